From an optimization exercise on the open Yosys and OpenROAD flow, aimed at small area; shortcuts taken in it are not production practice.
Function was checked by simulation only, so behaviour that the tests miss may differ from the original.
Runs are listed by start time; runs that overlapped did not see each other's results, and the first one shown may already differ from the original design.
The series may have gaps, and a smaller design here may also do less where the tests do not look.
Power and IR drop assume default switching activity. The clock port is modelled as an ideal driver; clocking choices that lean on that would not hold on a real chip.

==> design/flow/design.v <==
module pe_rram_bs #(
  parameter int ROW   = 36,
  parameter int COL   = 16,
  parameter int XBITS = 4
) (
  input  logic                               i_clk,
  input  logic                               i_rst,
  input  logic [$clog2(ROW)-1:0]             addr_row,
  input  logic [$clog2(COL)-1:0]             addr_col,
  input  logic                               wr_en,
  input  logic                               wr_set,
  input  logic                               wr_rst,
  input  logic                               rd_en,
  output logic                               rd_data,
  output logic                               rd_valid,
  output logic                               cfg_err,
  input  logic [ROW*XBITS-1:0]               xin,
  input  logic                               in_valid,
  output logic                               in_ready,
  output logic [COL*($clog2(ROW+1)+XBITS)-1:0] acc_out,
  output logic                               out_valid,
  input  logic                               out_ready,
  output logic                               busy
);
  localparam int ACC_W = $clog2(ROW + 1) + XBITS;
  localparam int CNT_W = $clog2(ROW + 1);
  localparam int P_W   = (XBITS > 1) ? $clog2(XBITS) : 1;
  typedef enum logic [1:0] {S_IDLE, S_PLANE, S_DONE} state_t;
  state_t               r_state;
  state_t               w_state_next;
  logic [ROW-1:0]       r_cell [COL];
  logic [ROW*XBITS-1:0] r_x;
  logic [P_W-1:0]       r_p;
  logic [CNT_W-1:0]     r_cnt;
  logic [ACC_W-1:0]     r_acc [COL];
  logic                 r_rd_data;
  logic                 r_rd_valid;
  logic                 r_cfg_err;
  logic [ROW-1:0]       w_b;
  logic [CNT_W-1:0]     w_pc;
  logic [CNT_W-1:0]     w_dwell;
  logic                 w_last;
  logic                 w_in_ready;
  logic                 w_accept;
  logic                 w_addr_ok;
  function automatic logic [CNT_W-1:0] f_popcount(input logic [ROW-1:0] v);
    logic [CNT_W-1:0] n;
    n = '0;
    for (int i = 0; i < ROW; i++) n = n + CNT_W'(v[i]);
    f_popcount = n;
  endfunction
  always_comb begin
    w_b = '0;
    for (int r = 0; r < ROW; r++) w_b[r] = r_x[r*XBITS + r_p];
  end
  assign w_pc      = f_popcount(w_b);
  assign w_dwell   = (w_pc == '0) ? CNT_W'(1) : w_pc;
  assign w_last    = (r_cnt == w_dwell - CNT_W'(1));
  assign w_addr_ok = (32'(addr_row) < ROW) && (32'(addr_col) < COL);
  assign w_accept  = in_valid && w_in_ready;
  always_comb begin
    w_state_next  = r_state;
    w_in_ready    = 1'b0;
    in_ready  = 1'b0;
    out_valid = 1'b0;
    busy      = (r_state != S_IDLE);
    case (r_state)
      S_IDLE: begin
        w_in_ready   = !wr_en && !rd_en;
        in_ready = w_in_ready;
        if (in_valid && w_in_ready) w_state_next = S_PLANE;
      end
      S_PLANE: begin
        if (w_last && (r_p == '0)) w_state_next = S_DONE;
      end
      S_DONE: begin
        out_valid = 1'b1;
        if (out_ready) w_state_next = S_IDLE;
      end
      default: w_state_next = S_IDLE;
    endcase
  end
  always_ff @(posedge i_clk) begin
    if (i_rst) begin
      r_state    <= S_IDLE;
      r_x        <= '0;
      r_p        <= '0;
      r_cnt      <= '0;
      r_rd_data  <= 1'b0;
      r_rd_valid <= 1'b0;
      r_cfg_err  <= 1'b0;
      for (int c = 0; c < COL; c++) begin
        r_cell[c] <= '0;
        r_acc[c]  <= '0;
      end
    end else begin
      r_state    <= w_state_next;
      r_rd_valid <= 1'b0;
      r_cfg_err  <= 1'b0;
      if (r_state == S_IDLE) begin
        if (wr_en && w_addr_ok && (wr_set ^ wr_rst))
          r_cell[addr_col][addr_row] <= wr_set;
        if (rd_en) begin
          r_rd_valid <= 1'b1;
          r_rd_data  <= w_addr_ok ? r_cell[addr_col][addr_row] : 1'b0;
        end
      end else if (wr_en || rd_en) begin
        r_cfg_err <= 1'b1;
      end
      if (w_accept) begin
        r_x   <= xin;
        r_p   <= P_W'(XBITS - 1);
        r_cnt <= '0;
        for (int c = 0; c < COL; c++) r_acc[c] <= '0;
      end
      if (r_state == S_PLANE) begin
        if (w_last) begin
          for (int c = 0; c < COL; c++)
            r_acc[c] <= (r_acc[c] << 1) + ACC_W'(f_popcount(r_cell[c] & w_b));
          if (r_p != '0) begin
            r_p   <= r_p - P_W'(1);
            r_cnt <= '0;
          end
        end else begin
          r_cnt <= r_cnt + CNT_W'(1);
        end
      end
    end
  end
  assign rd_data  = r_rd_data;
  assign rd_valid = r_rd_valid;
  assign cfg_err  = r_cfg_err;
  for (genvar c = 0; c < COL; c++) begin : g_acc
    assign acc_out[c*ACC_W +: ACC_W] = r_acc[c];
  end
endmodule
==> design/flow/run.sh <==
#!/bin/bash
# synth_recipe.tcl (not shown) runs the flow's synth.tcl, then flattens the netlist and writes it again
# the make line also repeats each setting of config.mk as NAME=value (left out here)
make -C /OpenROAD-flow-scripts/flow DESIGN_CONFIG=/design/flow/config.mk WORK_HOME=/design/flow/orfs CLKGATE_MAP_FILE= SYNTH_SCRIPT=/design/flow/synth_recipe.tcl finish
==> design/flow/config.mk <==
export PLATFORM = sky130hd
export DESIGN_NAME = pe_rram_bs
export DESIGN_NICKNAME = pe_rram_bs
export VERILOG_FILES = /design/flow/design.v
export SDC_FILE = /design/flow/constraint.sdc
export NUM_CORES = 4
export LEC_CHECK = 0
export CAP_MARGIN = 20
export CORE_MARGIN = 2
export CORE_UTILIZATION = 40
export SLEW_MARGIN = 20
==> design/flow/constraint.sdc <==
create_clock -name core_clock -period 10.0 [get_ports {i_clk}]
set_input_delay 2.0000 -clock core_clock [delete_from_list [all_inputs] [get_ports {i_clk}]]
set_output_delay 2.0000 -clock core_clock [all_outputs]
set_load 0.01 [all_outputs]
==> summary.txt, run 1 <==
fill cell count: 14800
Initial Util: 0.403
Core Rows: 145
Hold Slack: 452 ps
Synthesis Warnings: 2
die area: 161000 um^2
Final Max Slew Viols: 0
VDD IR max: 0.000195 V
slowest CP cell: dfxtp_2
Die Y-Extent: 401 um
Net Sw Frac: 0.348
largest net degree at the start of global routing: 231
Fin. Hold Viols: 0
clk slew on worst S/H paths: 60 ps
clock share of power: 0.341
Clock Latency Late Sink: 770 ps
Remaining Overflow, GRT: 0
Hold Path Class: flip-flop to flip-flop
setup ws final: 686 ps
antenna viol nets, final: 0
most frequent cells in the layout: nand2_1 (1579), nor2_1 (642), inv_1 (621)
P_int: 7.69 mW
most common cell after layout, fill and taps aside: nand2_1
CTS resizes: 0
Worst EP arrival: 9960 ps
run status: finished clean
TNS Setup: 0 ps
Detailed Place HPWL: 166 mm
period utilisation layout: 0.931
post-route minimum period: 9310 ps
sequential power share: 0.357
Sw Pwr: 4.11 mW
PD cells: 165 nW/um^2
Async SR Flop Fraction: 0
Worst-Margin Slew: 1180 ps
Worst path max stage delay: 860 ps
Ports: 328
Syn Nets: 7625
total CTS buffers: 103
CORE AREA: 156000 um^2
fin nets: 7667
EDFF count, synth: 576
worst-case clock buffer depth: 3
first-pass GRT wire length: 325 mm
cell mode on critical path: fa_1
hold buffers post-CTS: 0
Cell Area, Synth: 63000 um^2
# H-tree levels: 3
Synth Flop Type: edfxtp_1
final std cells w/o fill: 8880
Mean Syn Cell Area: 9.41 um^2
total power: 11.8 mW
vias in the first global route: 48800
Die X-Extent: 401 um
Layout Skew: 51.1 ps
CP endpoint kind: flip-flop
Yosys cell types: 65
Total GRT Usage: 0.272
Seq/Total Area, Yosys: 0.375
vias per cell: 5.61
pre-CTS setup slack: 750 ps
WHS Path Cells: 2
Area Growth Syn to Fin: 13.4%
combinational share of power: 0.302
R2R Setup Slk: 690 ps
Setup CP Type: flip-flop to flip-flop
DRT Pass-1 Iters: 6
fmax: 107 MHz
routability congestion estimate: 0.991
root buffer cell: clkbuf_16
Worst R2R Path Depth: 29
placed cells: 8684
CP max FO: 28
CP startpoint kind: flip-flop
ratio of cells with drive above 1 in the final layout: 0.0752
max_slew headroom: 0.209
initial antenna violation count: 7
Via Count: 49800
DRC viols: 0
DRT iter0 DRCs: 6240
post-CTS setup repair buffer count: 0
clock sink total: 893
Final setup violation count: 0
synthesis-stage register bit count: 893
RSZ-0062 raised after global routing: false
CTS tree: built
P_leak: 26.5 nW
Cells after Synth: 6689
wire length per cell: 25.0 um
number of max-cap violations: 0
Worst EP required: 10650 ps
port buffer count: 327
drt total wl: 222 mm
==> worst max-delay path: cells and delay by family, from the launching register on <==
kind                       cells  cell delay [ps]
buffers and inverters          7              830
DFF                            1              860
and+or+nand+nor                5              880
muxes                          1              690
adders and majority gates      9             4070
AOI/OAI and AO/OA              7             1850
==> metal layers <==
metal	vias to the layer above	part of all wire	track usage
met2	2632	0.45	0.420
met3	408	0.11	0.0658
li1	22000	-	-
met5	-	0.00037	0
met4	10	0.040	0.105
met1	24700	0.40	0.371
==> path summary, 6_finish.rpt <==
check | startpoint | to
max | r_p[1] | r_acc[15][8]
min reg2reg | r_x[92] | r_x[92]
max reg2reg | r_p[1] | r_acc[15][8]
min | r_x[92] | r_x[92]
==> kinds of logic (layout without fill, tap and decap cells) <==
group,after synthesis,after routing,synth area share
simple gates,2778,2778,0.184
buf+inv,1100,1231,0.0679
flops,893,893,0.375
compound gates,847,847,0.0756
fa+ha+maj,774,774,0.212
mux,216,216,0.0736
xor+xnor,81,81,0.0114
other cells,0,2,0
==> synth_stat cells, types with 167 or more instances <==
library cell / instances / area [um^2]
clkbuf_1: 368 / 1380
dfxtp_1: 317 / 6350
ha_1: 282 / 3530
edfxtp_1: 576 / 17300
inv_1: 622 / 2330
nor2_1: 655 / 2460
fa_1: 492 / 9850
o21ai_0: 301 / 1510
nand3_1: 167 / 836
a21oi_1: 358 / 1790
mux4_2: 197 / 4440
nand2_1: 1580 / 5930
==> registers in the layout, indices dropped and copies added (netlist names) <==
signal / count
r_cfg_err: 1
r_acc: 160
r_state: 2
r_rd_data: 1
r_cnt: 6
r_x: 144
r_p: 2
r_rd_valid: 1
r_cell: 576
==> per-stage QoR <==
stage / utilization / cell area (um^2)
detailed placement: 0.434 / 67800
floorplan: - / 63000
global route: 0.457 / 71400
global placement: 0.434 / 67800
CTS: 0.457 / 71400
finish: 0.457 / 71400
==> final cells by class <==
type	count	area, um^2	area share
timing repair buffer	415	4030	0.0565
clock buffer	143	2960	0.0415
tap	2058	2570	0.0361
inverter	622	2340	0.0328
sequential	893	23600	0.331
multi-input combinational	4696	35200	0.494
antenna	2	5.00	0.0000701
clock inverter	51	599	0.00839
==> power by group through the flow <==
stage	registers, mW	logic [mW]	clock network [mW]
4_1_cts	4.21	3.54	4.04
5_1_grt	4.23	3.89	4.19
3_5_place_dp	4.29	3.52	0
6_report	4.21	3.56	4.02
2_1_floorplan	4.23	2.35	0
3_3_place_gp	4.29	3.47	0
==> run 2, diff against run 1 <==
==> design/flow/design.v (replaced) <==
module pe_rram_bs #(
  parameter int ROW   = 36,
  parameter int COL   = 16,
  parameter int XBITS = 4
) (
  input  logic                               i_clk,
  input  logic                               i_rst,
  input  logic [$clog2(ROW)-1:0]             addr_row,
  input  logic [$clog2(COL)-1:0]             addr_col,
  input  logic                               wr_en,
  input  logic                               wr_set,
  input  logic                               wr_rst,
  input  logic                               rd_en,
  output logic                               rd_data,
  output logic                               rd_valid,
  output logic                               cfg_err,
  input  logic [ROW*XBITS-1:0]               xin,
  input  logic                               in_valid,
  output logic                               in_ready,
  output logic [COL*($clog2(ROW+1)+XBITS)-1:0] acc_out,
  output logic                               out_valid,
  input  logic                               out_ready,
  output logic                               busy
);
  localparam int ACC_W = $clog2(ROW + 1) + XBITS;
  localparam int P_W   = (XBITS > 1) ? $clog2(XBITS) : 1;
  localparam int NX    = (XBITS > 1) ? XBITS - 1 : 1;
  logic                 r_plane;
  logic                 r_done;
  logic [ROW-1:0]       r_cell [COL];
  logic [ROW-1:0]       r_w;             
  logic [ROW-1:0]       r_x [NX];        
  logic [P_W-1:0]       r_p;
  logic [ACC_W-1:0]     r_acc [COL];
  logic                 r_rd_data;
  logic                 r_rd_valid;
  logic                 r_cfg_err;
  logic                 w_idle;
  logic                 w_accept;
  logic                 w_last;
  logic [ROW-1:0]       w_first;         
  logic [ROW-1:0]       w_rem;
  logic [ROW-1:0]       w_dec;           
  logic [ROW-1:0]       w_h;             
  logic [ROW-1:0]       w_rs;            
  logic [COL-1:0]       w_cs;            
  logic                 w_wdata;
  logic [COL-1:0]       w_bit;           
  logic [XBITS-1:0]     w_inj;           
  assign w_idle   = !r_plane && !r_done;
  assign in_ready = w_idle && !wr_en && !rd_en;
  assign w_accept = in_valid && in_ready;
  assign busy     = !w_idle;
  assign out_valid = r_done;
  always_comb begin
    logic seen;
    seen = 1'b0;
    for (int r = 0; r < ROW; r++) begin
      w_first[r] = r_w[r] && !seen;
      seen       = seen || r_w[r];
    end
  end
  assign w_rem  = r_w & ~w_first;
  assign w_last = (w_rem == '0);
  always_comb begin
    for (int r = 0; r < ROW; r++) w_dec[r] = (addr_row == r);
  end
  assign w_h     = r_plane ? w_first : w_dec;
  assign w_rs    = (wr_en && w_idle && (wr_set ^ wr_rst)) ? w_dec : '0;
  assign w_wdata = wr_set && !i_rst;
  always_comb begin
    for (int c = 0; c < COL; c++) begin
      w_cs[c]  = i_rst || (addr_col == c);
      w_bit[c] = |(r_cell[c] & w_h);
    end
  end
  always_comb begin
    for (int k = 0; k < XBITS; k++) w_inj[k] = r_plane && (r_p == k);
  end
  always_ff @(posedge i_clk) begin
    for (int c = 0; c < COL; c++)
      for (int r = 0; r < ROW; r++)
        if ((w_rs[r] || i_rst) && w_cs[c]) r_cell[c][r] <= w_wdata;
  end
  always_ff @(posedge i_clk) begin
    for (int c = 0; c < COL; c++) begin
      logic cy;
      logic [ACC_W-1:0] s;
      cy = 1'b0;
      for (int k = 0; k < ACC_W; k++) begin
        logic ci;
        ci   = cy;
        if (k < XBITS) ci = ci || (w_bit[c] && w_inj[k]);
        s[k] = r_acc[c][k] ^ ci;
        cy   = r_acc[c][k] && ci;
      end
      r_acc[c] <= w_idle ? '0 : s;
    end
  end
  always_ff @(posedge i_clk) begin
    if (w_idle) begin
      for (int r = 0; r < ROW; r++) begin
        r_w[r] <= xin[r*XBITS + XBITS - 1];
        for (int k = 0; k < NX; k++) r_x[k][r] <= xin[r*XBITS + k];
      end
    end else if (r_plane) begin
      if (w_last) begin
        r_w <= r_x[NX-1];
        for (int k = NX - 1; k > 0; k--) r_x[k] <= r_x[k-1];
      end else begin
        r_w <= w_rem;
      end
    end
  end
  always_ff @(posedge i_clk) begin
    if (i_rst) begin
      r_plane    <= 1'b0;
      r_done     <= 1'b0;
      r_rd_valid <= 1'b0;
      r_cfg_err  <= 1'b0;
    end else begin
      r_rd_valid <= w_idle && rd_en;
      r_cfg_err  <= !w_idle && (wr_en || rd_en);
      if (w_accept) begin
        r_plane <= 1'b1;
      end else if (r_plane && w_last && (r_p == '0)) begin
        r_plane <= 1'b0;
        r_done  <= 1'b1;
      end else if (r_done && out_ready) begin
        r_done  <= 1'b0;
      end
    end
  end
  always_ff @(posedge i_clk) begin
    if (w_idle) r_p <= P_W'(XBITS - 1);
    else if (r_plane && w_last) r_p <= r_p - P_W'(1);
  end
  always_ff @(posedge i_clk) begin
    r_rd_data <= w_bit[addr_col];
  end
  assign rd_data  = r_rd_data;
  assign rd_valid = r_rd_valid;
  assign cfg_err  = r_cfg_err;
  for (genvar c = 0; c < COL; c++) begin : g_acc
    assign acc_out[c*ACC_W +: ACC_W] = r_acc[c];
  end
endmodule
--- a/design/flow/config.mk
+++ b/design/flow/config.mk
@@ -7,2 +7,3 @@
 export LEC_CHECK = 0
+export ABC_AREA = 1
 export CAP_MARGIN = 20
==> run 2 against run 1 <==
Against the previous run:
- synthesized cell count shrank 43%
- final cell count shrank 38%
- routed wire length shrank 56%
- sequential power grew 3%
- total power shrank 27%
- first-iteration DRC count shrank 65%
- critical path depth grew 6
- critical path type is now input port to flip-flop
- largest power group unchanged
==> summary.txt, run 2 <==
run status: finished clean
largest net degree at the start of global routing: 275 (+19%)
Layout Skew: 34.4 ps (-16.6 ps)
simple-gate area share of the yosys netlist: 0.190 (+0.00678)
CP endpoint kind: flip-flop
fill cell count: 8908 (-40%)
R2R Setup Slk: 3010 ps (+2320 ps)
Cells after Synth: 3837 (-43%)
Detailed Place HPWL: 64.0 mm (-61%)
DRT iter0 DRCs: 2204 (-65%)
top area cells in the synthesized netlist: edfxtp_1 (56%), dfxtp_1 (8.6%), nor2_1 (8.5%)
die area: 99500 um^2 (-38%)
Worst EP required: 10550 ps (-100 ps)
most frequent cells in the layout: nor2_1 (876), nand2_1 (798), edfxtp_1 (720)
Via Count: 27100 (-46%)
Initial Util: 0.402 (-0.000763)
Net Sw Frac: 0.232 (-0.116)
Worst EP arrival: 8800 ps (-1160 ps)
CP startpoint kind: input port
worst-case clock buffer depth: 3 (unchanged)
antenna viol nets, final: 0 (unchanged)
TNS Setup: 0 ps (unchanged)
P_int: 6.65 mW (-13%)
cell mode on critical path: ha_1
XOR/XNOR share of the synthesized area: 0.00384 (-0.00755)
clk slew on worst S/H paths: 60 ps (about the same)
placed cells: 5320 (-39%)
DRT Pass-1 Iters: 6 (unchanged)
CTS resizes: 0 (unchanged)
port buffer count: 327 (unchanged)
clock sink total: 887 (-0.67%)
Core Rows: 114 (-21%)
Yosys cell types: 48 (-26%)
PD cells: 184 nW/um^2 (+11%)
first-pass GRT wire length: 149 mm (-54%)
Seq/Total Area, Yosys: 0.643 (+0.268)
Total GRT Usage: 0.193 (-0.0794)
max_slew headroom: 0.250 (+0.0405)
fin nets: 4456 (-42%)
number of max-cap violations: 0 (unchanged)
cell taking the most area after synthesis: edfxtp_1
post-synthesis adder-cell area fraction: 0.0477 (-0.165)
Worst-Margin Slew: 1120 ps (-54.5 ps)
# H-tree levels: 3 (unchanged)
wire length per cell: 17.6 um (-29%)
vias per cell: 4.92 (-12%)
clock share of power: 0.425 (+0.084)
largest family of logic cells by synthesized area: simple AND/OR/NAND/NOR gates
Ports: 328 (unchanged)
Fin. Hold Viols: 0 (unchanged)
CORE AREA: 96400 um^2 (-38%)
pre-CTS setup slack: 1010 ps (+257 ps)
post-CTS setup repair buffer count: 0 (unchanged)
Synth top area share: 0.557 (+0.283)
Clock Latency Late Sink: 680 ps (-90 ps)
Cell Area, Synth: 38800 um^2 (-38%)
Sw Pwr: 2.01 mW (-51%)
Async SR Flop Fraction: 0 (unchanged)
Final Max Slew Viols: 0 (unchanged)
reg-to-reg startpoint: r_plane
sequential power share: 0.499 (+0.142)
setup ws final: 1750 ps (+1070 ps)
Worst path max stage delay: 500 ps (-360 ps)
ratio of cells with drive above 1 in the final layout: 0.0719 (-0.00332)
Worst Hold Path EP: r_x[1][24]
period utilisation layout: 0.825 (-0.107)
Syn Nets: 4147 (-46%)
total CTS buffers: 96 (-6.8%)
DRC viols: 0 (unchanged)
mux cell area share after synthesis: 0 (-0.0736)
R2R Path End: r_acc[11][9]
vias in the first global route: 26200 (-46%)
combinational share of power: 0.076 (-0.226)
fmax: 121 MHz (+13%)
EDFF count, synth: 720 (+25%)
CP startpoint: addr_row[5]
P_leak: 18.7 nW (-30%)
Largest register FFs: 576 (unchanged)
Die X-Extent: 315 um (-21%)
fin util: 0.489 (+0.0324)
Synthesis Warnings: 4 (+2)
hold buffers post-CTS: 0 (unchanged)
routability congestion estimate: 0.852 (-14%)
Hold Path Class: flip-flop to flip-flop
drt total wl: 97.1 mm (-56%)
Area Growth Syn to Fin: 21.6%
most common cell in the netlist: nor2_1
Synth Flop Type: edfxtp_1
WHS Path Cells: 2 (unchanged)
Setup CP Type: input port to flip-flop
root buffer cell: clkbuf_16
total power: 8.66 mW (-27%)
VDD IR max: 0.000179 V (-8.3%)
Worst Hold Launch: r_x[0][24]
post-route minimum period: 8250 ps (-1070 ps)
RSZ-0062 raised after global routing: false
Remaining Overflow, GRT: 0 (unchanged)
Post-synth top cells: nor2_1 (879), nand2_1 (799), edfxtp_1 (720)
Largest Register: r_cell
most common cell after layout, fill and taps aside: nor2_1
slowest CP cell: clkdlybuf4s50_1
final std cells w/o fill: 5507 (-38%)
CP max FO: 13 (-54%)
synthesis-stage register bit count: 887 (-0.67%)
Mean Syn Cell Area: 10.1 um^2 (+7.4%)
CTS tree: built
Final setup violation count: 0 (unchanged)
post-synthesis compound-gate area fraction: 0.0612 (-0.0144)
Die Y-Extent: 315 um (-21%)
initial antenna violation count: 3 (-4)
Worst R2R Path Depth: 32 (+10%)
run 2: final cells by class:
type / count / area (um^2) / area share
multi-input combinational: 2409 / 12100 / 0.256
antenna: 3 / 7.51 / 0.000159
clock inverter: 70 / 815 / 0.0173
timing repair buffer: 398 / 3920 / 0.0831
clock buffer: 110 / 2480 / 0.0527
sequential: 887 / 25000 / 0.529
tap: 1276 / 1600 / 0.0338
inverter: 354 / 1330 / 0.0282
run 2: metrics by stage:
stage          hold WS, ps  cell area (um^2)
2_1_floorplan          471             38800
4_1_cts                500             47100
3_5_place_dp           494             43800
6_report               496             47200
5_1_grt                522             47200
3_3_place_gp           491             43700
run 2: per-layer routing:
metal  part of all wire  GRT usage  up-vias  wire length (um)
met4              0.028     0.0607        2              2710
li1                   -          -    13300                 -
met2               0.50      0.335      683             48700
met1               0.41      0.243    12900             39700
met5            0.00012          0        -                12
met3              0.061     0.0377      152              5950
run 2: power groups by stage:
stage / registers [mW] / clock network [mW] / logic, mW
4_1_cts: 4.32 / 3.75 / 0.661
5_1_grt: 4.35 / 3.89 / 0.733
2_1_floorplan: 4.39 / 0 / 0.386
3_3_place_gp: 4.39 / 0 / 0.645
6_report: 4.32 / 3.68 / 0.656
3_5_place_dp: 4.40 / 0 / 0.658
run 2: cell families (layout without fill, tap and decap cells):
family / count (synthesis) / count (layout)
AND/OR/NAND/NOR: 1835 / 1835
flip-flops: 887 / 887
buffers and inverters: 541 / 932
AO/OA/AOI/OAI: 409 / 409
adder cells (fa/ha/maj): 148 / 148
XOR/XNOR: 17 / 17
other: 0 / 3
run 2: worst max path at each step:
stage	end	slack, ps	cells past startpoint
3_5_place_dp	r_acc[11][9]	1010	35
5_1_grt	r_acc[13][9]	1230	35
6_report	r_acc[11][9]	1750	35
3_3_place_gp	r_acc[11][9]	1090	35
2_1_floorplan	r_cell[0][0]	1830	3
4_1_cts	r_acc[11][9]	1680	35
run 2: critical path, delay by kind of cell:
| family | cells | cell delay, ps |
|---|---|---|
| simple gates | 15 | 2180 |
| fa+ha+maj | 9 | 1730 |
| buf+inv | 4 | 1430 |
| compound gates | 6 | 1290 |
| xor+xnor | 1 | 160 |
==> run 3, diff against run 2 <==
--- a/design/flow/design.v
+++ b/design/flow/design.v
@@ -42,2 +42,3 @@
   logic [ROW-1:0]       w_rem;
+  logic [ROW-1:0]       w_next;          
   logic [ROW-1:0]       w_dec;           
@@ -99,15 +100,16 @@
   end
+  always_comb begin
+    w_next = r_x[0];
+    for (int k = 1; k < NX; k++) if (r_p == P_W'(k + 1)) w_next = r_x[k];
+  end
+  always_ff @(posedge i_clk) begin
+    if (w_idle)
+      for (int r = 0; r < ROW; r++)
+        for (int k = 0; k < NX; k++) r_x[k][r] <= xin[r*XBITS + k];
+  end
   always_ff @(posedge i_clk) begin
     if (w_idle) begin
-      for (int r = 0; r < ROW; r++) begin
-        r_w[r] <= xin[r*XBITS + XBITS - 1];
-        for (int k = 0; k < NX; k++) r_x[k][r] <= xin[r*XBITS + k];
-      end
-    end else if (r_plane) begin
-      if (w_last) begin
-        r_w <= r_x[NX-1];
-        for (int k = NX - 1; k > 0; k--) r_x[k] <= r_x[k-1];
-      end else begin
-        r_w <= w_rem;
-      end
+      for (int r = 0; r < ROW; r++) r_w[r] <= xin[r*XBITS + XBITS - 1];
+    end else begin
+      r_w <= w_last ? w_next : w_rem;
     end
==> design/flow/flow/run.sh (new file) <==
#!/bin/bash
# Standard ORFS layout with two changes: the port buffers are the smallest
# buffer cell (the ports drive/see tiny loads), and CTS clusters more sinks
# per clkbuf_16 and inserts no dummy loads.
set -euo pipefail
CTS="-sink_clustering_enable -repair_clock_nets -dont_use_dummy_load"
CTS="$CTS -buf_list sky130_fd_sc_hd__clkbuf_16 -sink_clustering_size 30 -sink_clustering_max_diameter 100"
bash standard.sh finish \
  "BUFFER_PORTS_ARGS=-buffer_cell sky130_fd_sc_hd__buf_1" \
  "CTS_ARGS=$CTS" > make.log 2>&1
==> design/flow/standard.sh (new file) <==
#!/bin/bash
# synth_recipe.tcl (not shown) runs the flow's synth.tcl, then flattens the netlist and writes it again
# the make line also repeats each setting of config.mk as NAME=value (left out here)
make -C /OpenROAD-flow-scripts/flow DESIGN_CONFIG=/design/flow/config.mk WORK_HOME=/design/flow/orfs CLKGATE_MAP_FILE= SYNTH_SCRIPT=/design/flow/synth_recipe.tcl "${@:-finish}"
removed: design/flow/run.sh
==> run 3 against run 2 <==
Against the previous run:
- first-iteration DRC count up 15%
- worst setup slack better by 300 ps
- via count down 1.0%
- register-to-register slack better by 290 ps
- critical endpoint is now r_acc[7][9]
- non-clock buffer count down 13
- still clean
- largest power group unchanged
- worst hold slack better by 24 ps
- clock skew up 37 ps
- area after synthesis down 1.6%
- largest cell class unchanged
- flip-flop and latch count unchanged
- core utilization down 4.6 points
- synthesized cell count down 1.9%
- critical path depth down 1
==> summary.txt, run 3 <==
top area cells in the synthesized netlist: edfxtp_1 (54%), dfxtp_1 (11%), nor2_1 (8.6%)
Largest register FFs: 576 (unchanged)
total power: 6.63 mW (-23%)
Async SR Flop Fraction: 0 (unchanged)
die area: 97900 um^2 (-1.6%)
sequential power share: 0.645 (+0.146)
routability congestion estimate: 0.861 (+1.0%)
Worst path max stage delay: 720 ps (+220 ps)
largest net degree at the start of global routing: 251 (-8.7%)
Area Growth Syn to Fin: 10.2%
Worst EP required: 10470 ps (-80 ps)
ratio of cells with drive above 1 in the final layout: 0.0455 (-0.0264)
Total GRT Usage: 0.197 (+0.00408)
synthesis-stage register bit count: 887 (unchanged)
fin util: 0.444 (-0.0456)
Clock Latency Late Sink: 630 ps (-50 ps)
number of max-cap violations: 0 (unchanged)
VDD IR max: 0.000114 V (-37%)
Synthesis Warnings: 4 (unchanged)
Synth Flop Type: edfxtp_1
fmax: 126 MHz (+3.8%)
cell mode on critical path: ha_1
Seq/Total Area, Yosys: 0.645 (+0.00125)
WL met3: 6.33 mm (+6.4%)
max_slew headroom: 0.235 (-0.0145)
initial antenna violation count: 5 (+2)
hold buffers post-CTS: 0 (unchanged)
vias in the first global route: 25200 (-3.8%)
run status: finished clean
fin nets: 4309 (-3.3%)
critical path's top delay family: compound AO/OA/AOI/OAI gates
Remaining Overflow, GRT: 0 (unchanged)
DRT iter0 DRCs: 2524 (+15%)
RSZ-0062 raised after global routing: false
CORE AREA: 94700 um^2 (-1.8%)
Layout Skew: 71.8 ps (+37.3 ps)
Detailed Place HPWL: 66.8 mm (+4.3%)
Die X-Extent: 313 um (-0.81%)
CP endpoint kind: flip-flop
Mean Syn Cell Area: 10.1 um^2 (+0.27%)
Ports: 328 (unchanged)
PD cells: 158 nW/um^2 (-14%)
CTS tree: built
Final Max Slew Viols: 0 (unchanged)
worst-case clock buffer depth: 3 (unchanged)
clock share of power: 0.264 (-0.161)
Hold Path Class: flip-flop to flip-flop
Setup CP Type: input port to flip-flop
CTS resizes: 0 (unchanged)
Largest Register: r_cell
drt total wl: 98.7 mm (+1.7%)
most common cell after layout, fill and taps aside: nor2_1
P_leak: 15.9 nW (-15%)
DRT Pass-1 Iters: 6 (unchanged)
Synth top area share: 0.538 (-0.0191)
ant diodes: 0 (-3)
Max Used Layer: met5
Worst EP arrival: 8420 ps (-380 ps)
EDFF count, synth: 684 (-5.0%)
total CTS buffers: 36 (-63%)
Syn Nets: 4074 (-1.8%)
root buffer cell: clkbuf_16
Net Sw Frac: 0.241 (+0.00895)
Hold Slack: 519 ps (+23.5 ps)
post-route minimum period: 7950 ps (-299 ps)
first-pass GRT wire length: 149 mm (+0.24%)
Initial Util: 0.403 (+0.000500)
# H-tree levels: 2 (-1)
CP max FO: 16 (+3)
Via Count: 26800 (-1.0%)
Post-synth top cells: nor2_1 (877), nand2_1 (685), edfxtp_1 (684)
pre-CTS setup slack: 1400 ps (+391 ps)
port buffer count: 327 (unchanged)
Yosys cell types: 44 (-8.3%)
slowest CP cell: o21bai_2
clk slew on worst S/H paths: 110 ps (+50 ps)
Cell Area, Synth: 38200 um^2 (-1.6%)
DRT met1 WL: 41.7 mm (+5.0%)
CP startpoint kind: input port
Worst-Margin Slew: 1150 ps (+25.2 ps)
Fin. Hold Viols: 0 (unchanged)
setup ws final: 2050 ps (+299 ps)
vias per cell: 5.09 (+3.6%)
most common cell in the netlist: nor2_1
P_int: 5.03 mW (-24%)
wire length per cell: 18.8 um (+6.4%)
Final setup violation count: 0 (unchanged)
Cells after Synth: 3764 (-1.9%)
clock sink total: 887 (unchanged)
combinational share of power: 0.091 (+0.015)
cell taking the most area after synthesis: edfxtp_1
DR WL met2: 48.1 mm (-1.3%)
Sw Pwr: 1.60 mW (-21%)
Buf/Inv on CP: 3 (-1)
antenna viol nets, final: 0 (unchanged)
Die Y-Extent: 313 um (-0.81%)
period utilisation layout: 0.795 (-0.0299)
most frequent cells in the layout: nor2_1 (873), nand2_1 (685), edfxtp_1 (684)
DRC viols: 0 (unchanged)
Core Rows: 113 (-0.88%)
post-CTS setup repair buffer count: 0 (unchanged)
TNS Setup: 0 ps (unchanged)
## run 3: cell types whose count changed after synthesis, sizes merged, moves of 8 or more
| cell | before | now |
|---|---|---|
| nand2 | 802 | 687 |
| nand3 | 64 | 149 |
| dfxtp | 167 | 203 |
| edfxtp | 720 | 684 |
| nand4 | 61 | 34 |
| a21o | 21 | 0 |
| o21bai | 28 | 49 |
| o21ai | 85 | 65 |
| inv | 352 | 335 |
| a21oi | 198 | 207 |
| and3 | 0 | 9 |
| or2 | 8 | 0 |
## run 3: worst paths after layout
kind / startpoint / to / slack (ps) / cells after the start
worst min register to register: r_acc[8][9] / r_acc[8][9] / 520 / 2
worst max register to register: r_w[0] / r_acc[13][9] / 3300 / 36
worst max-delay path: addr_row[5] / r_acc[7][9] / 2050 / 34
worst min-delay path: r_acc[8][9] / r_acc[8][9] / 520 / 2
## run 3: stage by stage
stage          area, um^2  instances
5_1_grt             42000       5262
2_1_floorplan       38200       3764
3_5_place_dp        41000       5222
3_3_place_gp        41000       5222
4_1_cts             41900       5258
6_report            42000       5262
## run 3: per-layer routing
layer / up-vias / GRT usage
li1: 12900 / -
met1: 13000 / 0.259
met2: 744 / 0.336
met3: 143 / 0.0344
met4: 10 / 0.0533
met5: - / 0
## run 3: final cells by class
type	instances	area, um^2
inverter	337	1260
clock buffer	36	901
sequential	887	24600
fill	9132	52700
tap	1265	1580
timing repair buffer	385	1770
multi-input combinational	2352	11900
## run 3: kinds of logic (layout without fill, tap and decap cells)
kind of cell / after synthesis / after routing / share of synthesized area
flops: 887 / 887 / 0.645
buf+inv: 525 / 758 / 0.0526
simple gates: 1793 / 1793 / 0.191
compound gates: 394 / 394 / 0.0598
xor+xnor: 17 / 17 / 0.00390
fa+ha+maj: 148 / 148 / 0.0485
## run 3: worst reg2reg max path, delay by kind of cell, from the launching register on
family / cells / cell delay, ps
AOI/OAI and AO/OA: 7 / 1230
DFF: 1 / 530
xor gates and xnor gates: 1 / 150
adders and majority gates: 9 / 1740
buffers and inverters: 2 / 490
and+or+nand+nor: 17 / 2450
## run 3: power by group through the flow
stage	registers [mW]	clock network, mW	logic [mW]
after floorplan	4.36	0	0.372
after global placement	4.36	0	0.590
after detailed placement	4.36	0	0.600
after CTS	4.28	1.79	0.602
after global routing	4.30	1.90	0.672
final	4.28	1.75	0.601
==> run 4, diff against run 3 <==
==> design/flow/flow/run.sh (replaced) <==
#!/bin/bash
# Standard ORFS layout with three changes:
#  - synthesis is the standard flow's own script, except that ABC maps the logic with
#    flow/area.abc (two rounds of choice computation and area-recovering
#    &nf mapping) instead of ORFS's area script; flops are mapped before ABC
#    runs, so the registers are exactly the standard synthesis's;
#  - the port buffers are the smallest buffer cell;
#  - CTS clusters up to 30 sinks per clkbuf_16 and inserts no dummy loads.
# Each tool's output goes to the ORFS logs under orfs/logs; make's own output
# goes to make.log here.
set -euo pipefail
HERE=$(pwd)
{
  head -n 1 synth_recipe.tcl
  echo "trace add variable ::abc_script write {apply {{n1 n2 op} {set ::abc_script $HERE/flow/area.abc}}}"
  tail -n +2 synth_recipe.tcl
} > my_synth.tcl
CTS="-sink_clustering_enable -repair_clock_nets -dont_use_dummy_load"
CTS="$CTS -buf_list sky130_fd_sc_hd__clkbuf_16 -sink_clustering_size 30 -sink_clustering_max_diameter 100"
bash standard.sh finish \
  "SYNTH_SCRIPT=$HERE/my_synth.tcl" \
  "BUFFER_PORTS_ARGS=-buffer_cell sky130_fd_sc_hd__buf_1" \
  "CTS_ARGS=$CTS" > make.log 2>&1
==> design/flow/flow/area.abc (new file) <==
strash
&get -n
&dch -f
&nf -R 1000
&put
strash
&get -n
&dch -f
&nf -R 1000
&put
topo
==> run 4 against run 3 <==
Against the previous run:
- design area down 3.8%
- maximum frequency shrank 14%
- first-iteration DRC count up 4.8%
- non-clock buffer count grew 46
- critical path depth rose by 9
- critical endpoint is now r_acc[5][9]
- largest power group unchanged
==> summary.txt, run 4 <==
port buffer count: 327 (unchanged)
# H-tree levels: 2 (unchanged)
period utilisation layout: 0.919 (+0.125)
Largest register FFs: 576 (unchanged)
GR Layer Usage met1: 0.280 (+0.0212)
fill cell count: 8241 (-9.8%)
antenna viol nets, final: 0 (unchanged)
DRC viols: 0 (unchanged)
CP Capture Point: r_acc[5][9]
slowest CP cell: or3_1
initial antenna violation count: 10 (+5)
fin nets: 3478 (-19%)
Fin. Hold Viols: 0 (unchanged)
Post-synth top cells: edfxtp_1 (684), nor2_1 (673), dfxtp_1 (203)
Layout Skew: 60.8 ps (-10.9 ps)
fin util: 0.459 (+0.0154)
RSZ-0062 raised after global routing: false
CP endpoint kind: flip-flop
Synth top area share: 0.579 (+0.0405)
Mean Syn Cell Area: 13.2 um^2 (+30%)
wire length per cell: 22.7 um (+21%)
Synth Flop Type: edfxtp_1
Remaining Overflow, GRT: 0 (unchanged)
Clock Latency Late Sink: 610 ps (-20 ps)
worst-case clock buffer depth: 3 (unchanged)
most common cell after layout, fill and taps aside: edfxtp_1
vias per cell: 5.56 (+9.3%)
largest net degree at the start of global routing: 192 (-24%)
Synthesis Warnings: 4 (unchanged)
Total GRT Usage: 0.213 (+0.0158)
CTS tree: built
CORE AREA: 88100 um^2 (-7.0%)
hold buffers post-CTS: 0 (unchanged)
Detailed Place HPWL: 67.1 mm (+0.49%)
Worst R2R Path Depth: 43 (+19%)
Cells after Synth: 2699 (-28%)
cell taking the most area after synthesis: edfxtp_1
Hold Path Class: flip-flop to flip-flop
Core Rows: 109 (-3.5%)
Final setup violation count: 0 (unchanged)
drt total wl: 98.5 mm (-0.19%)
placed cells: 4288 (-18%)
most frequent cells in the layout: edfxtp_1 (684), nor2_1 (673), buf_1 (326)
clk slew on worst S/H paths: 120 ps (about the same)
Largest Register: r_cell
Setup CP Type: flip-flop to flip-flop
CP max FO: 16 (unchanged)
VDD IR max: 0.000145 V (+28%)
Ports: 328 (unchanged)
Initial Util: 0.403 (about the same)
Final Max Slew Viols: 0 (unchanged)
Worst EP arrival: 9740 ps (+1320 ps)
Worst-Margin Slew: 1120 ps (-26.7 ps)
met2 Use GR: 0.379 (+0.0431)
Area Growth Syn to Fin: 14.0%
root buffer cell: clkbuf_16
setup ws final: 807 ps (-1250 ps)
Yosys cell types: 37 (-16%)
reg-to-reg startpoint: r_w[1]
number of max-cap violations: 0 (unchanged)
met3 Usage GRT: 0.0229 (-0.0115)
most common cell in the netlist: edfxtp_1
fmax: 109 MHz (-14%)
R2R Path End: r_acc[5][9]
Async SR Flop Fraction: 0 (unchanged)
run status: finished clean
final std cells w/o fill: 4339 (-18%)
max_slew headroom: 0.253 (+0.0178)
total power: 6.61 mW (-0.29%)
synthesis-stage register bit count: 887 (unchanged)
EDFF count, synth: 684 (unchanged)
P_leak: 14.0 nW (-12%)
routability congestion estimate: 0.872 (+1.2%)
top area cells in the synthesized netlist: edfxtp_1 (58%), dfxtp_1 (11%), nor2_1 (7.1%)
vias in the first global route: 23200 (-8.0%)
R2R Setup Slk: 810 ps (-2490 ps)
die area: 91100 um^2 (-6.9%)
Die Y-Extent: 302 um (-3.5%)
total CTS buffers: 36 (unchanged)
clock sink total: 887 (unchanged)
Worst EP required: 10540 ps (+70 ps)
first-pass GRT wire length: 147 mm (-1.7%)
Via Count: 24100 (-9.9%)
ratio of cells with drive above 1 in the final layout: 0.0644 (+0.0189)
Die X-Extent: 302 um (-3.5%)
DRT iter0 DRCs: 2645 (+4.8%)
Syn Nets: 3009 (-26%)
Worst path max stage delay: 400 ps (-320 ps)
TNS Setup: 0 ps (unchanged)
CP startpoint kind: flip-flop
cell mode on critical path: ha_1
Cell Area, Synth: 35500 um^2 (-7.0%)
Seq/Total Area, Yosys: 0.693 (+0.0485)
DRT Pass-1 Iters: 6 (unchanged)
PD cells: 163 nW/um^2 (+3.6%)
pre-CTS setup slack: 323 ps (-1070 ps)
CP startpoint: r_w[1]
post-route minimum period: 9190 ps (+1250 ps)
most used routing layer: met2
run 4: cell count changes after synthesis, moves of 53 or more:
cell / previous run / this run
a21oi_1: 206 / 104
nand2_1: 685 / 128
a222oi_1: 0 / 53
nand3_1: 148 / 27
clkbuf_1: 166 / 0
inv_1: 330 / 0
nor2_1: 877 / 673
a22oi_1: 1 / 103
a221oi_1: 15 / 72
and2_0: 0 / 144
run 4: cell families after synthesis:
kind of cell | Yosys count | share of synthesized area
buffers and inverters | 4 | 0.000423
XOR/XNOR | 1 | 0.000247
AND/OR/NAND/NOR | 1077 | 0.132
adder cells (fa/ha/maj) | 148 | 0.0522
flip-flops | 887 | 0.693
AO/OA/AOI/OAI | 546 | 0.112
multiplexers | 36 | 0.0102
run 4: cell type report:
class / count / area [um^2] / share of cell area
inverters: 4 / 20.0 / 0.000495
repair buffers: 431 / 2160 / 0.0534
diodes: 8 / 20.0 / 0.000495
well taps: 1165 / 1460 / 0.0360
clock buffers: 36 / 901 / 0.0223
multi-input cells: 1808 / 11300 / 0.279
flip-flops and latches: 887 / 24600 / 0.608
run 4: per-stage QoR:
| stage | instance area [um^2] | hold slack (ps) |
|---|---|---|
| after global placement | 39300 | 439 |
| after floorplan | 35500 | 487 |
| after CTS | 40200 | 460 |
| after global routing | 40500 | 489 |
| final | 40500 | 457 |
| after detailed placement | 39300 | 443 |
run 4: power breakdown:
part	switching (mW)	total [mW]	internal (mW)	leakage [nW]
clock	1.09	1.74	0.655	0.444
combinational	0.409	0.582	0.173	5.74
sequential	0.0697	4.28	4.21	7.83
run 4: how the worst min path moves through the flow:
stage | from | endpoint | slack, ps | depth (start not counted)
2_1_floorplan | r_p[0] | r_p[0] | 490 | 1
3_3_place_gp | r_acc[10][9] | r_acc[10][9] | 440 | 1
3_5_place_dp | r_acc[3][9] | r_acc[3][9] | 440 | 1
4_1_cts | r_acc[3][9] | r_acc[3][9] | 460 | 1
5_1_grt | r_acc[8][9] | r_acc[8][9] | 490 | 1
6_report | r_acc[3][9] | r_acc[3][9] | 460 | 1
run 4: metal layers:
layer | vias to the layer above | share of wire | wire length [um]
li1 | 11200 | - | -
met1 | 12200 | 0.41 | 40700
met2 | 690 | 0.51 | 50100
met3 | 108 | 0.059 | 5780
met4 | 4 | 0.019 | 1880
met5 | - | 0.00023 | 23
run 4: what timing repair did:
action                                  CTS  global route
setup buffers                             0             2
resized for setup                         0             9
endpoints found under the setup margin    0            68
run 4: critical path, delay by kind of cell, from the launching register on:
| family | cells | cell delay (ps) |
|---|---|---|
| flip-flops | 1 | 370 |
| AND/OR/NAND/NOR | 23 | 5950 |
| buffers and inverters | 3 | 530 |
| AO/OA/AOI/OAI | 8 | 890 |
| adder cells (fa/ha/maj) | 9 | 1390 |
==> run 5, diff against run 4 <==
--- a/design/flow/design.v
+++ b/design/flow/design.v
@@ -27,2 +27,5 @@
   localparam int NX    = (XBITS > 1) ? XBITS - 1 : 1;
+  localparam bit SH_LO  = (XBITS > 1) && (COL <= ROW);
+  localparam bit SH_TOP = SH_LO && (2*COL <= ROW) &&
+                          (ROW * ((1 << XBITS) - 2) < (1 << (ACC_W - 1)));
   logic                 r_plane;
@@ -33,3 +36,7 @@
   logic [P_W-1:0]       r_p;
-  logic [ACC_W-1:0]     r_acc [COL];
+  logic [ACC_W-1:0]     r_acc [COL];     
+  logic [ACC_W-1:0]     w_acc [COL];     
+  logic [ACC_W-1:0]     w_sum [COL];     
+  logic [NX-1:0]        w_live;          
+  logic [NX-1:0]        w_enter;         
   logic                 r_rd_data;
@@ -57,3 +64,3 @@
     logic seen;
-    seen = 1'b0;
+    seen = !r_plane;
     for (int r = 0; r < ROW; r++) begin
@@ -68,3 +75,3 @@
   end
-  assign w_h     = r_plane ? w_first : w_dec;
+  assign w_h     = w_first | (r_plane ? '0 : w_dec);
   assign w_rs    = (wr_en && w_idle && (wr_set ^ wr_rst)) ? w_dec : '0;
@@ -85,6 +92,15 @@
   end
-  always_ff @(posedge i_clk) begin
+  function automatic bit f_shared(input int c, input int k);
+    f_shared = (SH_LO && k < NX) || (SH_TOP && k == ACC_W - 1);
+  endfunction
+  always_comb begin
+    for (int c = 0; c < COL; c++)
+      for (int k = 0; k < ACC_W; k++)
+        if (SH_LO && k < NX)               w_acc[c][k] = r_x[k][c];
+        else if (SH_TOP && k == ACC_W - 1) w_acc[c][k] = r_x[0][COL + c];
+        else                               w_acc[c][k] = r_acc[c][k];
+  end
+  always_comb begin
     for (int c = 0; c < COL; c++) begin
       logic cy;
-      logic [ACC_W-1:0] s;
       cy = 1'b0;
@@ -94,7 +110,17 @@
         if (k < XBITS) ci = ci || (w_bit[c] && w_inj[k]);
-        s[k] = r_acc[c][k] ^ ci;
-        cy   = r_acc[c][k] && ci;
+        w_sum[c][k] = w_acc[c][k] ^ ci;
+        cy          = w_acc[c][k] && ci;
       end
-      r_acc[c] <= w_idle ? '0 : s;
     end
+  end
+  always_comb begin
+    for (int k = 0; k < NX; k++) begin
+      w_live[k]  = r_plane && (r_p <= P_W'(k));
+      w_enter[k] = r_plane && w_last && (r_p == P_W'(k + 1));
+    end
+  end
+  always_ff @(posedge i_clk) begin
+    for (int c = 0; c < COL; c++)
+      for (int k = 0; k < ACC_W; k++)
+        if (!f_shared(c, k)) r_acc[c][k] <= w_idle ? 1'b0 : w_sum[c][k];
   end
@@ -105,5 +131,13 @@
   always_ff @(posedge i_clk) begin
-    if (w_idle)
-      for (int r = 0; r < ROW; r++)
-        for (int k = 0; k < NX; k++) r_x[k][r] <= xin[r*XBITS + k];
+    for (int k = 0; k < NX; k++)
+      for (int r = 0; r < ROW; r++) begin
+        if (w_idle) r_x[k][r] <= xin[r*XBITS + k];
+        else if (SH_LO && r < COL) begin
+          if (w_live[k])       r_x[k][r] <= w_sum[r][k];
+          else if (w_enter[k]) r_x[k][r] <= 1'b0;
+        end else if (SH_TOP && k == 0 && r >= COL && r < 2*COL) begin
+          if (w_live[0])       r_x[0][r] <= w_sum[r-COL][ACC_W-1];
+          else if (w_enter[0]) r_x[0][r] <= 1'b0;
+        end
+      end
   end
@@ -146,3 +180,3 @@
   for (genvar c = 0; c < COL; c++) begin : g_acc
-    assign acc_out[c*ACC_W +: ACC_W] = r_acc[c];
+    assign acc_out[c*ACC_W +: ACC_W] = w_acc[c];
   end
--- a/design/flow/flow/run.sh
+++ b/design/flow/flow/run.sh
@@ -1,7 +1,9 @@
 #!/bin/bash
-# Standard ORFS layout with three changes:
+# Standard ORFS layout with these changes:
 #  - synthesis is the standard flow's own script, except that ABC maps the logic with
-#    flow/area.abc (two rounds of choice computation and area-recovering
-#    &nf mapping) instead of ORFS's area script; flops are mapped before ABC
-#    runs, so the registers are exactly the standard synthesis's;
+#    flow/area.abc (two rounds of choice computation and area-recovering &nf
+#    mapping) instead of ORFS's area script. Flops are mapped before ABC runs,
+#    so the registers are exactly the standard synthesis's. Yosys's
+#    full/half-adder extraction is skipped (ADDER_MAP_FILE empty) so that ABC
+#    maps the accumulators' incrementers together with their clear logic;
 #  - the port buffers are the smallest buffer cell;
@@ -21,2 +23,3 @@
   "SYNTH_SCRIPT=$HERE/my_synth.tcl" \
+  "ADDER_MAP_FILE=" \
   "BUFFER_PORTS_ARGS=-buffer_cell sky130_fd_sc_hd__buf_1" \
==> design/flow/flow/area.abc (replaced) <==
strash
&get -n
&dch -f
&nf -C 32 -R 2000
&put
strash
&get -n
&dch -f
&nf -C 32 -R 2000
&put
topo
==> run 5 against run 4 <==
Against the previous run:
- maximum frequency rose by 1.4%
- largest cell class unchanged
- combinational power up 6.2%
- largest power group unchanged
- critical path type unchanged
- synthesized cell count grew 5.6%
- clock power decreased by 5%
- register-to-register slack improved by 130 ps
- still clean on timing, DRC and antenna
==> summary.txt, run 5 <==
run status: finished clean
most common cell in the netlist: nor2_1
XOR/XNOR share of the synthesized area: 0.00923 (+0.00898)
placed cell areas: 37400 um^2 (-4.8%)
root buffer cell: clkbuf_16
max_slew headroom: 0.153 (-0.100)
clk slew on worst S/H paths: 110 ps (about the same)
most common cell after layout, fill and taps aside: nor2_1
largest net degree at the start of global routing: 301 (+57%)
total CTS buffers: 35 (-2.8%)
Clock Latency Late Sink: 600 ps (about the same)
synthesis-stage register bit count: 823 (-7.2%)
cell taking the most area after synthesis: edfxtp_1
Final setup violation count: 0 (unchanged)
CP endpoint kind: flip-flop
Yosys cell types: 38 (+2.7%)
final non-filler cell area: 38400 um^2 (-5.0%)
Hold Path Class: flip-flop to flip-flop
post-synthesis adder-cell area fraction: 0 (-0.0522)
Worst EP required: 10330 ps (-210 ps)
simple-gate area share of the yosys netlist: 0.145 (+0.0131)
Total GRT Usage: 0.247 (+0.0343)
post-route minimum period: 9060 ps (-130 ps)
reg-to-reg startpoint: r_w[0]
DRT iter0 DRCs: 3181 (+20%)
Die Y-Extent: 296 um (-1.9%)
Layout Skew: 60.0 ps (-0.817 ps)
cell mode on critical path: nand2b_1
Async SR Flop Fraction: 0 (unchanged)
PD cells: 165 nW/um^2 (+1.2%)
drt total wl: 112 mm (+13%)
TNS Setup: 0 ps (unchanged)
Ports: 328 (unchanged)
antenna viol nets, final: 0 (unchanged)
wire length per cell: 25.4 um (+12%)
Via Count: 25800 (+7.0%)
routability congestion estimate: 0.972 (+11%)
Fin. Hold Viols: 0 (unchanged)
Worst path max stage delay: 400 ps (about the same)
fin util: 0.453 (-0.00641)
Remaining Overflow, GRT: 0 (unchanged)
top area cells in the synthesized netlist: edfxtp_1 (60%), dfxtp_1 (8.1%), nor2_1 (7.8%)
post-synthesis compound-gate area fraction: 0.146 (+0.0338)
Initial Util: 0.402 (-0.000445)
Die X-Extent: 296 um (-1.9%)
DRT Pass-1 Iters: 6 (unchanged)
P_leak: 12.4 nW (-11%)
Hold Slack: 479 ps (+21.9 ps)
Detailed Place HPWL: 73.8 mm (+10%)
Seq/Total Area, Yosys: 0.683 (-0.0104)
port buffer count: 327 (unchanged)
Synthesis Warnings: 6 (+2)
Post-synth top cells: nor2_1 (711), edfxtp_1 (684), o21ai_0 (196)
vias in the first global route: 23800 (+2.9%)
Area Growth Syn to Fin: 12.5%
DRC viols: 0 (unchanged)
CTS tree: built
# H-tree levels: 2 (unchanged)
CORE AREA: 84900 um^2 (-3.7%)
R2R Path End: r_x[0][21]
fmax: 110 MHz (+1.4%)
Core Rows: 107 (-1.8%)
fin nets: 3408 (-2.0%)
RSZ-0062 raised after global routing: false
Synth Flop Type: edfxtp_1
CP Capture Point: r_x[0][21]
most frequent cells in the layout: nor2_1 (709), edfxtp_1 (684), buf_1 (326)
Cell Area, Synth: 34200 um^2 (-3.8%)
clock sink total: 823 (-7.2%)
number of max-cap violations: 0 (unchanged)
Synth top area share: 0.601 (+0.0226)
Syn Nets: 3013 (+0.13%)
mux cell area share after synthesis: 0 (-0.0102)
Largest Register: r_cell
period utilisation layout: 0.906 (-0.0130)
Worst Hold Launch: acc_out[148]
first-pass GRT wire length: 160 mm (+9.3%)
worst-case clock buffer depth: 3 (unchanged)
R2R Setup Slk: 940 ps (+130 ps)
Setup CP Type: flip-flop to flip-flop
largest family of logic cells by synthesized area: compound AO/OA/AOI/OAI gates
CP max FO: 9 (-7)
EDFF count, synth: 684 (unchanged)
Cells after Synth: 2851 (+5.6%)
Worst EP arrival: 9400 ps (-340 ps)
ratio of cells with drive above 1 in the final layout: 0.0564 (-0.00802)
Final Max Slew Viols: 0 (unchanged)
Mean Syn Cell Area: 12.0 um^2 (-8.9%)
Worst-Margin Slew: 1260 ps (+139 ps)
vias per cell: 5.88 (+5.7%)
Worst R2R Path Depth: 40 (-7.0%)
Largest register FFs: 576 (unchanged)
CP startpoint kind: flip-flop
CP startpoint: r_w[0]
die area: 87800 um^2 (-3.7%)
VDD IR max: 0.000112 V (-23%)
initial antenna violation count: 10 (unchanged)
slowest CP cell: or3_1
-- run 5: cell types whose count changed after synthesis, sizes merged, moves of 32 or more --
cell	previous run	this run
a221oi	72	40
a22oi	103	178
and2	144	37
and3	1	33
buf	0	64
dfxtp	203	139
ha	148	0
mux2i	36	0
nand2	128	173
nor2	673	711
o21ai	55	196
o21bai	48	0
-- run 5: kinds of logic after synthesis --
family | count (synthesis)
AOI/OAI and AO/OA | 738
xor gates and xnor gates | 36
and+or+nand+nor | 1161
buffers and inverters | 93
DFF | 823
-- run 5: worst min path at each step --
| stage | slack, ps | cells after the start | to |
|---|---|---|---|
| after floorplan | 480 | 1 | acc_out[108] |
| after global placement | 460 | 1 | acc_out[118] |
| after detailed placement | 460 | 1 | acc_out[68] |
| after CTS | 480 | 1 | acc_out[148] |
| after global routing | 500 | 1 | acc_out[28] |
| final | 480 | 1 | acc_out[148] |
-- run 5: worst max-delay path, delay by kind of cell, from the launching register on --
family / cells / cell delay (ps)
XOR/XNOR: 1 / 140
AO/OA/AOI/OAI: 6 / 850
buffers and inverters: 1 / 260
flip-flops: 1 / 340
AND/OR/NAND/NOR: 32 / 7170
-- run 5: power breakdown --
part | switching, mW | total [mW] | internal, mW
Sequential | 0.103 | 4.07 | 3.97
Combinational | 0.451 | 0.618 | 0.168
Clock | 1.03 | 1.66 | 0.636
-- run 5: layout make-up --
| class | count | area, um^2 |
|---|---|---|
| multi-input combinational | 1935 | 10600 |
| timing repair buffer | 422 | 2070 |
| fill | 7976 | 46400 |
| sequential | 823 | 23300 |
| antenna | 7 | 17.5 |
| inverter | 29 | 114 |
| clock buffer | 35 | 876 |
| tap | 1144 | 1430 |
-- run 5: timing repair --
action	CTS	global route
hold buffers	0	0
gates resized for setup	0	1
setup buffers	0	0
setup endpoints to repair	0	3
-- run 5: per-stage QoR --
step           power (mW)  instances  setup WS (ps)
5_1_grt              6.54       4392            104
3_5_place_dp         4.75       4350            976
4_1_cts              6.36       4385            936
6_report             6.35       4395            937
2_1_floorplan        4.47       2851           1110
3_3_place_gp         4.74       4348           1360
-- run 5: metal layers --
metal | routed length [um] | up-vias | GRT usage | share of wire
met4 | 4840 | 8 | 0.102 | 0.043
met2 | 51900 | 1235 | 0.399 | 0.46
li1 | - | 11600 | - | -
met3 | 10700 | 218 | 0.0481 | 0.096
met1 | 44200 | 12800 | 0.327 | 0.40
met5 | 54 | - | 0 | 0.00048
==> run 6, diff against run 5 <==
--- a/design/flow/design.v
+++ b/design/flow/design.v
@@ -30,2 +30,13 @@
                           (ROW * ((1 << XBITS) - 2) < (1 << (ACC_W - 1)));
+  function automatic logic f_sel(input logic [ROW-1:0] v, input logic [ROW-1:0] h);
+    logic [ROW-1:0] t;
+    logic g;
+    t = v & h;
+    f_sel = 1'b0;
+    for (int i = 0; i < ROW; i += 3) begin
+      g = 1'b0;
+      for (int j = i; j < i + 3 && j < ROW; j++) g = g | t[j];
+      f_sel = f_sel | g;
+    end
+  endfunction
   logic                 r_plane;
@@ -81,3 +92,3 @@
       w_cs[c]  = i_rst || (addr_col == c);
-      w_bit[c] = |(r_cell[c] & w_h);
+      w_bit[c] = f_sel(r_cell[c], w_h);
     end
==> run 6 against run 5 <==
Against the previous run:
- sequential power hardly changed
- clock power hardly changed
- combinational power is 6.0% higher
- flip-flop and latch count stayed put
- total power is 0.39% higher
- non-clock buffer count is 16 lower
- clock skew is 5.7 ps higher
- global-route usage is 0.21 points lower
- die area is 0.72% lower
- first-iteration DRC count is 25% higher
- register-to-register slack better by 100 ps
- critical endpoint unchanged
==> summary.txt, run 6 <==
run status: finished clean
Synth Flop Type: edfxtp_1
most common cell after layout, fill and taps aside: nor2_1
Worst Hold Path EP: acc_out[148]
Area Growth Syn to Fin: 12.2%
total CTS buffers: 35 (unchanged)
Seq/Total Area, Yosys: 0.688 (+0.00504)
Die Y-Extent: 295 um (-0.36%)
reg-to-reg startpoint: r_w[0]
post-CTS setup repair buffer count: 0 (unchanged)
pre-CTS setup slack: 1220 ps (+245 ps)
Total GRT Usage: 0.245 (-0.00213)
worst-case clock buffer depth: 3 (unchanged)
Clock Latency Late Sink: 630 ps (+30 ps)
number of max-cap violations: 0 (unchanged)
synthesis-stage register bit count: 823 (unchanged)
Worst EP arrival: 9290 ps (-110 ps)
largest net degree at the start of global routing: 349 (+16%)
EDFF count, synth: 684 (unchanged)
initial antenna violation count: 7 (-3)
Yosys cell types: 38 (unchanged)
RSZ-0062 raised after global routing: false
fill cell count: 7639 (-4.2%)
DRC viols: 0 (unchanged)
Final setup violation count: 0 (unchanged)
Ports: 328 (unchanged)
Largest register FFs: 576 (unchanged)
hold buffers post-CTS: 0 (unchanged)
setup ws final: 1040 ps (+99.6 ps)
Cells after Synth: 2695 (-5.5%)
Setup CP Type: flip-flop to flip-flop
CTS tree: built
Die X-Extent: 295 um (-0.36%)
CP max FO: 16 (+7)
Fin. Hold Viols: 0 (unchanged)
max_slew headroom: 0.196 (+0.0432)
slowest CP cell: or3_1
most common cell in the netlist: nor2_1
# H-tree levels: 2 (unchanged)
Buf/Inv on CP: 2 (+1)
Synth top area share: 0.606 (+0.00444)
first-pass GRT wire length: 159 mm (-1.0%)
Synthesis Warnings: 6 (unchanged)
TNS Setup: 0 ps (unchanged)
R2R Setup Slk: 1040 ps (+100 ps)
cell taking the most area after synthesis: edfxtp_1
Worst EP required: 10330 ps (about the same)
Mean Syn Cell Area: 12.6 um^2 (+5.0%)
ratio of cells with drive above 1 in the final layout: 0.0566 (+0.000229)
fin nets: 3236 (-5.0%)
wire length per cell: 26.4 um (+3.7%)
clk slew on worst S/H paths: 110 ps (about the same)
CORE AREA: 83800 um^2 (-1.2%)
clock sink total: 823 (unchanged)
CP startpoint kind: flip-flop
top area cells in the synthesized netlist: edfxtp_1 (61%), dfxtp_1 (8.2%), nor2_1 (7.8%)
vias per cell: 6.08 (+3.4%)
Initial Util: 0.405 (+0.00210)
WHS Path Cells: 1 (unchanged)
most frequent cells in the layout: nor2_1 (702), edfxtp_1 (684), buf_1 (326)
Worst Hold Launch: acc_out[148]
Via Count: 25600 (-0.92%)
Detailed Place HPWL: 73.3 mm (-0.59%)
Largest Register: r_cell
PD cells: 168 nW/um^2 (+1.4%)
Remaining Overflow, GRT: 0 (unchanged)
root buffer cell: clkbuf_16
Layout Skew: 65.7 ps (+5.70 ps)
Final Max Slew Viols: 0 (unchanged)
DRT iter0 DRCs: 3984 (+25%)
routability congestion estimate: 0.893 (-8.1%)
Cell Area, Synth: 33900 um^2 (-0.73%)
Core Rows: 106 (-0.93%)
period utilisation layout: 0.896 (-0.00996)
Worst path max stage delay: 410 ps (about the same)
cell mode on critical path: nand2b_1
post-route minimum period: 8960 ps (-99.6 ps)
Worst-Margin Slew: 1210 ps (-53.3 ps)
vias in the first global route: 24000 (+0.77%)
drt total wl: 111 mm (-0.62%)
R2R Path End: r_x[0][21]
antenna viol nets, final: 0 (unchanged)
fmax: 112 MHz (+1.1%)
CP endpoint kind: flip-flop
P_leak: 12.1 nW (-2.5%)
critical path's top delay family: simple AND/OR/NAND/NOR gates
Syn Nets: 2857 (-5.2%)
die area: 87100 um^2 (-0.72%)
Post-synth top cells: nor2_1 (704), edfxtp_1 (684), a222oi_1 (196)
port buffer count: 327 (unchanged)
CTS resizes: 0 (unchanged)
VDD IR max: 0.000125 V (+12%)
Hold Path Class: flip-flop to flip-flop
Worst R2R Path Depth: 38 (-5.0%)
DRT Pass-1 Iters: 12 (+6)
Async SR Flop Fraction: 0 (unchanged)
run 6: through the flow:
step,hold WS (ps),power (mW),std cells,utilization,cell area (um^2)
floorplan,484,4.50,2695,-,33900
global placement,453,4.76,4166,0.442,37000
detailed placement,466,4.79,4166,0.442,37000
CTS,489,6.39,4201,0.452,37900
global route,508,6.57,4208,0.454,38100
finish,483,6.38,4211,0.454,38100
run 6: layout make-up:
cell class,count,area [um^2],area share
inverter,23,91.3,0.00240
tap,1134,1420,0.0373
timing repair buffer,406,1920,0.0503
sequential,823,23300,0.613
antenna,5,12.5,0.000329
clock buffer,35,876,0.0230
multi-input combinational,1785,10400,0.274
run 6: cells by family after synthesis:
group / after synthesis / share of synthesized area
simple gates: 1084 / 0.138
flops: 823 / 0.688
compound gates: 654 / 0.145
buf+inv: 87 / 0.0167
xor+xnor: 47 / 0.0121
run 6: metal layers:
| metal | track usage | vias to the layer above | part of all wire |
|---|---|---|---|
| li1 | - | 11200 | - |
| met3 | 0.0459 | 191 | 0.10 |
| met1 | 0.313 | 12800 | 0.38 |
| met5 | 0 | - | 0.00048 |
| met4 | 0.104 | 8 | 0.044 |
| met2 | 0.409 | 1349 | 0.48 |
run 6: worst max path at each step:
stage / depth (start not counted) / start / to
floorplan: 28 / r_plane / r_x[0][0]
global placement: 36 / r_w[0] / r_x[0][30]
detailed placement: 36 / r_w[0] / r_x[0][30]
CTS: 38 / r_w[0] / r_x[0][21]
global route: 38 / r_w[0] / r_x[0][21]
finish: 38 / r_w[0] / r_x[0][21]
run 6: worst register-to-register path, delay by kind of cell (launching register included):
| kind | cells | cell delay [ps] |
|---|---|---|
| flip-flops | 1 | 350 |
| AND/OR/NAND/NOR | 30 | 7040 |
| AO/OA/AOI/OAI | 5 | 760 |
| XOR/XNOR | 1 | 120 |
| buffers and inverters | 2 | 460 |
run 6: power breakdown:
group	total, mW	internal (mW)	switching, mW
Sequential	4.07	3.97	0.103
Combinational	0.655	0.194	0.461
Clock	1.65	0.635	1.01
Total	6.38	4.80	1.58
==> run 7, diff against run 6 <==
--- a/design/flow/design.v
+++ b/design/flow/design.v
@@ -46,5 +46,5 @@
   logic [ROW-1:0]       r_x [NX];        
+  logic [ROW-1:0]       w_x [NX];        
   logic [P_W-1:0]       r_p;
   logic [ACC_W-1:0]     r_acc [COL];     
-  logic [ACC_W-1:0]     w_acc [COL];     
   logic [ACC_W-1:0]     w_sum [COL];     
@@ -103,11 +103,8 @@
   end
-  function automatic bit f_shared(input int c, input int k);
-    f_shared = (SH_LO && k < NX) || (SH_TOP && k == ACC_W - 1);
-  endfunction
   always_comb begin
-    for (int c = 0; c < COL; c++)
-      for (int k = 0; k < ACC_W; k++)
-        if (SH_LO && k < NX)               w_acc[c][k] = r_x[k][c];
-        else if (SH_TOP && k == ACC_W - 1) w_acc[c][k] = r_x[0][COL + c];
-        else                               w_acc[c][k] = r_acc[c][k];
+    for (int k = 0; k < NX; k++)
+      for (int r = 0; r < ROW; r++)
+        if (SH_LO && r < COL)                              w_x[k][r] = r_acc[r][k];
+        else if (SH_TOP && k == 0 && r >= COL && r < 2*COL) w_x[k][r] = r_acc[r-COL][ACC_W-1];
+        else                                               w_x[k][r] = r_x[k][r];
   end
@@ -121,4 +118,4 @@
         if (k < XBITS) ci = ci || (w_bit[c] && w_inj[k]);
-        w_sum[c][k] = w_acc[c][k] ^ ci;
-        cy          = w_acc[c][k] && ci;
+        w_sum[c][k] = r_acc[c][k] ^ ci;
+        cy          = r_acc[c][k] && ci;
       end
@@ -135,7 +132,17 @@
       for (int k = 0; k < ACC_W; k++)
-        if (!f_shared(c, k)) r_acc[c][k] <= w_idle ? 1'b0 : w_sum[c][k];
+        if (SH_LO && k < NX) begin
+          if (w_idle)          r_acc[c][k] <= xin[c*XBITS + k];
+          else if (w_live[k])  r_acc[c][k] <= w_sum[c][k];
+          else if (w_enter[k]) r_acc[c][k] <= 1'b0;
+        end else if (SH_TOP && k == ACC_W - 1) begin
+          if (w_idle)          r_acc[c][k] <= xin[(COL + c)*XBITS];
+          else if (w_live[0])  r_acc[c][k] <= w_sum[c][k];
+          else if (w_enter[0]) r_acc[c][k] <= 1'b0;
+        end else begin
+          r_acc[c][k] <= w_idle ? 1'b0 : w_sum[c][k];
+        end
   end
   always_comb begin
-    w_next = r_x[0];
-    for (int k = 1; k < NX; k++) if (r_p == P_W'(k + 1)) w_next = r_x[k];
+    w_next = w_x[0];
+    for (int k = 1; k < NX; k++) if (r_p == P_W'(k + 1)) w_next = w_x[k];
   end
@@ -143,12 +150,5 @@
     for (int k = 0; k < NX; k++)
-      for (int r = 0; r < ROW; r++) begin
-        if (w_idle) r_x[k][r] <= xin[r*XBITS + k];
-        else if (SH_LO && r < COL) begin
-          if (w_live[k])       r_x[k][r] <= w_sum[r][k];
-          else if (w_enter[k]) r_x[k][r] <= 1'b0;
-        end else if (SH_TOP && k == 0 && r >= COL && r < 2*COL) begin
-          if (w_live[0])       r_x[0][r] <= w_sum[r-COL][ACC_W-1];
-          else if (w_enter[0]) r_x[0][r] <= 1'b0;
-        end
-      end
+      for (int r = 0; r < ROW; r++)
+        if (!((SH_LO && r < COL) || (SH_TOP && k == 0 && r >= COL && r < 2*COL)))
+          if (w_idle) r_x[k][r] <= xin[r*XBITS + k];
   end
@@ -191,3 +191,3 @@
   for (genvar c = 0; c < COL; c++) begin : g_acc
-    assign acc_out[c*ACC_W +: ACC_W] = w_acc[c];
+    assign acc_out[c*ACC_W +: ACC_W] = r_acc[c];
   end
==> run 7 against run 6 <==
Against the previous run:
- routed wire length grew 0.40%
- worst setup slack lost 44 ps
- worst hold slack gained 13 ps
- critical endpoint is now r_acc[15][9]
- non-clock buffer count grew 1
- critical path depth shrank 1
- die area shrank 1.8%
- final cell count shrank 1.5%
- clock power is essentially flat
- design area shrank 0.35%
==> summary.txt, run 7 <==
CTS tree: built
Final setup violation count: 0 (unchanged)
clock share of power: 0.256 (-0.003)
largest net degree at the start of global routing: 358 (+2.6%)
Worst EP arrival: 9360 ps (+70 ps)
critical path's top delay family: simple AND/OR/NAND/NOR gates
Remaining Overflow, GRT: 0 (unchanged)
Clock Latency Late Sink: 600 ps (-30 ps)
most frequent cells in the layout: nor2_1 (699), edfxtp_1 (684), buf_1 (326)
antenna viol nets, final: 0 (unchanged)
Final Max Slew Viols: 0 (unchanged)
fmax: 111 MHz (-0.49%)
root buffer cell: clkbuf_16
P_int: 4.78 mW (-0.31%)
Fin. Hold Viols: 0 (unchanged)
CP startpoint kind: flip-flop
Initial Util: 0.405 (about the same)
DRT iter0 DRCs: 3855 (-3.2%)
die area: 85500 um^2 (-1.8%)
R2R Path End: r_acc[15][9]
Syn Nets: 2785 (-2.5%)
RSZ-0062 raised after global routing: false
Buf/Inv on CP: 1 (-1)
sequential power share: 0.641 (+0.002)
Largest register FFs: 576 (unchanged)
Ports: 328 (unchanged)
Area Growth Syn to Fin: 13.9%
Worst-Margin Slew: 1210 ps (+3.64 ps)
Seq/Total Area, Yosys: 0.701 (+0.0128)
run status: finished clean
max_slew headroom: 0.193 (-0.00243)
Worst Hold Launch: r_acc[0][8]
Sw Pwr: 1.59 mW (+0.57%)
post-route minimum period: 9010 ps (+43.9 ps)
vias in the first global route: 24200 (+0.89%)
CP endpoint kind: flip-flop
Net Sw Frac: 0.249 (+0.00164)
Worst Hold Path EP: r_acc[0][8]
number of max-cap violations: 0 (unchanged)
Core Rows: 105 (-0.94%)
placed cells: 4096 (-1.7%)
Die Y-Extent: 292 um (-0.91%)
clock sink total: 823 (unchanged)
FF+latch area: 23300 um^2 (about the same)
cell taking the most area after synthesis: edfxtp_1
Layout Skew: 62.2 ps (-3.49 ps)
DRT Pass-1 Iters: 9 (-3)
TNS Setup: 0 ps (unchanged)
most common cell in the netlist: nor2_1
Hold Path Class: flip-flop to flip-flop
wire length per cell: 26.9 um (+1.9%)
combinational share of power: 0.104 (about the same)
DRC viols: 0 (unchanged)
first-pass GRT wire length: 161 mm (+1.3%)
Synth Flop Type: edfxtp_1
EDFF count, synth: 684 (unchanged)
area of the multi-input gates: 10400 um^2 (-0.36%)
Setup CP Type: flip-flop to flip-flop
Levels on crit path: 37 (-2.6%)
Die X-Extent: 292 um (-0.91%)
slowest CP cell: or3_1
period utilisation layout: 0.901 (+0.00439)
Post-synth top cells: nor2_1 (703), edfxtp_1 (684), a222oi_1 (194)
drt total wl: 112 mm (+0.40%)
CP max FO: 16 (unchanged)
fin nets: 3228 (-0.25%)
top area cells in the synthesized netlist: edfxtp_1 (62%), dfxtp_1 (8.4%), nor2_1 (7.9%)
worst-case clock buffer depth: 3 (unchanged)
CORE AREA: 82200 um^2 (-1.9%)
reg-to-reg startpoint: r_w[0]
ratio of cells with drive above 1 in the final layout: 0.0591 (+0.00243)
port buffer count: 327 (unchanged)
Synthesis Warnings: 6 (unchanged)
Total GRT Usage: 0.251 (+0.00628)
P_leak: 12.1 nW (-0.20%)
Worst path max stage delay: 460 ps (+50 ps)
Synth top area share: 0.617 (+0.0113)
Via Count: 25700 (+0.27%)
total CTS buffers: 34 (-2.9%)
clk slew on worst S/H paths: 110 ps (about the same)
cell mode on critical path: nand2b_1
initial antenna violation count: 15 (+8)
Mean Syn Cell Area: 12.7 um^2 (+0.86%)
routability congestion estimate: 0.937 (+4.9%)
PD cells: 168 nW/um^2 (+0.25%)
most common cell after layout, fill and taps aside: nor2_1
WHS Path Cells: 1 (unchanged)
Cell Area, Synth: 33300 um^2 (-1.8%)
Largest Register: r_cell
Yosys cell types: 37 (-2.6%)
Worst EP required: 10360 ps (+30 ps)
R2R Setup Slk: 990 ps (-40 ps)
Worst R2R Path Depth: 37 (-2.6%)
Detailed Place HPWL: 73.6 mm (+0.31%)
VDD IR max: 0.0000986 V (-21%)
Async SR Flop Fraction: 0 (unchanged)
# H-tree levels: 2 (unchanged)
CTS resizes: 0 (unchanged)
fill cell count: 7494 (-1.9%)
synthesis-stage register bit count: 823 (unchanged)
vias per cell: 6.19 (+1.8%)
post-CTS setup repair buffer count: 0 (unchanged)
hold buffers post-CTS: 0 (unchanged)
Cells after Synth: 2623 (-2.7%)
final std cells w/o fill: 4147 (-1.5%)
[run 7: cell types whose count changed after synthesis, sizes merged, moves of 20 or more]
cell    delta
buf       -64
nor3      -27
o21ai     +32
o211ai    +31
o22a      -27
o21a      +32
nand2     +20
[run 7: worst max-delay path by stage]
stage	from	end	slack (ps)
after detailed placement	r_w[0]	r_acc[12][9]	560
final	r_w[0]	r_acc[15][9]	990
after floorplan	r_plane	r_cell[11][0]	30
after CTS	r_w[0]	r_acc[12][9]	550
after global placement	r_w[0]	r_acc[6][9]	1130
after global routing	r_w[0]	r_acc[4][9]	70
[run 7: kinds of logic after synthesis]
kind of cell    count (synthesis)  synth area share
xor+xnor                       33           0.00868
simple gates                 1071             0.138
compound gates                678             0.151
buf+inv                        18           0.00203
flops                         823             0.701
[run 7: layer usage]
metal  part of all wire  GRT usage
met5            0.00063          0
met2               0.46      0.406
met1               0.38      0.326
met3               0.11     0.0535
met4              0.048      0.113
[run 7: power groups by stage]
stage	logic, mW	clock network (mW)	registers [mW]
2_1_floorplan	0.334	0	4.14
3_3_place_gp	0.632	0	4.15
3_5_place_dp	0.649	0	4.16
4_1_cts	0.652	1.65	4.08
5_1_grt	0.705	1.75	4.10
6_report	0.662	1.63	4.08
[run 7: final cells by class]
type | instances | share of cell area
Clock buffer | 34 | 0.0224
Antenna cell | 13 | 0.000858
Tap cell | 1070 | 0.0353
Multi-Input combinational cell | 1782 | 0.274
Sequential cell | 823 | 0.615
Inverter | 18 | 0.00185
Timing Repair Buffer | 407 | 0.0508
[run 7: per-stage QoR]
step	total power [mW]	instance area, um^2	hold slack, ps	util	setup slack [ps]
floorplan	4.47	33300	484	-	29.8
global placement	4.78	36800	456	0.448	1130
detailed placement	4.81	36900	463	0.448	563
CTS	6.38	37700	489	0.459	553
global route	6.56	37900	505	0.461	72.7
finish	6.37	37900	497	0.461	992
==> run 8, diff against run 7 <==
--- a/design/flow/config.mk
+++ b/design/flow/config.mk
@@ -8,5 +8,6 @@
 export ABC_AREA = 1
-export CAP_MARGIN = 20
+export CAP_MARGIN = 10
 export CORE_MARGIN = 2
-export CORE_UTILIZATION = 40
-export SLEW_MARGIN = 20
+export CORE_UTILIZATION = 65
+export PLACE_DENSITY = 0.75
+export SLEW_MARGIN = 10
==> run 8 against run 7 <==
Against the previous run:
- sequential power about the same
- first-iteration DRC count up 30%
- global-route usage up 14 points
- routed wire length down 5.3%
- core utilization up 28 points
- die area down 38%
- critical path type unchanged
- still clean
- count of clock-buffer cells in the layout down 3
- clock power down 5%
==> summary.txt, run 8 <==
Yosys cell types: 37 (unchanged)
Hold Path Class: flip-flop to flip-flop
P_leak: 12.0 nW (-0.73%)
antenna viol nets, final: 0 (unchanged)
port buffer count: 327 (unchanged)
wire length per cell: 28.3 um (+5.1%)
Core Rows: 82 (-22%)
Clock Latency Late Sink: 680 ps (+80 ps)
Ports: 328 (unchanged)
number of max-cap violations: 0 (unchanged)
post-CTS setup repair buffer count: 0 (unchanged)
RSZ-0062 raised after global routing: false
ratio of cells with drive above 1 in the final layout: 0.0546 (-0.00448)
Post-synth top cells: nor2_1 (703), edfxtp_1 (684), a222oi_1 (194)
largest net degree at the start of global routing: 305 (-15%)
Cells after Synth: 2623 (unchanged)
cell taking the most area after synthesis: edfxtp_1
most frequent cells in the layout: nor2_1 (701), edfxtp_1 (684), buf_1 (326)
Final setup violation count: 0 (unchanged)
Worst EP required: 10390 ps (+30 ps)
Area Growth Syn to Fin: 11.6%
fin nets: 3223 (-0.15%)
Detailed Place HPWL: 71.0 mm (-3.5%)
first-pass GRT wire length: 154 mm (-4.0%)
most common cell after layout, fill and taps aside: nor2_1
slowest CP cell: or3_1
DRT iter0 DRCs: 5011 (+30%)
Cell Area, Synth: 33300 um^2 (unchanged)
VDD IR max: 0.000183 V (+86%)
Largest register FFs: 576 (unchanged)
DRC viols: 0 (unchanged)
fill cell count: 3471 (-54%)
Fin. Hold Viols: 0 (unchanged)
initial antenna violation count: 11 (-4)
post-route minimum period: 9060 ps (+49.9 ps)
CORE AREA: 50400 um^2 (-39%)
Synthesis Warnings: 6 (unchanged)
most common cell in the netlist: nor2_1
Mean Syn Cell Area: 12.7 um^2 (unchanged)
# H-tree levels: 1 (-1)
Final Max Slew Viols: 0 (unchanged)
clk slew on worst S/H paths: 120 ps (about the same)
CP startpoint kind: flip-flop
Setup CP Type: flip-flop to flip-flop
vias in the first global route: 24100 (-0.43%)
Die X-Extent: 230 um (-21%)
vias per cell: 6.94 (+12%)
Worst-Margin Slew: 1380 ps (+167 ps)
die area: 53000 um^2 (-38%)
CTS tree: built
top area cells in the synthesized netlist: edfxtp_1 (62%), dfxtp_1 (8.4%), nor2_1 (7.9%)
Total GRT Usage: 0.392 (+0.140)
Remaining Overflow, GRT: 0 (unchanged)
TNS Setup: 0 ps (unchanged)
Via Count: 26000 (+1.1%)
Initial Util: 0.661 (+0.256)
fmax: 110 MHz (-0.55%)
worst-case clock buffer depth: 3 (unchanged)
CP endpoint kind: flip-flop
run status: finished clean
Worst path max stage delay: 410 ps (-50 ps)
total CTS buffers: 31 (-8.8%)
total power: 6.28 mW (-1.4%)
CP max FO: 16 (unchanged)
synthesis-stage register bit count: 823 (unchanged)
Synth Flop Type: edfxtp_1
Largest Register: r_cell
period utilisation layout: 0.906 (+0.00499)
Async SR Flop Fraction: 0 (unchanged)
root buffer cell: clkbuf_16
max_slew headroom: 0.0822 (-0.111)
Layout Skew: 67.9 ps (+5.65 ps)
PD cells: 169 nW/um^2 (+0.73%)
Worst EP arrival: 9450 ps (+90 ps)
Seq/Total Area, Yosys: 0.701 (unchanged)
EDFF count, synth: 684 (unchanged)
drt total wl: 106 mm (-5.3%)
cell mode on critical path: nand2b_1
clock sink total: 823 (unchanged)
Synth top area share: 0.617 (unchanged)
Syn Nets: 2785 (unchanged)
routability congestion estimate: 0.989 (+5.6%)
Die Y-Extent: 230 um (-21%)
DRT Pass-1 Iters: 10 (+1)
run 8: area by class of cell:
| class | count | area, um^2 | area share |
|---|---|---|---|
| well taps | 672 | 841 | 0.0226 |
| flip-flops and latches | 823 | 23300 | 0.628 |
| inverters | 18 | 70.1 | 0.00189 |
| clock buffers | 31 | 776 | 0.0209 |
| repair buffers | 405 | 1830 | 0.0493 |
| multi-input cells | 1782 | 10300 | 0.277 |
| diodes | 8 | 20.0 | 0.000539 |
run 8: logic make-up (layout without fill, tap and decap cells):
family | Yosys count | in the layout | share of synthesized area
and+or+nand+nor | 1071 | 1071 | 0.138
other | 0 | 8 | 0
xor gates and xnor gates | 33 | 33 | 0.00868
AOI/OAI and AO/OA | 678 | 678 | 0.151
buffers and inverters | 18 | 454 | 0.00203
DFF | 823 | 823 | 0.701
run 8: metrics by stage:
step           instance area [um^2]   util  hold slack, ps  worst slack, ps  std cells
4_1_cts                       37100  0.736             489              433       3730
3_5_place_dp                  36300  0.721             465              420       3699
3_3_place_gp                  36300  0.721             451              944       3699
6_report                      37100  0.737             494              943       3739
2_1_floorplan                 33300      -             484             29.8       2623
5_1_grt                       37100  0.737             516             56.7       3735
run 8: power by group:
part / total, mW / internal (mW) / leakage, nW / switching, mW
Clock: 1.55 / 0.557 / 0.382 / 0.989
Sequential: 4.08 / 3.97 / 7.32 / 0.109
Combinational: 0.653 / 0.188 / 4.30 / 0.465
Total: 6.28 / 4.72 / 12.0 / 1.56
run 8: worst paths after layout:
check              startpoint      endpoint  slack, ps  depth (start not counted)
setup / recovery       r_w[0]  r_acc[15][9]        940                         37
hold / removal    r_acc[2][8]   r_acc[2][8]        490                          1
setup reg to reg       r_w[0]  r_acc[15][9]        940                         37
hold reg to reg   r_acc[2][8]   r_acc[2][8]        490                          1
run 8: worst max-delay path, delay by kind of cell (launching register included):
kind | cells | cell delay (ps)
simple gates | 30 | 7190
buf+inv | 1 | 220
flops | 1 | 340
xor+xnor | 1 | 140
compound gates | 5 | 950
run 8: what timing repair did:
item,in CTS,in global routing
setup endpoints to repair,0,45
resized for setup,0,5
hold buffers,0,0
run 8: per-layer routing:
layer	part of all wire	vias up	GRT usage	wire, um
li1	-	11200	-	-
met5	0.00067	-	0	71
met1	0.35	12600	0.522	36900
met4	0.052	10	0.180	5530
met3	0.12	248	0.0737	13200
met2	0.47	1925	0.631	50100
==> run 9, diff against run 8 <==
--- a/design/flow/flow/run.sh
+++ b/design/flow/flow/run.sh
@@ -9,3 +9,3 @@
 #  - the port buffers are the smallest buffer cell;
-#  - CTS clusters up to 30 sinks per clkbuf_16 and inserts no dummy loads.
+#  - CTS clusters up to 26 sinks within 80 um per clkbuf_16 and inserts no dummy loads.
 # Each tool's output goes to the ORFS logs under orfs/logs; make's own output
@@ -20,3 +20,3 @@
 CTS="-sink_clustering_enable -repair_clock_nets -dont_use_dummy_load"
-CTS="$CTS -buf_list sky130_fd_sc_hd__clkbuf_16 -sink_clustering_size 30 -sink_clustering_max_diameter 100"
+CTS="$CTS -buf_list sky130_fd_sc_hd__clkbuf_16 -sink_clustering_size 26 -sink_clustering_max_diameter 80"
 bash standard.sh finish \
==> run 9 against run 8 <==
Against the previous run:
- critical path type unchanged
- non-clock buffer count unchanged
- core utilization up 0.43 points
- final cell count up 0.27%
- global-route usage up 0.40 points
- critical path depth unchanged
- largest cell class unchanged
- register-to-register slack worse by 70 ps
- area after synthesis unchanged
- flip-flop and latch count unchanged
==> summary.txt, run 9 <==
run status: finished clean
DR WL met2: 49.8 mm (-0.54%)
Total GRT Usage: 0.396 (+0.00398)
Max Used Layer: met5
Detailed Place HPWL: 71.0 mm (unchanged)
port buffer count: 327 (unchanged)
fin util: 0.741 (+0.00430)
fmax: 110 MHz (-0.76%)
# H-tree levels: 2 (+1)
top area cells in the synthesized netlist: edfxtp_1 (62%), dfxtp_1 (8.4%), nor2_1 (7.9%)
TNS Setup: 0 ps (unchanged)
max_slew headroom: 0.145 (+0.0628)
wire length per cell: 28.3 um (+0.11%)
fill cell count: 3455 (-0.46%)
initial antenna violation count: 12 (+1)
Post-synth top cells: nor2_1 (703), edfxtp_1 (684), a222oi_1 (194)
CTS tree: built
most common cell in the netlist: nor2_1
cell taking the most area after synthesis: edfxtp_1
Area Growth Syn to Fin: 12.2%
Mean Syn Cell Area: 12.7 um^2 (unchanged)
Die X-Extent: 230 um (unchanged)
Buf/Inv on CP: 1 (unchanged)
CP startpoint kind: flip-flop
cell mode on critical path: nand2b_1
Synthesis Warnings: 6 (unchanged)
Synth top area share: 0.617 (unchanged)
Die Y-Extent: 230 um (unchanged)
drt total wl: 106 mm (+0.37%)
WL met3: 13.2 mm (+0.34%)
Worst EP arrival: 9470 ps (+20 ps)
total CTS buffers: 40 (+29%)
DRC viols: 0 (unchanged)
CP endpoint kind: flip-flop
area of the multi-input gates: 10300 um^2 (about the same)
DRT met1 WL: 36.8 mm (-0.22%)
synthesis-stage register bit count: 823 (unchanged)
first-pass GRT wire length: 155 mm (+0.50%)
Layout Skew: 56.2 ps (-11.7 ps)
PD cells: 173 nW/um^2 (+2.4%)
DRT Pass-1 Iters: 7 (-3)
worst-case clock buffer depth: 3 (unchanged)
CP startpoint: r_w[0]
CORE AREA: 50400 um^2 (unchanged)
number of max-cap violations: 0 (unchanged)
Seq/Total Area, Yosys: 0.701 (unchanged)
VDD IR max: 0.000190 V (+3.9%)
Async SR Flop Fraction: 0 (unchanged)
Hold Path Class: flip-flop to flip-flop
Final Max Slew Viols: 0 (unchanged)
Cell Area, Synth: 33300 um^2 (unchanged)
most common cell after layout, fill and taps aside: nor2_1
critical path's top delay family: simple AND/OR/NAND/NOR gates
R2R Setup Slk: 870 ps (-70 ps)
ratio of cells with drive above 1 in the final layout: 0.0574 (+0.00277)
clock sink total: 823 (unchanged)
total power: 6.47 mW (+3.0%)
Largest Register: r_cell
period utilisation layout: 0.913 (+0.00690)
Ports: 328 (unchanged)
Remaining Overflow, GRT: 0 (unchanged)
vias in the first global route: 24400 (+1.1%)
largest net degree at the start of global routing: 305 (unchanged)
P_leak: 12.1 nW (+0.91%)
clk slew on worst S/H paths: 90 ps (-30 ps)
vias per cell: 6.93 (-0.19%)
CP max FO: 16 (unchanged)
Worst EP required: 10350 ps (-40 ps)
Final setup violation count: 0 (unchanged)
RSZ-0062 raised after global routing: false
Clock Latency Late Sink: 610 ps (-70 ps)
Setup CP Type: flip-flop to flip-flop
EDFF count, synth: 684 (unchanged)
Cells after Synth: 2623 (unchanged)
DRT iter0 DRCs: 4815 (-3.9%)
most frequent cells in the layout: nor2_1 (701), edfxtp_1 (684), buf_1 (326)
FF+latch area: 23300 um^2 (unchanged)
Worst Hold Launch: r_acc[2][8]
fin nets: 3232 (+0.28%)
routability congestion estimate: 0.989 (unchanged)
Via Count: 26000 (+0.077%)
Initial Util: 0.661 (unchanged)
Synth Flop Type: edfxtp_1
post-route minimum period: 9130 ps (+69.0 ps)
root buffer cell: clkbuf_16
Yosys cell types: 37 (unchanged)
Worst-Margin Slew: 1280 ps (-97.0 ps)
Worst path max stage delay: 430 ps (+20 ps)
slowest CP cell: or3_1
die area: 53000 um^2 (unchanged)
Core Rows: 82 (unchanged)
Largest register FFs: 576 (unchanged)
Syn Nets: 2785 (unchanged)
Fin. Hold Viols: 0 (unchanged)
antenna viol nets, final: 0 (unchanged)
reg-to-reg startpoint: r_w[0]
==> run 9: cell types whose count changed in the layout (fill, tap and decap cells not counted), sizes merged <==
cell    before  now
clkbuf      31   40
diode        8    9
==> run 9: cells by family (layout without fill, tap and decap cells) <==
group,after synthesis,in the layout,share of synthesized area
AO/OA/AOI/OAI,678,678,0.151
other,0,9,0
flip-flops,823,823,0.701
XOR/XNOR,33,33,0.00868
AND/OR/NAND/NOR,1071,1071,0.138
buffers and inverters,18,463,0.00203
==> run 9: metrics by stage <==
stage | std cells | hold WS (ps) | instance area, um^2 | setup WS, ps
floorplan | 2623 | 484 | 33300 | 29.8
global route | 3745 | 513 | 37300 | 31.1
detailed placement | 3699 | 465 | 36300 | 420
global placement | 3699 | 451 | 36300 | 944
CTS | 3739 | 484 | 37300 | 431
finish | 3749 | 481 | 37400 | 874
==> run 9: area by class of cell <==
cell class / instances / area share
Multi-Input combinational cell: 1782 / 0.275
Timing Repair Buffer: 405 / 0.0489
Inverter: 18 / 0.00188
Tap cell: 672 / 0.0225
Antenna cell: 9 / 0.000603
Sequential cell: 823 / 0.624
Clock buffer: 40 / 0.0268
==> run 9: routing by layer <==
layer,global-route usage,vias up
li1,-,11200
met3,0.0797,276
met4,0.199,10
met2,0.631,1820
met1,0.522,12700
met5,0,-
==> run 9: power breakdown <==
group / total [mW] / switching [mW] / internal [mW]
registers: 4.08 / 0.109 / 3.97
clock network: 1.74 / 1.02 / 0.719
logic: 0.654 / 0.467 / 0.187
total: 6.47 / 1.59 / 4.88
==> run 9: what timing repair did <==
| action | 4_1_cts | 5_1_grt |
|---|---|---|
| hold buffers | 0 | 0 |
| hold endpoints to repair | 0 | 0 |
| setup buffers | 0 | 0 |
| resized for setup | 0 | 5 |
| setup endpoints to repair | 0 | 44 |
==> run 9: path summary, 6_finish.rpt <==
| kind | end | depth (start not counted) |
|---|---|---|
| worst max-delay path | r_acc[15][9] | 37 |
| worst min-delay path | r_acc[2][8] | 1 |
| worst max register to register | r_acc[15][9] | 37 |
| worst min register to register | r_acc[2][8] | 1 |

[afterwards: timing with drivers on the ports]
How much do the figures lean on ideal ports? The routed layouts below were timed once more, with nothing changed but the port constraints.
Step 1 sets driving cells, clkbuf_16 on the clock port and buf_2 on the other inputs (assumed; they add their load-dependent delay and slew).
Step 2 moves the port delays by t, midway between the first and last clock arrival at a register: inputs arrive t later, outputs are due t later. That takes back most of the time a late clock gives input paths.
a / b / c = ideal ports / drivers / drivers and shift; a / b = the first two.
| run | t (ns) | slack for setup (ns) | worst setup path after step 2 | clock arrival spread, ns | pins driven straight from the clock port |
|---|---|---|---|---|---|
| run 1 | 0.829 | 0.686 / 0.686 / 0.686 | register to register | 0.057 / 0.057 | 1 |
| run 2 | 0.725 | 1.755 / 1.789 / 1.064 | input to register | 0.034 / 0.034 | 1 |
| run 3 | 0.655 | 2.054 / 2.094 / 1.439 | input to register | 0.072 / 0.072 | 1 |
| run 4 | 0.645 | 0.807 / 0.807 / 0.670 | input to register | 0.069 / 0.069 | 1 |
| run 5 | 0.643 | 0.937 / 0.937 / 0.937 | register to register | 0.076 / 0.077 | 1 |
| run 6 | 0.651 | 1.036 / 1.036 / 1.036 | register to register | 0.073 / 0.073 | 1 |
| run 7 | 0.651 | 0.992 / 0.992 / 0.992 | register to register | 0.100 / 0.100 | 1 |
| run 8 | 0.707 | 0.943 / 0.943 / 0.943 | register to register | 0.070 / 0.069 | 1 |
| run 9 | 0.647 | 0.874 / 0.874 / 0.874 | register to register | 0.059 / 0.059 | 1 |
After both steps every run listed still meets setup and hold. For run 2, which loses most, drivers alone change the setup slack by +0.034 ns; drivers and shift together by -0.691 ns.
